What follows belongs to an exercise in optimizing a design on an open flow for a short achievable clock period and few clock cycles; a production flow would make more cautious choices. Function was checked by simulation only, so behaviour that the tests miss may differ from the original. The runs stand in the order in which they began. Some may have run side by side, so a run need not build on the results above it, and the first need not be the original design. The series may have gaps, and a smaller design here may also do less where the tests do not look. No activity file was given, so power comes from the tool's default toggle rates.

## design.v

```verilog
package rv_isa_pkg;
	localparam int XLEN     = 32;
	localparam int NUM_REGS = 32;
	typedef logic [XLEN-1:0] word_t;
	typedef logic [4:0]      reg_idx_t;
	typedef logic [XLEN-3:0] mem_addr_t;
	typedef logic [6:0]      opcode_t;
	typedef logic [2:0]      funct3_t;
	localparam opcode_t OP_RTYPE  = 7'b0110011;
	localparam opcode_t OP_ITYPE  = 7'b0010011;
	localparam opcode_t OP_LOAD   = 7'b0000011;
	localparam opcode_t OP_STORE  = 7'b0100011;
	localparam opcode_t OP_BRANCH = 7'b1100011;
	localparam opcode_t OP_JAL    = 7'b1101111;
	localparam opcode_t OP_JALR   = 7'b1100111;
	localparam funct3_t F3_ADD  = 3'b000;
	localparam funct3_t F3_SLL  = 3'b001;
	localparam funct3_t F3_SLT  = 3'b010;
	localparam funct3_t F3_SLTU = 3'b011;
	localparam funct3_t F3_XOR  = 3'b100;
	localparam funct3_t F3_SR   = 3'b101;
	localparam funct3_t F3_OR   = 3'b110;
	localparam funct3_t F3_AND  = 3'b111;
	localparam funct3_t F3_BEQ  = 3'b000;
	localparam funct3_t F3_BNE  = 3'b001;
	localparam funct3_t F3_BLT  = 3'b100;
	localparam funct3_t F3_BGE  = 3'b101;
	localparam funct3_t F3_BLTU = 3'b110;
	localparam funct3_t F3_BGEU = 3'b111;
endpackage
package rv_pipe_pkg;
	typedef logic [3:0] alu_op_t;
	localparam alu_op_t ALU_ADD  = 4'd0;
	localparam alu_op_t ALU_SUB  = 4'd1;
	localparam alu_op_t ALU_XOR  = 4'd2;
	localparam alu_op_t ALU_OR   = 4'd3;
	localparam alu_op_t ALU_AND  = 4'd4;
	localparam alu_op_t ALU_SLL  = 4'd5;
	localparam alu_op_t ALU_SRL  = 4'd6;
	localparam alu_op_t ALU_SRA  = 4'd7;
	localparam alu_op_t ALU_SLT  = 4'd8;
	localparam alu_op_t ALU_SLTU = 4'd9;
	typedef logic [1:0] fwd_sel_t;
	localparam fwd_sel_t FWD_REG = 2'd0;
	localparam fwd_sel_t FWD_WB  = 2'd1;
	localparam fwd_sel_t FWD_MEM = 2'd2;
	localparam fwd_sel_t FWD_EX  = 2'd3;
	localparam logic [31:0] NOP_INSTR = 32'h0000_0013;
endpackage
`timescale 1ns/1ps
module rv_fetch_decode (
	input  logic      Clk,
	input  logic      rst_n,
	input  rv_isa_pkg::word_t     i_imem_rdata,
	input  logic      i_stall,
	input  logic      i_redirect,
	input  rv_isa_pkg::word_t     i_redirect_pc,
	input  logic      i_upd_br,
	input  logic [1:0] i_upd_ctr,
	input  logic      i_upd_jalr,
	input  logic [8:2] i_upd_pc,
	input  logic [11:1] i_upd_tgt,
	output rv_isa_pkg::mem_addr_t o_imem_addr,
	output logic      o_valid,
	output rv_isa_pkg::word_t     o_ir,
	output rv_isa_pkg::word_t     o_pc,
	output logic      o_pred_taken,
	output logic [1:0] o_ctr,
	output rv_isa_pkg::word_t     o_jalr_pred
);
	localparam int BHT_N = 64;
	localparam int BTB_N = 16;
	rv_isa_pkg::word_t pc;
	rv_isa_pkg::word_t fi;
	rv_isa_pkg::word_t pc_seq;
	rv_isa_pkg::word_t imm_j;
	rv_isa_pkg::word_t imm_b;
	rv_isa_pkg::word_t t_jal;
	rv_isa_pkg::word_t t_br;
	rv_isa_pkg::word_t t_jalr;
	rv_isa_pkg::word_t pred_npc;
	logic [12:0] lo_b;
	logic [20:0] lo_j;
	logic co_b;
	logic co_j;
	logic [31:13] pc_hi_p;
	logic [31:13] pc_hi_m;
	logic [31:21] pc_jhi_p;
	logic [31:21] pc_jhi_m;
	logic take_jalr;
	logic take_seq;
	logic f_jal;
	logic f_br;
	logic f_jalr;
	logic f_br_pred;
	logic bht_taken;
	logic [1:0] bht_ctr;
	logic btb_hit;
	logic [1:0]  bht     [BHT_N];
	logic        btb_v   [BTB_N];
	logic [2:0]  btb_tag [BTB_N];
	logic [11:1] btb_tgt [BTB_N];
	assign fi = i_imem_rdata;
	assign o_imem_addr = pc[rv_isa_pkg::XLEN-1:2];
	assign f_jal  = (fi[6:0] == rv_isa_pkg::OP_JAL);
	assign f_br   = (fi[6:0] == rv_isa_pkg::OP_BRANCH);
	assign f_jalr = (fi[6:0] == rv_isa_pkg::OP_JALR);
	assign imm_b = {{19{fi[31]}}, fi[31], fi[7], fi[30:25], fi[11:8], 1'b0};
	assign imm_j = {{11{fi[31]}}, fi[31], fi[19:12], fi[20], fi[30:21], 1'b0};
	always_comb begin
		bht_ctr = '0;
		for (int i = 0; i < BHT_N; i++) begin
			bht_ctr = bht_ctr | ({2{pc[7:2] == 6'(i)}} & bht[i]);
		end
	end
	assign bht_taken = bht_ctr[1];
	assign btb_hit   = btb_v[pc[5:2]] && (btb_tag[pc[5:2]] == pc[8:6]);
	assign f_br_pred = f_br && (fi[14:13] != 2'b01) && (fi[31] || bht_taken);
	rv_incdec #(.W(30), .L(5)) u_seq (
		.i_x   (pc[31:2]),
		.o_inc (pc_seq[31:2]),
		.o_dec ()
	);
	assign pc_seq[1:0] = pc[1:0];
	rv_incdec #(.W(19), .L(5)) u_hi_b (
		.i_x   (pc[31:13]),
		.o_inc (pc_hi_p),
		.o_dec (pc_hi_m)
	);
	rv_adder #(.W(13), .L(4)) u_add_b (
		.i_a    (pc[12:0]),
		.i_b    (imm_b[12:0]),
		.i_cin  (1'b0),
		.o_sum  (lo_b),
		.o_cout (co_b)
	);
	rv_adder #(.W(21), .L(5)) u_add_j (
		.i_a    (pc[20:0]),
		.i_b    (imm_j[20:0]),
		.i_cin  (1'b0),
		.o_sum  (lo_j),
		.o_cout (co_j)
	);
	rv_incdec #(.W(11), .L(4)) u_hi_j (
		.i_x   (pc[31:21]),
		.o_inc (pc_jhi_p),
		.o_dec (pc_jhi_m)
	);
	assign t_br  = {(co_b == fi[31]) ? pc[31:13] : (co_b ? pc_hi_p : pc_hi_m), lo_b};
	assign t_jal = {(co_j == fi[31]) ? pc[31:21] : (co_j ? pc_jhi_p : pc_jhi_m), lo_j};
	assign t_jalr = {pc[31:12], btb_tgt[pc[5:2]], 1'b0};
	assign take_jalr = f_jalr && btb_hit;
	assign take_seq  = !(f_jal || f_br_pred || take_jalr);
	assign pred_npc = ({32{f_jal}} & t_jal) | ({32{f_br_pred}} & t_br) |
		({32{take_jalr}} & t_jalr) | ({32{take_seq}} & pc_seq);
	always_ff @(posedge Clk) begin
		if (!rst_n) begin
			pc <= '0;
		end else if (i_redirect) begin
			pc <= i_redirect_pc;
		end else if (!i_stall) begin
			pc <= pred_npc;
		end
	end
	always_ff @(posedge Clk) begin
		if (!rst_n || i_redirect) begin
			o_valid <= 1'b0;
		end else if (!i_stall) begin
			o_valid <= 1'b1;
		end
	end
	always_ff @(posedge Clk) begin
		if (!i_stall) begin
			o_ir         <= fi;
			o_pc         <= pc;
			o_pred_taken <= f_br_pred;
			o_ctr        <= bht_ctr;
			o_jalr_pred  <= btb_hit ? t_jalr : pc_seq;
		end
	end
	always_ff @(posedge Clk) begin
		if (!rst_n) begin
			for (int i = 0; i < BHT_N; i++) begin
				bht[i] <= 2'b01;
			end
		end else if (i_upd_br) begin
			bht[i_upd_pc[7:2]] <= i_upd_ctr;
		end
	end
	always_ff @(posedge Clk) begin
		if (!rst_n) begin
			for (int i = 0; i < BTB_N; i++) begin
				btb_v[i] <= 1'b0;
			end
		end else if (i_upd_jalr) begin
			btb_v[i_upd_pc[5:2]] <= 1'b1;
		end
	end
	always_ff @(posedge Clk) begin
		if (i_upd_jalr) begin
			btb_tag[i_upd_pc[5:2]] <= i_upd_pc[8:6];
			btb_tgt[i_upd_pc[5:2]] <= i_upd_tgt;
		end
	end
endmodule
`timescale 1ns/1ps
module rv_reg_file (
	input  logic     Clk,
	input  logic     rst_n,
	input  rv_isa_pkg::reg_idx_t i_rs1,
	input  rv_isa_pkg::reg_idx_t i_rs2,
	input  rv_isa_pkg::reg_idx_t i_wr_idx,
	input  logic     i_wr_en,
	input  rv_isa_pkg::word_t    i_wr_data,
	output rv_isa_pkg::word_t    o_rs1_data,
	output rv_isa_pkg::word_t    o_rs2_data
);
	rv_isa_pkg::word_t regs [1:rv_isa_pkg::NUM_REGS-1];
	always_ff @(posedge Clk) begin
		if (!rst_n) begin
			for (int i = 1; i < rv_isa_pkg::NUM_REGS; i++) begin
				regs[i] <= '0;
			end
		end else if (i_wr_en) begin
			regs[i_wr_idx] <= i_wr_data;
		end
	end
	assign o_rs1_data = (i_rs1 == '0) ? '0 : regs[i_rs1];
	assign o_rs2_data = (i_rs2 == '0) ? '0 : regs[i_rs2];
endmodule
`timescale 1ns/1ps
module rv_hazard_unit (
	input  logic     i_valid,
	input  rv_isa_pkg::reg_idx_t i_rs1,
	input  rv_isa_pkg::reg_idx_t i_rs2,
	input  logic     i_use_rs1,
	input  logic     i_use_rs2,
	input  rv_isa_pkg::reg_idx_t i_ex_rd,
	input  rv_isa_pkg::reg_idx_t i_mem_rd,
	input  logic     i_ex_wen,
	input  logic     i_mem_wen,
	input  logic     i_ex_is_load,
	output logic     o_ex_rs1,
	output logic     o_mem_rs1,
	output logic     o_ex_rs2,
	output logic     o_mem_rs2,
	output logic     o_stall
);
	assign o_ex_rs1  = i_ex_wen && (i_ex_rd == i_rs1);
	assign o_mem_rs1 = i_mem_wen && (i_mem_rd == i_rs1);
	assign o_ex_rs2  = i_ex_wen && (i_ex_rd == i_rs2);
	assign o_mem_rs2 = i_mem_wen && (i_mem_rd == i_rs2);
	assign o_stall = i_valid && i_ex_is_load && i_ex_wen &&
		((i_use_rs1 && (i_ex_rd == i_rs1)) || (i_use_rs2 && (i_ex_rd == i_rs2)));
endmodule
`timescale 1ns/1ps
module rv_adder #(
	parameter int W = 32,
	parameter int L = 5
) (
	input  logic [W-1:0] i_a,
	input  logic [W-1:0] i_b,
	input  logic         i_cin,
	output logic [W-1:0] o_sum,
	output logic         o_cout
);
	logic [W-1:0] p0;
	logic [W-1:0] g [0:L];
	logic [W-1:0] p [0:L];
	assign p0   = i_a ^ i_b;
	assign p[0] = p0;
	assign g[0] = (i_a & i_b) | {{(W-1){1'b0}}, p0[0] & i_cin};
	for (genvar l = 0; l < L; l++) begin : g_lvl
		for (genvar i = 0; i < W; i++) begin : g_bit
			if (i >= (1 << l)) begin : g_comb
				assign g[l+1][i] = g[l][i] | (p[l][i] & g[l][i-(1<<l)]);
				assign p[l+1][i] = p[l][i] & p[l][i-(1<<l)];
			end else begin : g_pass
				assign g[l+1][i] = g[l][i];
				assign p[l+1][i] = p[l][i];
			end
		end
	end
	assign o_sum  = p0 ^ {g[L][W-2:0], i_cin};
	assign o_cout = g[L][W-1];
endmodule
module rv_incdec #(
	parameter int W = 32,
	parameter int L = 5
) (
	input  logic [W-1:0] i_x,
	output logic [W-1:0] o_inc,
	output logic [W-1:0] o_dec
);
	logic [W-1:0] ones  [0:L];
	logic [W-1:0] zeros [0:L];
	assign ones[0]  = i_x;
	assign zeros[0] = ~i_x;
	for (genvar l = 0; l < L; l++) begin : g_lvl
		for (genvar i = 0; i < W; i++) begin : g_bit
			if (i >= (1 << l)) begin : g_comb
				assign ones[l+1][i]  = ones[l][i] & ones[l][i-(1<<l)];
				assign zeros[l+1][i] = zeros[l][i] & zeros[l][i-(1<<l)];
			end else begin : g_pass
				assign ones[l+1][i]  = ones[l][i];
				assign zeros[l+1][i] = zeros[l][i];
			end
		end
	end
	assign o_inc = i_x ^ {ones[L][W-2:0], 1'b1};
	assign o_dec = i_x ^ {zeros[L][W-2:0], 1'b1};
endmodule
module rv_execute (
	input  logic      Clk,
	input  logic      rst_n,
	input  logic      i_bubble,
	input  rv_isa_pkg::reg_idx_t  i_rd,
	input  rv_isa_pkg::word_t     i_op_a,
	input  rv_isa_pkg::word_t     i_op_b,
	input  rv_isa_pkg::word_t     i_store_data,
	input  rv_isa_pkg::word_t     i_link,
	input  rv_isa_pkg::word_t     i_alt_pc,
	input  rv_isa_pkg::word_t     i_jalr_q0,
	input  rv_isa_pkg::word_t     i_jalr_q1,
	input  logic [8:2] i_pc,
	input  logic [9:0] i_sel,
	input  logic      i_sra,
	input  logic [6:0] i_mis,
	input  logic      i_pred_taken,
	input  logic [1:0] i_ctr,
	input  logic      i_is_branch,
	input  logic      i_is_jalr,
	input  logic      i_is_load,
	input  logic      i_is_store,
	input  logic      i_wen,
	input  rv_isa_pkg::word_t     i_dmem_rdata,
	output logic      o_redirect,
	output rv_isa_pkg::word_t     o_redirect_pc,
	output logic      o_upd_br,
	output logic [1:0] o_upd_ctr,
	output logic      o_upd_jalr,
	output logic [8:2] o_upd_pc,
	output logic [11:1] o_upd_tgt,
	output rv_isa_pkg::word_t     o_ex_result,
	output rv_isa_pkg::reg_idx_t  o_ex_rd,
	output logic      o_ex_wen,
	output logic      o_ex_is_load,
	output rv_isa_pkg::reg_idx_t  o_mem_rd,
	output logic      o_mem_wen,
	output rv_isa_pkg::word_t     o_mem_result,
	output logic      o_dmem_ren,
	output logic      o_dmem_wen,
	output rv_isa_pkg::mem_addr_t o_dmem_addr,
	output rv_isa_pkg::word_t     o_dmem_wdata
);
	localparam int S_ADD  = 0;
	localparam int S_SUB  = 1;
	localparam int S_XOR  = 2;
	localparam int S_OR   = 3;
	localparam int S_AND  = 4;
	localparam int S_SLL  = 5;
	localparam int S_SR   = 6;
	localparam int S_SLT  = 7;
	localparam int S_SLTU = 8;
	localparam int S_LINK = 9;
	localparam int M_EQ  = 0;
	localparam int M_NE  = 1;
	localparam int M_LT  = 2;
	localparam int M_GE  = 3;
	localparam int M_LTU = 4;
	localparam int M_GEU = 5;
	localparam int M_ANY = 6;
	rv_isa_pkg::word_t a;
	rv_isa_pkg::word_t b;
	rv_isa_pkg::word_t sdata;
	rv_isa_pkg::word_t link;
	rv_isa_pkg::word_t alt_pc;
	rv_isa_pkg::word_t q0;
	rv_isa_pkg::word_t q1;
	logic [8:2] pcl;
	logic [9:0] sel;
	logic       sra;
	logic [6:0] mis;
	logic       pred_taken;
	logic [1:0] ctr;
	logic       taken;
	logic       is_branch;
	logic       is_jalr;
	logic       is_load;
	logic       is_store;
	logic       wen;
	rv_isa_pkg::reg_idx_t rd;
	rv_isa_pkg::word_t sum_add;
	rv_isa_pkg::word_t sum_sub;
	logic       cout_add;
	logic       cout_sub;
	rv_isa_pkg::word_t sll;
	rv_isa_pkg::word_t sr;
	logic       eq;
	logic       lt;
	logic       ltu;
	logic       mis_br;
	logic       mis_jalr;
	logic       upd_br;
	logic [1:0] upd_ctr;
	logic       upd_jalr;
	logic [8:2] upd_pc;
	logic [11:1] upd_tgt;
	rv_isa_pkg::word_t mem_res;
	rv_isa_pkg::word_t mem_sdata;
	logic       mem_is_load;
	logic       mem_is_store;
	always_ff @(posedge Clk) begin
		if (!rst_n || i_bubble) begin
			is_branch <= 1'b0;
			is_jalr   <= 1'b0;
			is_load   <= 1'b0;
			is_store  <= 1'b0;
			wen       <= 1'b0;
			mis       <= '0;
		end else begin
			is_branch <= i_is_branch;
			is_jalr   <= i_is_jalr;
			is_load   <= i_is_load;
			is_store  <= i_is_store;
			wen       <= i_wen;
			mis       <= i_mis;
		end
	end
	always_ff @(posedge Clk) begin
		a          <= i_op_a;
		b          <= i_op_b;
		sdata      <= i_store_data;
		link       <= i_link;
		alt_pc     <= i_alt_pc;
		q0         <= i_jalr_q0;
		q1         <= i_jalr_q1;
		pcl        <= i_pc;
		sel        <= i_sel;
		sra        <= i_sra;
		pred_taken <= i_pred_taken;
		ctr        <= i_ctr;
		rd         <= i_rd;
	end
	rv_adder #(.W(32)) u_add (
		.i_a    (a),
		.i_b    (b),
		.i_cin  (1'b0),
		.o_sum  (sum_add),
		.o_cout (cout_add)
	);
	rv_adder #(.W(32)) u_sub (
		.i_a    (a),
		.i_b    (~b),
		.i_cin  (1'b1),
		.o_sum  (sum_sub),
		.o_cout (cout_sub)
	);
	assign sll = a << b[4:0];
	assign sr  = rv_isa_pkg::word_t'({{32{sra & a[31]}}, a} >> b[4:0]);
	assign eq  = (a == b);
	assign ltu = !cout_sub;
	assign lt  = (a[31] ^ b[31]) ? a[31] : ltu;
	assign o_ex_result =
		({32{sel[S_ADD]}}  & sum_add) |
		({32{sel[S_SUB]}}  & sum_sub) |
		({32{sel[S_XOR]}}  & (a ^ b)) |
		({32{sel[S_OR]}}   & (a | b)) |
		({32{sel[S_AND]}}  & (a & b)) |
		({32{sel[S_SLL]}}  & sll) |
		({32{sel[S_SR]}}   & sr) |
		{31'b0, sel[S_SLT] & lt} |
		{31'b0, sel[S_SLTU] & ltu} |
		({32{sel[S_LINK]}} & link);
	assign mis_br = (mis[M_EQ] & eq) | (mis[M_NE] & !eq) |
		(mis[M_LT] & lt) | (mis[M_GE] & !lt) |
		(mis[M_LTU] & ltu) | (mis[M_GEU] & !ltu) | mis[M_ANY];
	assign mis_jalr = is_jalr && (a != q0) && (a != q1);
	assign taken = pred_taken ^ mis_br;
	assign o_redirect    = mis_br || mis_jalr;
	assign o_redirect_pc = is_jalr ? {sum_add[31:1], 1'b0} : alt_pc;
	always_ff @(posedge Clk) begin
		if (!rst_n) begin
			upd_br   <= 1'b0;
			upd_jalr <= 1'b0;
		end else begin
			upd_br   <= is_branch;
			upd_jalr <= is_jalr;
		end
	end
	always_ff @(posedge Clk) begin
		if (taken) begin
			upd_ctr <= (ctr == 2'b11) ? 2'b11 : ctr + 2'b01;
		end else begin
			upd_ctr <= (ctr == 2'b00) ? 2'b00 : ctr - 2'b01;
		end
		upd_pc    <= pcl;
		upd_tgt   <= sum_add[11:1];
	end
	assign o_upd_br    = upd_br;
	assign o_upd_ctr   = upd_ctr;
	assign o_upd_jalr  = upd_jalr;
	assign o_upd_pc    = upd_pc;
	assign o_upd_tgt   = upd_tgt;
	assign o_ex_rd      = rd;
	assign o_ex_wen     = wen;
	assign o_ex_is_load = is_load;
	always_ff @(posedge Clk) begin
		if (!rst_n) begin
			o_mem_wen    <= 1'b0;
			mem_is_load  <= 1'b0;
			mem_is_store <= 1'b0;
		end else begin
			o_mem_wen    <= wen;
			mem_is_load  <= is_load;
			mem_is_store <= is_store;
		end
	end
	always_ff @(posedge Clk) begin
		o_mem_rd  <= rd;
		mem_res   <= o_ex_result;
		mem_sdata <= sdata;
	end
	assign o_dmem_ren   = mem_is_load;
	assign o_dmem_wen   = mem_is_store;
	assign o_dmem_addr  = mem_res[rv_isa_pkg::XLEN-1:2];
	assign o_dmem_wdata = mem_sdata;
	assign o_mem_result = mem_is_load ? i_dmem_rdata : mem_res;
endmodule
`timescale 1ns/1ps
module rv_core (
	input  logic      Clk,
	input  logic      rst_n,
	input  rv_isa_pkg::word_t     i_imem_rdata,
	input  rv_isa_pkg::word_t     i_dmem_rdata,
	output rv_isa_pkg::mem_addr_t o_imem_addr,
	output logic      o_dmem_ren,
	output logic      o_dmem_wen,
	output rv_isa_pkg::mem_addr_t o_dmem_addr,
	output rv_isa_pkg::word_t     o_dmem_wdata
);
	logic     id_valid;
	rv_isa_pkg::word_t    ir;
	rv_isa_pkg::word_t    id_pc;
	logic     id_pred_taken;
	rv_isa_pkg::word_t    id_jalr_pred;
	rv_isa_pkg::opcode_t  opcode;
	rv_isa_pkg::funct3_t  funct3;
	rv_isa_pkg::reg_idx_t rs1;
	rv_isa_pkg::reg_idx_t rs2;
	rv_isa_pkg::reg_idx_t rd;
	logic     is_rtype;
	logic     is_itype;
	logic     is_load;
	logic     is_store;
	logic     is_branch;
	logic     is_jal;
	logic     is_jalr;
	logic     use_rs1;
	logic     use_rs2;
	logic     wen;
	logic [9:0] sel;
	logic     sra;
	logic [6:0] mis;
	logic     f3_eq;
	logic     f3_ne;
	logic     f3_lt;
	logic     f3_ge;
	logic     f3_ltu;
	logic     f3_geu;
	logic     use_b_rs2;
	rv_isa_pkg::word_t    jalr_q0;
	rv_isa_pkg::word_t    jalr_q1;
	rv_isa_pkg::word_t    op_a;
	rv_isa_pkg::word_t    op_b;
	rv_isa_pkg::word_t    st_data;
	rv_isa_pkg::word_t    imm_i;
	rv_isa_pkg::word_t    imm_s;
	rv_isa_pkg::word_t    imm_b;
	rv_isa_pkg::word_t    rs1_data;
	rv_isa_pkg::word_t    rs2_data;
	rv_isa_pkg::word_t    rs1_val;
	rv_isa_pkg::word_t    rs2_val;
	rv_isa_pkg::word_t    pc_inc;
	rv_isa_pkg::word_t    alt_pc;
	logic     stall;
	logic     bubble;
	logic     ex_rs1;
	logic     mem_rs1;
	logic     ex_rs2;
	logic     mem_rs2;
	logic     redirect;
	rv_isa_pkg::word_t    redirect_pc;
	logic     upd_br;
	logic [1:0] upd_ctr;
	logic [1:0] id_ctr;
	logic     upd_jalr;
	logic [8:2] upd_pc;
	logic [11:1] upd_tgt;
	rv_isa_pkg::word_t    ex_result;
	rv_isa_pkg::reg_idx_t ex_rd;
	logic     ex_wen;
	logic     ex_is_load;
	rv_isa_pkg::reg_idx_t mem_rd;
	logic     mem_wen;
	rv_isa_pkg::word_t    mem_result;
	rv_fetch_decode u_fetch (
		.Clk           (Clk),
		.rst_n         (rst_n),
		.i_imem_rdata  (i_imem_rdata),
		.i_stall       (stall),
		.i_redirect    (redirect),
		.i_redirect_pc (redirect_pc),
		.i_upd_br      (upd_br),
		.i_upd_ctr     (upd_ctr),
		.i_upd_jalr    (upd_jalr),
		.i_upd_pc      (upd_pc),
		.i_upd_tgt     (upd_tgt),
		.o_imem_addr   (o_imem_addr),
		.o_valid       (id_valid),
		.o_ir          (ir),
		.o_pc          (id_pc),
		.o_pred_taken  (id_pred_taken),
		.o_ctr         (id_ctr),
		.o_jalr_pred   (id_jalr_pred)
	);
	assign opcode = ir[6:0];
	assign funct3 = ir[14:12];
	assign rs1    = ir[19:15];
	assign rs2    = ir[24:20];
	assign rd     = ir[11:7];
	assign is_rtype  = (opcode == rv_isa_pkg::OP_RTYPE);
	assign is_itype  = (opcode == rv_isa_pkg::OP_ITYPE);
	assign is_load   = (opcode == rv_isa_pkg::OP_LOAD);
	assign is_store  = (opcode == rv_isa_pkg::OP_STORE);
	assign is_branch = (opcode == rv_isa_pkg::OP_BRANCH);
	assign is_jal    = (opcode == rv_isa_pkg::OP_JAL);
	assign is_jalr   = (opcode == rv_isa_pkg::OP_JALR);
	assign use_rs1 = is_rtype || is_itype || is_load || is_store || is_branch || is_jalr;
	assign use_rs2 = is_rtype || is_store || is_branch;
	assign wen     = (is_rtype || is_itype || is_load || is_jal || is_jalr) && (rd != '0);
	assign imm_i = {{20{ir[31]}}, ir[31:20]};
	assign imm_s = {{20{ir[31]}}, ir[31:25], ir[11:7]};
	assign imm_b = {{19{ir[31]}}, ir[31], ir[7], ir[30:25], ir[11:8], 1'b0};
	always_comb begin
		sel = '0;
		sra = 1'b0;
		if (is_rtype || is_itype) begin
			case (funct3)
				(rv_isa_pkg::F3_ADD):  begin sel[1] = is_rtype && ir[30]; sel[0] = !(is_rtype && ir[30]); end
				(rv_isa_pkg::F3_SLL):  sel[5] = 1'b1;
				(rv_isa_pkg::F3_SLT):  sel[7] = 1'b1;
				(rv_isa_pkg::F3_SLTU): sel[8] = 1'b1;
				(rv_isa_pkg::F3_XOR):  sel[2] = 1'b1;
				(rv_isa_pkg::F3_SR):   begin sel[6] = 1'b1; sra = ir[30]; end
				(rv_isa_pkg::F3_OR):   sel[3] = 1'b1;
				default:               sel[4] = 1'b1;
			endcase
		end else if (is_jal || is_jalr) begin
			sel[9] = 1'b1;
		end else begin
			sel[0] = 1'b1;
		end
	end
	assign f3_eq  = (funct3 == rv_isa_pkg::F3_BEQ);
	assign f3_ne  = (funct3 == rv_isa_pkg::F3_BNE);
	assign f3_lt  = (funct3 == rv_isa_pkg::F3_BLT);
	assign f3_ge  = (funct3 == rv_isa_pkg::F3_BGE);
	assign f3_ltu = (funct3 == rv_isa_pkg::F3_BLTU);
	assign f3_geu = (funct3 == rv_isa_pkg::F3_BGEU);
	assign mis[0] = is_branch && ((f3_eq && !id_pred_taken) || (f3_ne && id_pred_taken));
	assign mis[1] = is_branch && ((f3_ne && !id_pred_taken) || (f3_eq && id_pred_taken));
	assign mis[2] = is_branch && ((f3_lt && !id_pred_taken) || (f3_ge && id_pred_taken));
	assign mis[3] = is_branch && ((f3_ge && !id_pred_taken) || (f3_lt && id_pred_taken));
	assign mis[4] = is_branch && ((f3_ltu && !id_pred_taken) || (f3_geu && id_pred_taken));
	assign mis[5] = is_branch && ((f3_geu && !id_pred_taken) || (f3_ltu && id_pred_taken));
	assign mis[6] = is_branch && (funct3[2:1] == 2'b01) && id_pred_taken;
	rv_adder #(.W(32)) u_q0 (
		.i_a    (id_jalr_pred),
		.i_b    (~imm_i),
		.i_cin  (1'b1),
		.o_sum  (jalr_q0),
		.o_cout ()
	);
	rv_adder #(.W(32)) u_q1 (
		.i_a    ({id_jalr_pred[31:1], 1'b1}),
		.i_b    (~imm_i),
		.i_cin  (1'b1),
		.o_sum  (jalr_q1),
		.o_cout ()
	);
	rv_reg_file u_reg_file (
		.Clk        (Clk),
		.rst_n      (rst_n),
		.i_rs1      (rs1),
		.i_rs2      (rs2),
		.i_wr_idx   (mem_rd),
		.i_wr_en    (mem_wen),
		.i_wr_data  (mem_result),
		.o_rs1_data (rs1_data),
		.o_rs2_data (rs2_data)
	);
	rv_hazard_unit u_hazard (
		.i_valid      (id_valid),
		.i_rs1        (rs1),
		.i_rs2        (rs2),
		.i_use_rs1    (use_rs1),
		.i_use_rs2    (use_rs2),
		.i_ex_rd      (ex_rd),
		.i_mem_rd     (mem_rd),
		.i_ex_wen     (ex_wen),
		.i_mem_wen    (mem_wen),
		.i_ex_is_load (ex_is_load),
		.o_ex_rs1     (ex_rs1),
		.o_mem_rs1    (mem_rs1),
		.o_ex_rs2     (ex_rs2),
		.o_mem_rs2    (mem_rs2),
		.o_stall      (stall)
	);
	assign use_b_rs2 = is_rtype || is_branch;
	assign rs1_val = mem_rs1 ? mem_result : rs1_data;
	assign rs2_val = mem_rs2 ? mem_result : rs2_data;
	assign op_a    = ex_rs1 ? ex_result : rs1_val;
	assign op_b    = (use_b_rs2 && ex_rs2) ? ex_result :
		use_b_rs2 ? rs2_val : (is_store ? imm_s : imm_i);
	assign st_data = ex_rs2 ? ex_result : rs2_val;
	assign pc_inc = id_pc + 32'd4;
	assign alt_pc = id_pred_taken ? pc_inc : (id_pc + imm_b);
	assign bubble = !id_valid || stall || redirect;
	rv_execute u_execute (
		.Clk           (Clk),
		.rst_n         (rst_n),
		.i_bubble      (bubble),
		.i_rd          (rd),
		.i_op_a        (op_a),
		.i_op_b        (op_b),
		.i_store_data  (st_data),
		.i_link        (pc_inc),
		.i_alt_pc      (alt_pc),
		.i_jalr_q0     (jalr_q0),
		.i_jalr_q1     (jalr_q1),
		.i_pc          (id_pc[8:2]),
		.i_sel         (sel),
		.i_sra         (sra),
		.i_mis         (mis),
		.i_pred_taken  (id_pred_taken),
		.i_ctr         (id_ctr),
		.i_is_branch   (is_branch),
		.i_is_jalr     (is_jalr),
		.i_is_load     (is_load),
		.i_is_store    (is_store),
		.i_wen         (wen),
		.i_dmem_rdata  (i_dmem_rdata),
		.o_redirect    (redirect),
		.o_redirect_pc (redirect_pc),
		.o_upd_br      (upd_br),
		.o_upd_ctr     (upd_ctr),
		.o_upd_jalr    (upd_jalr),
		.o_upd_pc      (upd_pc),
		.o_upd_tgt     (upd_tgt),
		.o_ex_result   (ex_result),
		.o_ex_rd       (ex_rd),
		.o_ex_wen      (ex_wen),
		.o_ex_is_load  (ex_is_load),
		.o_mem_rd      (mem_rd),
		.o_mem_wen     (mem_wen),
		.o_mem_result  (mem_result),
		.o_dmem_ren    (o_dmem_ren),
		.o_dmem_wen    (o_dmem_wen),
		.o_dmem_addr   (o_dmem_addr),
		.o_dmem_wdata  (o_dmem_wdata)
	);
endmodule
```

## run.sh

```bash
#!/bin/bash
# synth_recipe.tcl (not shown) runs the flow's synth.tcl, then flattens the netlist and writes it again
# the make line also repeats each setting of config.mk as NAME=value (left out here)
make -C /OpenROAD-flow-scripts/flow DESIGN_CONFIG=/design/flow/config.mk WORK_HOME=/design/flow/orfs CLKGATE_MAP_FILE= SYNTH_SCRIPT=/design/flow/synth_recipe.tcl finish
```

## config.mk

```make
export PLATFORM = sky130hd
export DESIGN_NAME = rv_core
export DESIGN_NICKNAME = rv_core
export VERILOG_FILES = /design/flow/design.v
export SDC_FILE = /design/flow/constraint.sdc
export NUM_CORES = 4
export LEC_CHECK = 0
export ABC_CLOCK_PERIOD_IN_PS = 2700
export CAP_MARGIN = 20
export CORE_MARGIN = 2
export CORE_UTILIZATION = 40
export SETUP_SLACK_MARGIN = 3.3
export SLEW_MARGIN = 20
```

## constraint.sdc

```tcl
create_clock -name core_clock -period 6.0 [get_ports {Clk}]
set_input_delay 1.2000 -clock core_clock [delete_from_list [all_inputs] [get_ports {Clk}]]
set_output_delay 1.2000 -clock core_clock [all_outputs]
set_load 0.01 [all_outputs]
```

==> out/qor.csv, run 1 <==
stage,metric,value,unit
outcome,status,no timing/DRC/antenna violations,
clock_network,clock buffer depth,3,
setup_path,maximum fanout along the worst path,5,
setup_path,r2r startpoint,u_execute.b[29],
clock_network,Clock Sinks,1893,
clock_network,total CTS buffers,201,
floorplanning,Die Wd,505,µm
setup_path,CP required,6.80,ns
cells_and_area,nets@finish,9001,
global_route,pin count of the biggest net entering global routing,69,
cells_and_area,"Area growth, synth to finish",27.9,%
global_route,grt total ovfl,0,
sta,Final Max Tran Viols,0,
run,max cap viols,0,
sta,period utilization,63.1,%
routing,DR pass1 iterations,8,
power,peak supply drop,0.295,mV
power,pwr/cell area,340,mW/mm²
power,LEAKAGE,46.9,nW
floorplanning,initial core utilization,40.1,%
logic_synthesis,register area share after synthesis,52.4,%
min_path,Min-Delay Endpoint,u_execute.alt_pc[0],
logic_synthesis,top-area cell type share of the netlist area,44.1,%
clock_network,H-tree levels,4,
placement,Detailed Place HPWL,266000,µm
logic_synthesis,Syn Nets,8416,
logic_synthesis,Mapped Cells,8154,
sta,Slew headroom,17.0,%
floorplanning,num ports,160,
sta,RSZ-0062 raised after global routing,yes,
floorplanning,row count,184,
clock_network,clk root buf,clkbuf_16,
logic_synthesis,Yosys cell types,95,
routing,vias per cell,6.51,
logic_synthesis,top post-synthesis cells by area,"edfxtp_1 (44%), mux4_2 (17%), dfxtp_1 (8.3%)",
setup_path,CP Capture Type,flip-flop,
floorplanning,Die Span Y,505,µm
sta,Hold WS,0.295,ns
logic_synthesis,Synth top cells by count,"edfxtp_1 (1,475), nor2_1 (1,451), mux4_2 (766)",
floorplanning,core area,0.251,mm²
min_path,Hold WC Path Type,flip-flop to flip-flop,
routing,routed vias,80000,
clock_network,Clock transition at path regs,0.07,ns
cells_and_area,share of cells above drive strength 1,36.9,%
routing,Routed Antenna Nets,0,
routing,1st-iter DRT viols,12300,
sta,final hold violation count,0,
logic_synthesis,number of flops mapped to enable cells by yosys,1475,
sta,Period minus WS final,3.78,ns
min_path,Min-Delay Startpoint,u_fetch.o_pc[0],
placement,PortBufs,159,
logic_synthesis,syn_area_per_cell,12.3,µm²
routing,final wirelength,435000,µm
global_route,vias in the first global route,76800,
setup_path,FF-to-FF End,u_execute.mis[0],
routing,DRC errors left,0,
logic_synthesis,number of synthesized register bits,1893,
global_route,global-route wire length before repair,593000,µm
floorplanning,Die ar.,0.255,mm²
global_route,initial antenna violation count,17,
setup_path,FF-to-FF setup slack,2.22,ns
sta,Worst-Margin Slew,1.24,ns
logic_synthesis,top-count cell post-synth,edfxtp_1,
setup_path,"Arr. time, crit path",4.58,ns
min_path,hold path depth,0,
cells_and_area,# fillers,21000,
setup_path,Worst Reg-to-Reg Cells,13,
logic_synthesis,ys flop type,edfxtp_1,
logic_synthesis,Synth warnings,22,
logic_synthesis,Post-Syn Area,0.101,mm²
clock_network,CTS tree,done,
clock_network,Skew-Pair Late Insertion Delay,0.89,ns
sta,Fmax,264,MHz
routing,WL per Instance,35.4,µm
setup_path,startpoint types,flip-flop,
logic_synthesis,"area leader, netlist",edfxtp_1,
sta,clk_skew,0.0680,ns
setup_path,WS Path Type,flip-flop to flip-flop,
global_route,Tot GR Track Use,32.8,%
sta,Sum Neg Setup Slack,0,ns
sta,setup violators final,0,
placement,Final GP Congestion,0.984,
logic_synthesis,"Async S/R FF share, synth",0,%
## power by group
part / switching [W] / internal (W)
Sequential: 0.00120 / 0.0155
Combinational: 0.00825 / 0.00568
Clock: 0.00573 / 0.00745
## worst max path at each step
| stage | endpoint | start | slack, ns | depth (start not counted) |
|---|---|---|---|---|
| 4_1_cts | u_fetch.pc[10] | u_execute.b[29] | 2.17 | 15 |
| 2_1_floorplan | u_fetch.pc[28] | i_imem_rdata[8] | 2.28 | 12 |
| 5_1_grt | u_fetch.pc[10] | u_execute.b[29] | 2.15 | 15 |
| 3_5_place_dp | u_execute.mis[0] | u_execute.a[13] | 0.81 | 13 |
| 3_3_place_gp | u_fetch.pc[29] | u_execute.a[13] | 0.22 | 12 |
| 6_report | u_execute.mis[0] | u_execute.b[29] | 2.22 | 13 |
## cells in the final DEF, fill, tap and decap left out, drive strengths merged, types with 28 or more instances in the layout
cell type | Yosys | final
mux2i | 130 | 130
clkdlybuf4s50 | 0 | 55
clkinv | 3 | 95
and3 | 38 | 38
buf | 203 | 1005
ha | 190 | 190
nand4 | 58 | 58
nor3 | 133 | 133
nand2 | 411 | 430
nor4 | 45 | 45
mux4 | 766 | 766
or3 | 84 | 84
o21ai | 311 | 311
o22ai | 46 | 46
nand3 | 109 | 109
and2 | 31 | 32
nor2b | 38 | 38
a21oi | 289 | 289
inv | 235 | 241
nor2 | 1451 | 1451
xor2 | 120 | 120
edfxtp | 1475 | 1475
a221oi | 75 | 75
a22oi | 41 | 41
dfxtp | 418 | 418
clkbuf | 572 | 262
a21o | 64 | 64
a31oi | 38 | 38
o211ai | 41 | 41
mux2 | 60 | 60
o21a | 28 | 28
clkdlybuf4s15 | 0 | 34
nand2b | 47 | 47
a211oi | 44 | 44
xnor2 | 184 | 184
## cell families (layout without fill, tap and decap cells)
family          after synthesis  count (layout)  synth area share (%)
buf+inv                    1013            1754                  4.07
simple gates               2549            2571                  11.1
fa+ha+maj                   198             198                  2.50
flops                      1893            1893                  52.4
mux                         956             956                  19.1
other cells                   0              12                     0
compound gates             1241            1241                  8.14
xor+xnor                    304             304                  2.65
## state kept, by name (all words and copies together), names as in the netlist, 10 cells and up, named ones only
name                 cells
u_fetch.o_jalr_pred     32
u_fetch.btb_v           16
u_reg_file.regs       1024
u_execute.upd_tgt       11
u_fetch.btb_tgt        176
u_fetch.bht            128
u_execute.mem_sdata     32
u_execute.mem_res       32
u_execute.q1            32
u_execute.alt_pc        32
u_execute.sel           10
u_execute.b             32
u_execute.a             32
u_execute.sdata         32
u_fetch.btb_tag         48
u_execute.link          31
u_fetch.o_ir            32
u_fetch.o_pc            32
u_execute.q0            32
u_fetch.pc              32
## through the flow
stage | worst slack [ns] | instances | util [%] | total power [W] | cell area (µm²)
2_1_floorplan | 2.28 | 8154 | - | 0.0228 | 103000
3_3_place_gp | 0.217 | 11200 | 43.0 | 0.0271 | 108000
3_5_place_dp | 0.809 | 11200 | 43.0 | 0.0271 | 108000
4_1_cts | 2.17 | 12000 | 49.5 | 0.0423 | 124000
5_1_grt | 2.15 | 12300 | 51.3 | 0.0448 | 129000
6_report | 2.22 | 12300 | 51.3 | 0.0438 | 129000
## what timing repair did
item,CTS,global route
gates cloned,44,16
hold buffers,0,0
endpoints found under the hold margin,0,0
setup buffers,433,228
pin swaps,269,287
resized for setup,1410,503
endpoints found under the setup margin,1337,664
## per-layer routing
metal / global-route usage [%] / vias to the layer above / share of wire, %
li1: - / 31900 / -
met1: 43.5 / 40700 / 37
met2: 48.4 / 5978 / 43
met3: 9.45 / 1312 / 13
met4: 18.0 / 8 / 6.9
met5: 0.225 / - / 0.027
## critical path, cell delays in order (launching register included)
cell and delay (ns):
dfxtp_4 0.39, inv_4 0.05, ha_4 0.21, or4_4 0.55, or4b_4 0.60, a21o_1 0.27, a31o_1 0.29, a211oi_4 0.28
buf_12 0.21, nand4_4 0.12, nor4_4 0.32, buf_12 0.18, nand2_4 0.06, nor3_2 0.11
## layout make-up
cell class	instances	area, µm²	area share, %
flip-flops and latches	1893	53000	41.2
multi-input cells	5270	51300	39.9
repair buffers	1135	12200	9.45
clock buffers	248	5370	4.18
well taps	3348	4190	3.26
clock inverters	133	1530	1.19
inverters	238	971	0.755
diodes	12	30.0	0.0234
Testbench counts, summed over its fixed seeds: cycles 144,246.
==> run 2, diff against run 1 <==
--- a/design.v
+++ b/design.v
@@ -73,2 +73,4 @@
 	rv_isa_pkg::word_t pc;
+	rv_isa_pkg::word_t pc_d;
+	rv_isa_pkg::mem_addr_t pc_port_n;
 	rv_isa_pkg::word_t fi;
@@ -103,3 +105,3 @@
 	assign fi = i_imem_rdata;
-	assign o_imem_addr = pc[rv_isa_pkg::XLEN-1:2];
+	assign o_imem_addr = ~pc_port_n;
 	assign f_jal  = (fi[6:0] == rv_isa_pkg::OP_JAL);
@@ -155,9 +157,11 @@
 		({32{take_jalr}} & t_jalr) | ({32{take_seq}} & pc_seq);
-	always_ff @(posedge Clk) begin
+	always_comb begin
 		if (!rst_n) begin
-			pc <= '0;
+			pc_d = '0;
 		end else if (i_redirect) begin
-			pc <= i_redirect_pc;
+			pc_d = i_redirect_pc;
 		end else if (!i_stall) begin
-			pc <= pred_npc;
+			pc_d = pred_npc;
+		end else begin
+			pc_d = pc;
 		end
@@ -165,2 +169,6 @@
 	always_ff @(posedge Clk) begin
+		pc        <= pc_d;
+		pc_port_n <= ~pc_d[rv_isa_pkg::XLEN-1:2];
+	end
+	always_ff @(posedge Clk) begin
 		if (!rst_n || i_redirect) begin
@@ -172,3 +180,9 @@
 	always_ff @(posedge Clk) begin
-		if (!i_stall) begin
+		if (!rst_n) begin
+			o_ir         <= '0;
+			o_pc         <= '0;
+			o_pred_taken <= 1'b0;
+			o_ctr        <= '0;
+			o_jalr_pred  <= '0;
+		end else if (!i_stall) begin
 			o_ir         <= fi;
@@ -312,2 +326,27 @@
 endmodule
+module rv_ltu #(
+	parameter int W = 32,
+	parameter int L = 5
+) (
+	input  logic [W-1:0] i_a,
+	input  logic [W-1:0] i_b,
+	output logic         o_ltu
+);
+	logic [W-1:0] g [0:L];
+	logic [W-1:0] t [0:L];
+	assign g[0] = i_a & ~i_b;
+	assign t[0] = i_a | ~i_b;
+	for (genvar l = 0; l < L; l++) begin : g_lvl
+		for (genvar i = 0; i < W; i++) begin : g_bit
+			if (i >= (1 << l)) begin : g_comb
+				assign g[l+1][i] = g[l][i] | (t[l][i] & g[l][i-(1<<l)]);
+				assign t[l+1][i] = t[l][i] & t[l][i-(1<<l)];
+			end else begin : g_pass
+				assign g[l+1][i] = g[l][i];
+				assign t[l+1][i] = t[l][i];
+			end
+		end
+	end
+	assign o_ltu = !(g[L][W-1] | t[L][W-1]);
+endmodule
 module rv_execute (
@@ -374,2 +413,6 @@
 	rv_isa_pkg::word_t b;
+	rv_isa_pkg::word_t a_s;
+	rv_isa_pkg::word_t b_s;
+	rv_isa_pkg::word_t a_c;
+	rv_isa_pkg::word_t b_c;
 	rv_isa_pkg::word_t sdata;
@@ -430,2 +473,15 @@
 	always_ff @(posedge Clk) begin
+		if (!rst_n) begin
+			a_s <= '1;
+			b_s <= '1;
+			a_c <= '0;
+			b_c <= '0;
+		end else begin
+			a_s <= i_op_a;
+			b_s <= i_op_b;
+			a_c <= i_op_a;
+			b_c <= i_op_b;
+		end
+	end
+	always_ff @(posedge Clk) begin
 		a          <= i_op_a;
@@ -445,4 +501,4 @@
 	rv_adder #(.W(32)) u_add (
-		.i_a    (a),
-		.i_b    (b),
+		.i_a    (a_s),
+		.i_b    (b_s),
 		.i_cin  (1'b0),
@@ -460,5 +516,9 @@
 	assign sr  = rv_isa_pkg::word_t'({{32{sra & a[31]}}, a} >> b[4:0]);
-	assign eq  = (a == b);
-	assign ltu = !cout_sub;
-	assign lt  = (a[31] ^ b[31]) ? a[31] : ltu;
+	assign eq  = (a_c == b_c);
+	rv_ltu #(.W(32), .L(5)) u_ltu (
+		.i_a   (a_c),
+		.i_b   (b_c),
+		.o_ltu (ltu)
+	);
+	assign lt  = (a_c[31] ^ b_c[31]) ? a_c[31] : ltu;
 	assign o_ex_result =
@@ -477,3 +537,3 @@
 		(mis[M_LTU] & ltu) | (mis[M_GEU] & !ltu) | mis[M_ANY];
-	assign mis_jalr = is_jalr && (a != q0) && (a != q1);
+	assign mis_jalr = is_jalr && (a_c != q0) && (a_c != q1);
 	assign taken = pred_taken ^ mis_br;
--- a/config.mk
+++ b/config.mk
@@ -7,2 +7,3 @@
 export LEC_CHECK = 0
+export ABC_AREA = 1
 export ABC_CLOCK_PERIOD_IN_PS = 2700
@@ -11,3 +12,3 @@
 export CORE_UTILIZATION = 40
-export SETUP_SLACK_MARGIN = 3.3
+export SETUP_SLACK_MARGIN = 3.5
 export SLEW_MARGIN = 20
==> run 2 against run 1 <==
Net effect: critical path depth increased by 5; critical path type unchanged; fmax increased by 27%; sequential share of layout area decreased by 3.4 points; power decreased by 6.3%; still clean on timing, DRC and antenna; via count increased by 38%; combinational power decreased by 25%; first-iteration DRC count increased by 28%; cell area increased by 14%; cell count increased by 50%; largest cell class is now multi-input gates.
==> out/qor.csv, run 2 <==
stage,metric,value,unit
clock_network,CTS tree,done,
setup_path,FF-to-FF setup slack,3.01,ns
cells_and_area,"commonest non-fill, non-tap cell in the layout",nand2_1,
clock_network,total CTS buffers,228,
logic_synthesis,top post-synthesis cells by area,"edfxtp_1 (37%), dfxtp_1 (12%), nand2_1 (8.2%)",
logic_synthesis,Yosys cell types,59,
setup_path,"Arr. time, crit path",3.70,ns
run,max cap viols,0,
setup_path,"critical path, cell by cell",inv_2 -> ha_4 -> nand4_1 -> nor3_4 -> nand2_1 -> nand2_1 -> nand2_1 -> nor2_1 -> nand2_2 -> nor2_4 -> nand4_4 -> buf_8 -> buf_12 -> nor2_4 -> buf_8 -> nand2_2 -> nand2_1 -> a21oi_1,
logic_synthesis,Mapped Cells,14100,
placement,Final GP Congestion,1.02,
logic_synthesis,register area share after synthesis,48.9,%
setup_path,maximum fanout along the worst path,6,
logic_synthesis,multiplexer share of the synthesized area,0.144,%
logic_synthesis,"area leader, netlist",edfxtp_1,
logic_synthesis,Compound-Gate Fraction of Synth Area,16.8,%
logic_synthesis,XOR/XNOR share of the synthesized area,1.71,%
min_path,Hold WC Path Type,flip-flop to flip-flop,
routing,1st-iter DRT viols,15800,
global_route,global-route wire length before repair,724000,µm
clock_network,Skew-Pair Late Insertion Delay,0.96,ns
routing,final wirelength,525000,µm
sta,Period minus WS final,2.99,ns
global_route,vias in the first global route,101000,
setup_path,"CP delay by family, top",simple AND/OR/NAND/NOR gates,
global_route,pin count of the biggest net entering global routing,177,
sta,setup violators final,0,
cells_and_area,"Area growth, synth to finish",30.4,%
setup_path,CP Capture Type,flip-flop,
setup_path,crit path buf inv count,4,
logic_synthesis,Synth warnings,25,
cells_and_area,nets@finish,14800,
routing,DRC errors left,0,
setup_path,startpoint types,flip-flop,
cells_and_area,most frequent cells in the layout,"nand2_1 (1,992), nor2_1 (1,649), edfxtp_1 (1,376), inv_1 (1,288), o21ai_0 (1,176)",
logic_synthesis,"Async S/R FF share, synth",0,%
floorplanning,Die Span Y,533,µm
clock_network,Clock transition at path regs,0.06,ns
floorplanning,Die Wd,533,µm
sta,Final Max Tran Viols,0,
routing,Routed Antenna Nets,0,
logic_synthesis,post-synthesis adder-cell area fraction,3.28,%
sta,Worst-Margin Slew,1.18,ns
logic_synthesis,number of flops mapped to enable cells by yosys,1376,
floorplanning,row count,194,
routing,WL per Instance,28.6,µm
routing,DR pass1 iterations,9,
global_route,initial antenna violation count,15,
floorplanning,num ports,160,
cells_and_area,Largest Register,u_reg_file.regs,
sta,Slew headroom,21.5,%
sta,Sum Neg Setup Slack,0,ns
sta,clk_skew,0.122,ns
sta,final hold violation count,0,
placement,Detailed Place HPWL,302000,µm
clock_network,H-tree levels,4,
sta,Fmax,335,MHz
setup_path,WS Path Type,flip-flop to flip-flop,
sta,period utilization,49.8,%
logic_synthesis,top-count cell post-synth,nand2_1,
outcome,status,no timing/DRC/antenna violations,
sta,RSZ-0062 raised after global routing,yes,
global_route,Tot GR Track Use,34.7,%
logic_synthesis,Post-Syn Area,0.112,mm²
logic_synthesis,simple-gate share of the synthesized area,20.5,%
setup_path,most frequent CP cell,nand2_1,
setup_path,CP required,6.71,ns
global_route,grt total ovfl,0,
logic_synthesis,Syn Nets,14400,
logic_synthesis,Synth top cells by count,"nand2_1 (2,459), nor2_1 (1,846), o21ai_0 (1,485)",
floorplanning,initial core utilization,40.1,%
power,pwr/cell area,281,mW/mm²
cells_and_area,# fillers,25300,
cells_and_area,share of cells above drive strength 1,23.7,%
cells_and_area,max reg flops,1024,
logic_synthesis,ys flop type,edfxtp_1,
clock_network,Clock Sinks,2047,
clock_network,clock buffer depth,4,
routing,routed vias,110000,
routing,vias per cell,6.02,
clock_network,hold buffers post-CTS,0,
setup_path,CP max-delay cell,nor3_4,
logic_synthesis,top-area cell type share of the netlist area,36.9,%
power,peak supply drop,0.292,mV
logic_synthesis,number of synthesized register bits,2047,
floorplanning,core area,0.279,mm²
logic_synthesis,largest family of logic cells by synthesized area,simple AND/OR/NAND/NOR gates,
cells_and_area,final core occ,52.3,%
floorplanning,Die ar.,0.284,mm²
setup_path,CP max stage delay,0.36,ns
clock_network,clk root buf,clkbuf_16,
logic_synthesis,syn_area_per_cell,7.96,µm²
power,LEAKAGE,58.6,nW
placement,PortBufs,159,
[run 2: cell types whose count changed after synthesis, moves of 126 or more]
cell      change
a21oi_1     +953
clkbuf_1    +141
dfxtp_1     +253
inv_1      +1227
mux4_2      -766
nand2_1    +2049
nand3_1     +866
nor2_1      +395
o211ai_1    +212
o21ai_0    +1177
o221ai_1    +126
xnor2_1     -157
[run 2: kinds of logic after synthesis]
| kind of cell | Yosys count |
|---|---|
| compound gates | 3419 |
| xor+xnor | 219 |
| fa+ha+maj | 290 |
| buf+inv | 2468 |
| flops | 2047 |
| mux | 16 |
| simple gates | 5598 |
[run 2: per-layer routing]
metal  GRT usage, %  routed length, µm
met5              0                 84
met4           23.1              44100
met3           8.43              64200
met2           52.5             225000
met1           44.1             191000
[run 2: where the power goes]
part / internal [W] / switching, W / total, W
Clock: 0.00795 / 0.00617 / 0.0141
Sequential: 0.0158 / 0.000651 / 0.0165
Combinational: 0.00353 / 0.00688 / 0.0104
[run 2: final timing paths]
kind,from,to,cells past startpoint
max,u_execute.b_c[2],u_fetch.pc[14],18
max reg2reg,u_execute.b_c[2],u_fetch.pc[14],18
min,u_execute.sdata[27],u_execute.mem_sdata[27],0
min reg2reg,u_execute.sdata[27],u_execute.mem_sdata[27],0
[run 2: repair_timing]
| action | 4_1_cts | 5_1_grt |
|---|---|---|
| resized for setup | 2526 | 1173 |
| pin swaps | 343 | 442 |
| setup buffers | 408 | 197 |
| hold endpoints to repair | 0 | 0 |
| setup endpoints to repair | 1713 | 1582 |
| cloned | 107 | 36 |
[run 2: layout make-up]
cell class	instances	area [µm²]	area share, %
Multi-Input combinational cell	9562	58700	40.2
Antenna cell	7	17.5	0.0120
Timing Repair Buffer	1105	14000	9.59
Inverter	1484	5900	4.04
Timing Repair inverter	13	111	0.0763
Clock buffer	304	6430	4.40
Tap cell	3724	4660	3.19
Clock inverter	109	908	0.622
Sequential cell	2047	55200	37.9
[run 2: stage by stage]
step	hold WS [ns]	total power [W]	instance area [µm²]	worst slack (ns)	std cells
floorplan	0.310	0.0205	114000	2.89	14100
global placement	0.311	0.0237	118000	1.58	17200
detailed placement	0.313	0.0237	118000	1.60	17200
CTS	0.323	0.0395	139000	3.08	18100
global route	0.329	0.0420	146000	2.90	18400
finish	0.326	0.0410	146000	3.01	18400
Testbench counts for the RTL of run 2, summed over its fixed seeds: cycles 144,246.
==> run 3, diff against run 2 <==
--- a/design.v
+++ b/design.v
@@ -56,2 +56,3 @@
 	input  logic      i_redirect,
+	input  logic      i_redirect2,
 	input  rv_isa_pkg::word_t     i_redirect_pc,
@@ -65,2 +66,4 @@
 	output rv_isa_pkg::word_t     o_ir,
+	output logic [31:1] o_rs1_oh,
+	output logic [31:1] o_rs2_oh,
 	output rv_isa_pkg::word_t     o_pc,
@@ -68,2 +71,3 @@
 	output logic [1:0] o_ctr,
+	output logic [8:2] o_key,
 	output rv_isa_pkg::word_t     o_jalr_pred
@@ -74,2 +78,4 @@
 	rv_isa_pkg::word_t pc_d;
+	rv_isa_pkg::word_t pc_keep;
+	rv_isa_pkg::word_t redir_v;
 	rv_isa_pkg::mem_addr_t pc_port_n;
@@ -92,2 +98,8 @@
 	logic take_jalr;
+	logic li_ok;
+	logic f_fuse;
+	logic f_zero;
+	logic jalr_known;
+	logic [12:0] li_sum;
+	rv_isa_pkg::word_t t_jalr_k;
 	logic take_seq;
@@ -99,4 +111,13 @@
 	logic [1:0] bht_ctr;
+	logic [1:0] bht_raw;
+	logic bht_hit;
+	logic btb_hit_raw;
+	logic [1:0] nx_ctr;
+	logic nx_hit;
+	logic nx_bhit;
+	logic [11:1] nx_tgt;
+	logic [8:2] nx_key;
 	logic btb_hit;
 	logic [1:0]  bht     [BHT_N];
+	logic        bht_v   [BHT_N];
 	logic        btb_v   [BTB_N];
@@ -112,9 +133,28 @@
 	always_comb begin
-		bht_ctr = '0;
+		bht_raw = '0;
+		bht_hit = 1'b0;
 		for (int i = 0; i < BHT_N; i++) begin
-			bht_ctr = bht_ctr | ({2{pc[7:2] == 6'(i)}} & bht[i]);
+			bht_raw = bht_raw | ({2{pc[7:2] == 6'(i)}} & bht[i]);
+			bht_hit = bht_hit | ((pc[7:2] == 6'(i)) & bht_v[i]);
 		end
 	end
+	assign btb_hit_raw = btb_v[pc[5:2]] && (btb_tag[pc[5:2]] == pc[8:6]);
+	always_ff @(posedge Clk) begin
+		if (!rst_n) begin
+			nx_ctr  <= '0;
+			nx_hit  <= 1'b0;
+			nx_bhit <= 1'b0;
+			nx_tgt  <= '0;
+			nx_key  <= '0;
+		end else if (!i_stall) begin
+			nx_ctr  <= bht_raw;
+			nx_hit  <= bht_hit;
+			nx_bhit <= btb_hit_raw;
+			nx_tgt  <= btb_tgt[pc[5:2]];
+			nx_key  <= pc[8:2];
+		end
+	end
+	assign bht_ctr   = nx_hit ? nx_ctr : {fi[12], !fi[12]};
 	assign bht_taken = bht_ctr[1];
-	assign btb_hit   = btb_v[pc[5:2]] && (btb_tag[pc[5:2]] == pc[8:6]);
+	assign btb_hit   = nx_bhit;
 	assign f_br_pred = f_br && (fi[14:13] != 2'b01) && (fi[31] || bht_taken);
@@ -152,18 +192,24 @@
 	assign t_jal = {(co_j == fi[31]) ? pc[31:21] : (co_j ? pc_jhi_p : pc_jhi_m), lo_j};
-	assign t_jalr = {pc[31:12], btb_tgt[pc[5:2]], 1'b0};
-	assign take_jalr = f_jalr && btb_hit;
+	assign t_jalr = {pc[31:12], nx_tgt, 1'b0};
+	assign li_ok  = o_valid && (o_ir[6:0] == rv_isa_pkg::OP_ITYPE) &&
+		(o_ir[14:12] == rv_isa_pkg::F3_ADD) && (o_ir[19:15] == 5'd0) && (o_ir[11:7] != 5'd0);
+	assign f_fuse = li_ok && (fi[19:15] == o_ir[11:7]);
+	assign f_zero = (fi[19:15] == 5'd0);
+	rv_adder #(.W(13), .L(4)) u_add_li (
+		.i_a    ({o_ir[31], o_ir[31:20]}),
+		.i_b    ({fi[31], fi[31:20]}),
+		.i_cin  (1'b0),
+		.o_sum  (li_sum),
+		.o_cout ()
+	);
+	assign t_jalr_k = f_fuse ? {{19{li_sum[12]}}, li_sum[12:1], 1'b0} :
+		f_zero ? {{20{fi[31]}}, fi[31:21], 1'b0} : t_jalr;
+	assign jalr_known = f_fuse || f_zero || btb_hit;
+	assign take_jalr = f_jalr && jalr_known;
 	assign take_seq  = !(f_jal || f_br_pred || take_jalr);
 	assign pred_npc = ({32{f_jal}} & t_jal) | ({32{f_br_pred}} & t_br) |
-		({32{take_jalr}} & t_jalr) | ({32{take_seq}} & pc_seq);
-	always_comb begin
-		if (!rst_n) begin
-			pc_d = '0;
-		end else if (i_redirect) begin
-			pc_d = i_redirect_pc;
-		end else if (!i_stall) begin
-			pc_d = pred_npc;
-		end else begin
-			pc_d = pc;
-		end
-	end
+		({32{take_jalr}} & t_jalr_k) | ({32{take_seq}} & pc_seq);
+	assign redir_v = {{16{i_redirect2}}, {16{i_redirect}}};
+	assign pc_keep = i_stall ? pc : pred_npc;
+	assign pc_d    = {32{rst_n}} & ((redir_v & i_redirect_pc) | (~redir_v & pc_keep));
 	always_ff @(posedge Clk) begin
@@ -182,2 +228,4 @@
 			o_ir         <= '0;
+			o_rs1_oh     <= '0;
+			o_rs2_oh     <= '0;
 			o_pc         <= '0;
@@ -185,2 +233,3 @@
 			o_ctr        <= '0;
+			o_key        <= '0;
 			o_jalr_pred  <= '0;
@@ -188,2 +237,6 @@
 			o_ir         <= fi;
+			for (int i = 1; i < 32; i++) begin
+				o_rs1_oh[i] <= (fi[19:15] == 5'(i));
+				o_rs2_oh[i] <= (fi[24:20] == 5'(i));
+			end
 			o_pc         <= pc;
@@ -191,3 +244,4 @@
 			o_ctr        <= bht_ctr;
-			o_jalr_pred  <= btb_hit ? t_jalr : pc_seq;
+			o_key        <= nx_key;
+			o_jalr_pred  <= jalr_known ? t_jalr_k : pc_seq;
 		end
@@ -205,2 +259,11 @@
 		if (!rst_n) begin
+			for (int i = 0; i < BHT_N; i++) begin
+				bht_v[i] <= 1'b0;
+			end
+		end else if (i_upd_br) begin
+			bht_v[i_upd_pc[7:2]] <= 1'b1;
+		end
+	end
+	always_ff @(posedge Clk) begin
+		if (!rst_n) begin
 			for (int i = 0; i < BTB_N; i++) begin
@@ -223,4 +286,4 @@
 	input  logic     rst_n,
-	input  rv_isa_pkg::reg_idx_t i_rs1,
-	input  rv_isa_pkg::reg_idx_t i_rs2,
+	input  logic [31:1] i_rs1_oh,
+	input  logic [31:1] i_rs2_oh,
 	input  rv_isa_pkg::reg_idx_t i_wr_idx,
@@ -241,4 +304,10 @@
 	end
-	assign o_rs1_data = (i_rs1 == '0) ? '0 : regs[i_rs1];
-	assign o_rs2_data = (i_rs2 == '0) ? '0 : regs[i_rs2];
+	always_comb begin
+		o_rs1_data = '0;
+		o_rs2_data = '0;
+		for (int i = 1; i < rv_isa_pkg::NUM_REGS; i++) begin
+			o_rs1_data = o_rs1_data | ({rv_isa_pkg::XLEN{i_rs1_oh[i]}} & regs[i]);
+			o_rs2_data = o_rs2_data | ({rv_isa_pkg::XLEN{i_rs2_oh[i]}} & regs[i]);
+		end
+	end
 endmodule
@@ -246,7 +315,11 @@
 module rv_hazard_unit (
+	input  logic     Clk,
+	input  logic     rst_n,
 	input  logic     i_valid,
+	input  logic     i_redirect,
+	input  logic     i_is_load,
+	input  rv_isa_pkg::reg_idx_t i_rd,
+	input  rv_isa_pkg::word_t    i_fetch,
 	input  rv_isa_pkg::reg_idx_t i_rs1,
 	input  rv_isa_pkg::reg_idx_t i_rs2,
-	input  logic     i_use_rs1,
-	input  logic     i_use_rs2,
 	input  rv_isa_pkg::reg_idx_t i_ex_rd,
@@ -255,3 +328,2 @@
 	input  logic     i_mem_wen,
-	input  logic     i_ex_is_load,
 	output logic     o_ex_rs1,
@@ -266,4 +338,21 @@
 	assign o_mem_rs2 = i_mem_wen && (i_mem_rd == i_rs2);
-	assign o_stall = i_valid && i_ex_is_load && i_ex_wen &&
-		((i_use_rs1 && (i_ex_rd == i_rs1)) || (i_use_rs2 && (i_ex_rd == i_rs2)));
+	logic f_use_rs1;
+	logic f_use_rs2;
+	logic stall_q;
+	rv_isa_pkg::opcode_t f_op;
+	assign f_op = i_fetch[6:0];
+	assign f_use_rs1 = (f_op == rv_isa_pkg::OP_RTYPE) || (f_op == rv_isa_pkg::OP_ITYPE) ||
+		(f_op == rv_isa_pkg::OP_LOAD) || (f_op == rv_isa_pkg::OP_STORE) ||
+		(f_op == rv_isa_pkg::OP_BRANCH) || (f_op == rv_isa_pkg::OP_JALR);
+	assign f_use_rs2 = (f_op == rv_isa_pkg::OP_RTYPE) || (f_op == rv_isa_pkg::OP_STORE) ||
+		(f_op == rv_isa_pkg::OP_BRANCH);
+	always_ff @(posedge Clk) begin
+		if (!rst_n || i_redirect || stall_q || !i_valid) begin
+			stall_q <= 1'b0;
+		end else begin
+			stall_q <= i_is_load && (i_rd != '0) &&
+				((f_use_rs1 && (i_fetch[19:15] == i_rd)) || (f_use_rs2 && (i_fetch[24:20] == i_rd)));
+		end
+	end
+	assign o_stall = stall_q;
 endmodule
@@ -351,2 +440,34 @@
 endmodule
+module rv_bru (
+	input  rv_isa_pkg::word_t i_a,
+	input  rv_isa_pkg::word_t i_b,
+	input  rv_isa_pkg::word_t i_q0,
+	input  rv_isa_pkg::word_t i_q1,
+	input  logic [6:0] i_mis,
+	input  logic       i_is_jalr,
+	output logic       o_lt,
+	output logic       o_ltu,
+	output logic       o_mis_br,
+	output logic       o_redirect
+);
+	localparam int M_EQ  = 0;
+	localparam int M_NE  = 1;
+	localparam int M_LT  = 2;
+	localparam int M_GE  = 3;
+	localparam int M_LTU = 4;
+	localparam int M_GEU = 5;
+	localparam int M_ANY = 6;
+	logic eq;
+	assign eq = (i_a == i_b);
+	rv_ltu #(.W(32), .L(5)) u_ltu (
+		.i_a   (i_a),
+		.i_b   (i_b),
+		.o_ltu (o_ltu)
+	);
+	assign o_lt = (i_a[31] ^ i_b[31]) ? i_a[31] : o_ltu;
+	assign o_mis_br = (i_mis[M_EQ] & eq) | (i_mis[M_NE] & !eq) |
+		(i_mis[M_LT] & o_lt) | (i_mis[M_GE] & !o_lt) |
+		(i_mis[M_LTU] & o_ltu) | (i_mis[M_GEU] & !o_ltu) | i_mis[M_ANY];
+	assign o_redirect = o_mis_br || (i_is_jalr && (i_a != i_q0) && (i_a != i_q1));
+endmodule
 module rv_execute (
@@ -376,2 +497,3 @@
 	output logic      o_redirect,
+	output logic      o_redirect2,
 	output rv_isa_pkg::word_t     o_redirect_pc,
@@ -404,11 +526,6 @@
 	localparam int S_LINK = 9;
-	localparam int M_EQ  = 0;
-	localparam int M_NE  = 1;
-	localparam int M_LT  = 2;
-	localparam int M_GE  = 3;
-	localparam int M_LTU = 4;
-	localparam int M_GEU = 5;
-	localparam int M_ANY = 6;
 	rv_isa_pkg::word_t a;
 	rv_isa_pkg::word_t b;
+	rv_isa_pkg::word_t a_d_n;
+	rv_isa_pkg::word_t b_d_n;
 	rv_isa_pkg::word_t a_s;
@@ -445,3 +562,9 @@
 	logic       mis_br;
-	logic       mis_jalr;
+	logic       kill;
+	logic       is_branch_v;
+	logic       is_jalr_v;
+	logic       is_load_v;
+	logic       is_store_v;
+	logic       wen_v;
+	logic [6:0] mis_v;
 	logic       upd_br;
@@ -454,2 +577,3 @@
 	logic       mem_is_load;
+	logic       mem_ren_n;
 	logic       mem_is_store;
@@ -474,2 +598,15 @@
 		if (!rst_n) begin
+			kill <= 1'b0;
+		end else begin
+			kill <= o_redirect;
+		end
+	end
+	assign is_branch_v = is_branch && !kill;
+	assign is_jalr_v   = is_jalr && !kill;
+	assign is_load_v   = is_load && !kill;
+	assign is_store_v  = is_store && !kill;
+	assign wen_v       = wen && !kill;
+	assign mis_v       = mis & {7{!kill}};
+	always_ff @(posedge Clk) begin
+		if (!rst_n) begin
 			a_s <= '1;
@@ -486,2 +623,4 @@
 	always_ff @(posedge Clk) begin
+		a_d_n      <= ~i_op_a;
+		b_d_n      <= ~i_op_b;
 		a          <= i_op_a;
@@ -516,9 +655,26 @@
 	assign sr  = rv_isa_pkg::word_t'({{32{sra & a[31]}}, a} >> b[4:0]);
-	assign eq  = (a_c == b_c);
-	rv_ltu #(.W(32), .L(5)) u_ltu (
-		.i_a   (a_c),
-		.i_b   (b_c),
-		.o_ltu (ltu)
+	rv_bru u_bru (
+		.i_a        (a_c),
+		.i_b        (b_c),
+		.i_q0       (q0),
+		.i_q1       (q1),
+		.i_mis      (mis_v),
+		.i_is_jalr  (is_jalr_v),
+		.o_lt       (lt),
+		.o_ltu      (ltu),
+		.o_mis_br   (mis_br),
+		.o_redirect (o_redirect)
+	);
+	rv_bru u_bru2 (
+		.i_a        (~a_d_n),
+		.i_b        (~b_d_n),
+		.i_q0       (q0),
+		.i_q1       (q1),
+		.i_mis      (mis_v),
+		.i_is_jalr  (is_jalr_v),
+		.o_lt       (),
+		.o_ltu      (),
+		.o_mis_br   (),
+		.o_redirect (o_redirect2)
 	);
-	assign lt  = (a_c[31] ^ b_c[31]) ? a_c[31] : ltu;
 	assign o_ex_result =
@@ -534,9 +690,4 @@
 		({32{sel[S_LINK]}} & link);
-	assign mis_br = (mis[M_EQ] & eq) | (mis[M_NE] & !eq) |
-		(mis[M_LT] & lt) | (mis[M_GE] & !lt) |
-		(mis[M_LTU] & ltu) | (mis[M_GEU] & !ltu) | mis[M_ANY];
-	assign mis_jalr = is_jalr && (a_c != q0) && (a_c != q1);
 	assign taken = pred_taken ^ mis_br;
-	assign o_redirect    = mis_br || mis_jalr;
-	assign o_redirect_pc = is_jalr ? {sum_add[31:1], 1'b0} : alt_pc;
+	assign o_redirect_pc = is_jalr_v ? {sum_add[31:1], 1'b0} : alt_pc;
 	always_ff @(posedge Clk) begin
@@ -546,4 +697,4 @@
 		end else begin
-			upd_br   <= is_branch;
-			upd_jalr <= is_jalr;
+			upd_br   <= is_branch_v;
+			upd_jalr <= is_jalr_v;
 		end
@@ -565,4 +716,4 @@
 	assign o_ex_rd      = rd;
-	assign o_ex_wen     = wen;
-	assign o_ex_is_load = is_load;
+	assign o_ex_wen     = wen_v;
+	assign o_ex_is_load = is_load_v;
 	always_ff @(posedge Clk) begin
@@ -571,7 +722,9 @@
 			mem_is_load  <= 1'b0;
+			mem_ren_n    <= 1'b1;
 			mem_is_store <= 1'b0;
 		end else begin
-			o_mem_wen    <= wen;
-			mem_is_load  <= is_load;
-			mem_is_store <= is_store;
+			o_mem_wen    <= wen_v;
+			mem_is_load  <= is_load_v;
+			mem_ren_n    <= !is_load_v;
+			mem_is_store <= is_store_v;
 		end
@@ -583,3 +736,3 @@
 	end
-	assign o_dmem_ren   = mem_is_load;
+	assign o_dmem_ren   = !mem_ren_n;
 	assign o_dmem_wen   = mem_is_store;
@@ -603,2 +756,4 @@
 	rv_isa_pkg::word_t    ir;
+	logic [31:1] rs1_oh;
+	logic [31:1] rs2_oh;
 	rv_isa_pkg::word_t    id_pc;
@@ -618,4 +773,2 @@
 	logic     is_jalr;
-	logic     use_rs1;
-	logic     use_rs2;
 	logic     wen;
@@ -652,2 +805,3 @@
 	logic     redirect;
+	logic     redirect2;
 	rv_isa_pkg::word_t    redirect_pc;
@@ -656,2 +810,3 @@
 	logic [1:0] id_ctr;
+	logic [8:2] id_key;
 	logic     upd_jalr;
@@ -672,2 +827,3 @@
 		.i_redirect    (redirect),
+		.i_redirect2   (redirect2),
 		.i_redirect_pc (redirect_pc),
@@ -681,2 +837,4 @@
 		.o_ir          (ir),
+		.o_rs1_oh      (rs1_oh),
+		.o_rs2_oh      (rs2_oh),
 		.o_pc          (id_pc),
@@ -684,2 +842,3 @@
 		.o_ctr         (id_ctr),
+		.o_key         (id_key),
 		.o_jalr_pred   (id_jalr_pred)
@@ -698,4 +857,2 @@
 	assign is_jalr   = (opcode == rv_isa_pkg::OP_JALR);
-	assign use_rs1 = is_rtype || is_itype || is_load || is_store || is_branch || is_jalr;
-	assign use_rs2 = is_rtype || is_store || is_branch;
 	assign wen     = (is_rtype || is_itype || is_load || is_jal || is_jalr) && (rd != '0);
@@ -754,4 +911,4 @@
 		.rst_n      (rst_n),
-		.i_rs1      (rs1),
-		.i_rs2      (rs2),
+		.i_rs1_oh   (rs1_oh),
+		.i_rs2_oh   (rs2_oh),
 		.i_wr_idx   (mem_rd),
@@ -763,7 +920,11 @@
 	rv_hazard_unit u_hazard (
+		.Clk          (Clk),
+		.rst_n        (rst_n),
 		.i_valid      (id_valid),
+		.i_redirect   (redirect),
+		.i_is_load    (is_load),
+		.i_rd         (rd),
+		.i_fetch      (i_imem_rdata),
 		.i_rs1        (rs1),
 		.i_rs2        (rs2),
-		.i_use_rs1    (use_rs1),
-		.i_use_rs2    (use_rs2),
 		.i_ex_rd      (ex_rd),
@@ -772,3 +933,2 @@
 		.i_mem_wen    (mem_wen),
-		.i_ex_is_load (ex_is_load),
 		.o_ex_rs1     (ex_rs1),
@@ -788,3 +948,3 @@
 	assign alt_pc = id_pred_taken ? pc_inc : (id_pc + imm_b);
-	assign bubble = !id_valid || stall || redirect;
+	assign bubble = !id_valid || stall;
 	rv_execute u_execute (
@@ -801,3 +961,3 @@
 		.i_jalr_q1     (jalr_q1),
-		.i_pc          (id_pc[8:2]),
+		.i_pc          (id_key),
 		.i_sel         (sel),
@@ -814,2 +974,3 @@
 		.o_redirect    (redirect),
+		.o_redirect2   (redirect2),
 		.o_redirect_pc (redirect_pc),
==> run 3 against run 2 <==
Net effect: synthesized cell count is 2.0% higher; non-clock buffer count is 46 lower; critical endpoint is now u_execute.a_c[26]; sequential power is 8% higher; synthesized area is 3.2% higher; clock power is 12% higher; highest routed layer unchanged; global-route usage is 4.6 points higher; first-iteration DRC count is 25% higher; register-to-register slack better by 0.12 ns; sequential cell count is 173 higher; critical path depth is 9 lower; via count is 6.1% higher.
==> out/qor.csv, run 3 <==
stage,metric,value,unit
outcome,status,no timing/DRC/antenna violations,
sta,Period minus WS final,2.87,ns
placement,post-place setup slack,1.25,ns
global_route,vias in the first global route,105000,
sta,Worst-Margin Slew,1.33,ns
clock_network,CTS tree,done,
clock_network,Clock Sinks,2220,
global_route,global-route wire length before repair,812000,µm
placement,Detailed Place HPWL,385000,µm
clock_network,Skew-Pair Late Insertion Delay,1.05,ns
cells_and_area,share of cells above drive strength 1,24.0,%
sta,Final WS setup,3.13,ns
routing,WL per Instance,32.3,µm
floorplanning,num ports,160,
setup_path,crit path buf inv count,1,
sta,RSZ-0062 raised after global routing,yes,
power,LEAKAGE,60.4,nW
setup_path,WS Path Type,flip-flop to flip-flop,
setup_path,maximum fanout along the worst path,12,
power,peak supply drop,0.297,mV
global_route,grt total ovfl,0,
logic_synthesis,top post-synthesis cells by area,"edfxtp_1 (35%), dfxtp_1 (15%), nand2_1 (13%)",
global_route,initial antenna violation count,46,
routing,DRC errors left,0,
routing,1st-iter DRT viols,19700,
logic_synthesis,syn_area_per_cell,8.05,µm²
setup_path,CP Capture Type,flip-flop,
logic_synthesis,number of synthesized register bits,2220,
global_route,Tot GR Track Use,39.4,%
floorplanning,Die Span Y,541,µm
cells_and_area,"commonest non-fill, non-tap cell in the layout",nand2_1,
logic_synthesis,Yosys cell types,78,
clock_network,Clock transition at path regs,0.06,ns
logic_synthesis,register area share after synthesis,50.1,%
sta,Final Max Tran Viols,0,
global_route,pin count of the biggest net entering global routing,108,
setup_path,"CP delay by family, top",simple AND/OR/NAND/NOR gates,
routing,Routed Antenna Nets,0,
floorplanning,row count,197,
cells_and_area,Largest Register,u_reg_file.regs,
sta,setup violators final,0,
cells_and_area,most frequent cells in the layout,"nand2_1 (3,469), nor2_1 (1,892), edfxtp_1 (1,344), inv_1 (1,077), buf_4 (585)",
sta,clk_skew,0.164,ns
setup_path,CP required,6.77,ns
logic_synthesis,"area leader, netlist",edfxtp_1,
power,pwr/cell area,281,mW/mm²
setup_path,CP max-delay cell,nand4_1,
setup_path,FF-to-FF setup slack,3.13,ns
placement,Final GP Congestion,1.04,
setup_path,most frequent CP cell,nand4_1,
sta,Sum Neg Setup Slack,0,ns
cells_and_area,max reg flops,992,
logic_synthesis,Mapped Cells,14300,
logic_synthesis,top-area cell type share of the netlist area,34.9,%
logic_synthesis,number of flops mapped to enable cells by yosys,1344,
floorplanning,Die Wd,541,µm
routing,routed vias,117000,
clock_network,H-tree levels,4,
routing,final wirelength,611000,µm
logic_synthesis,"Async S/R FF share, synth",0,%
clock_network,hold buffers post-CTS,0,
logic_synthesis,Post-Syn Area,0.116,mm²
placement,PortBufs,159,
logic_synthesis,Synth top cells by count,"nand2_1 (3,905), nor2_1 (2,129), edfxtp_1 (1,344)",
clock_network,clock buffer depth,4,
logic_synthesis,top-count cell post-synth,nand2_1,
clock_network,total CTS buffers,245,
cells_and_area,"Area growth, synth to finish",28.4,%
floorplanning,core area,0.288,mm²
setup_path,startpoint types,flip-flop,
floorplanning,Die ar.,0.293,mm²
sta,period utilization,47.9,%
run,max cap viols,0,
cells_and_area,nets@finish,15300,
sta,Slew headroom,10.6,%
cells_and_area,# fillers,26800,
logic_synthesis,ys flop type,edfxtp_1,
sta,Hold WS,0.179,ns
routing,DR pass1 iterations,12,
sta,Fmax,348,MHz
clock_network,clk root buf,clkbuf_16,
setup_path,"Arr. time, crit path",3.64,ns
setup_path,CP max stage delay,0.57,ns
sta,final hold violation count,0,
floorplanning,initial core utilization,40.2,%
setup_path,"critical path, cell by cell",buf_6 -> nand2_1 -> nand4_1 -> nor4_4 -> nand4_1 -> o21ai_2 -> nand2_4 -> nand2_8 -> nor2_1,
logic_synthesis,Synth warnings,26,
min_path,Hold WC Path Type,flip-flop to flip-flop,
routing,vias per cell,6.20,
logic_synthesis,Syn Nets,14800,
-- run 3: cell types whose count changed after synthesis, moves of 205 or more --
cell and delta:
nand2_1 +1446, nand4_1 +253, a21oi_1 -707, nand3_1 -354
nor2_1 +283, dfxtp_1 +205, o21ai_0 -786
-- run 3: stage by stage --
stage | cells | util (%) | instance area [µm²] | total power, W
after detailed placement | 17800 | 42.6 | 122000 | 0.0237
final | 18900 | 51.6 | 148000 | 0.0417
after CTS | 18600 | 48.8 | 141000 | 0.0403
after global routing | 18900 | 51.5 | 148000 | 0.0425
after global placement | 17800 | 42.6 | 122000 | 0.0237
after floorplan | 14300 | - | 117000 | 0.0209
-- run 3: worst reg2reg max path, stage by stage (launching register included) --
cell and delay, ns:
dfxtp_4 0.46, buf_6 0.25, nand2_1 0.13, nand4_1 0.14, nor4_4 0.36, nand4_1 0.57
o21ai_2 0.40, nand2_4 0.17, nand2_8 0.14, nor2_1 0.05
-- run 3: final cells by class --
cell class	instances	area [µm²]	share of cell area [%]
clock inverters	140	1510	1.02
multi-input cells	10000	59800	40.3
inverters	1310	5320	3.59
clock buffers	317	6730	4.53
well taps	3781	4730	3.19
diodes	29	72.6	0.0489
flip-flops and latches	2220	58700	39.6
repair buffers	1059	11300	7.65
repair inverters	12	106	0.0717
-- run 3: cell families (layout without fill, tap and decap cells) --
family | after synthesis | count (layout) | synth area share (%)
adders and majority gates | 366 | 366 | 4.01
DFF | 2220 | 2220 | 50.1
muxes | 17 | 17 | 0.148
buffers and inverters | 2118 | 2838 | 7.09
AOI/OAI and AO/OA | 2105 | 2105 | 11.2
and+or+nand+nor | 7308 | 7327 | 25.9
xor gates and xnor gates | 211 | 211 | 1.61
other | 0 | 29 | 0
-- run 3: metal layers --
metal	part of all wire, %	vias up	global-route usage (%)
met5	0.098	-	1.33
met4	9.2	47	27.3
met3	15	2909	15.4
met2	40	9648	56.0
met1	36	55600	48.6
li1	-	49000	-
-- run 3: where the power goes --
part           switching [W]  internal (W)  leakage, nW  total, W
clock network        0.00682       0.00901         4.04    0.0158
registers           0.000828        0.0169         20.6    0.0178
logic                0.00552       0.00257         35.8   0.00809
total                 0.0132        0.0285         60.4    0.0417
-- run 3: worst paths after layout --
check                                          start                       to  depth (start not counted)
worst max-delay path            u_fetch.o_rs1_oh[31]        u_execute.a_c[26]                          9
worst max register to register  u_fetch.o_rs1_oh[31]        u_execute.a_c[26]                          9
worst min-delay path             u_execute.sdata[26]  u_execute.mem_sdata[26]                          0
worst min register to register   u_execute.sdata[26]  u_execute.mem_sdata[26]                          0
-- run 3: repair_timing --
item / CTS / global route
setup endpoints to repair: 1205 / 874
pin swaps: 282 / 465
setup buffers: 311 / 274
gates cloned: 41 / 19
hold endpoints to repair: 0 / 0
resized for setup: 2296 / 1328
Testbench counts for the RTL of run 3, summed over its fixed seeds: cycles 141,434.
==> run 4, diff against run 3 <==
--- a/design.v
+++ b/design.v
@@ -554,2 +554,3 @@
 	rv_isa_pkg::word_t sum_sub;
+	rv_isa_pkg::word_t sum_sub_n;
 	logic       cout_add;
@@ -647,8 +648,9 @@
 	rv_adder #(.W(32)) u_sub (
-		.i_a    (a),
-		.i_b    (~b),
-		.i_cin  (1'b1),
-		.o_sum  (sum_sub),
+		.i_a    (~a),
+		.i_b    (b),
+		.i_cin  (1'b0),
+		.o_sum  (sum_sub_n),
 		.o_cout (cout_sub)
 	);
+	assign sum_sub = ~sum_sub_n;
 	assign sll = a << b[4:0];
==> run 4 against run 3 <==
Net effect: cell count down 0.15%; still clean on timing, DRC and antenna; synthesized cell count fell by 0.38%; highest routed layer unchanged; sequential power about the same; clock skew fell by 0.046 ns; cell area increased by 0.61%; global-route usage increased by 1.8 points.
==> out/qor.csv, run 4 <==
stage,metric,value,unit
floorplanning,Die ar.,0.294,mm²
logic_synthesis,ys flop type,edfxtp_1,
logic_synthesis,syn_area_per_cell,8.11,µm²
min_path,Hold WC Path Type,flip-flop to flip-flop,
sta,Worst-Margin Slew,1.15,ns
setup_path,WS Path Type,flip-flop to flip-flop,
floorplanning,Die Span Y,542,µm
routing,final wirelength,632000,µm
clock_network,Clock transition at path regs,0.07,ns
logic_synthesis,Synth warnings,26,
logic_synthesis,Mapped Cells,14300,
sta,Slew headroom,22.3,%
clock_network,total CTS buffers,246,
sta,Period minus WS final,2.92,ns
global_route,vias in the first global route,108000,
placement,Detailed Place HPWL,397000,µm
routing,vias per cell,6.32,
global_route,initial antenna violation count,50,
clock_network,Clock Sinks,2220,
sta,period utilization,48.6,%
cells_and_area,Seq. cell area,0.0587,mm²
run,max cap viols,0,
global_route,pin count of the biggest net entering global routing,183,
cells_and_area,Final Non-Filler Cells,18900,
logic_synthesis,Synth top cells by count,"nand2_1 (3,834), nor2_1 (2,074), edfxtp_1 (1,344)",
power,switch share,31.8,%
sta,Sum Neg Setup Slack,0,ns
cells_and_area,"commonest non-fill, non-tap cell in the layout",nand2_1,
routing,DR pass1 iterations,15,
setup_path,CP required,6.78,ns
outcome,status,no timing/DRC/antenna violations,
placement,PortBufs,159,
clock_network,clk root buf,clkbuf_16,
power,pwr/cell area,280,mW/mm²
logic_synthesis,Post-Syn Area,0.116,mm²
global_route,global-route wire length before repair,848000,µm
setup_path,maximum fanout along the worst path,8,
power,Clock power frac,37.5,%
cells_and_area,Largest Register,u_reg_file.regs,
setup_path,"Arr. time, crit path",3.70,ns
routing,DRC errors left,0,
logic_synthesis,register area share after synthesis,49.9,%
power,Logic pwr share,20.1,%
logic_synthesis,"area leader, netlist",edfxtp_1,
logic_synthesis,top-count cell post-synth,nand2_1,
clock_network,clock buffer depth,4,
floorplanning,Die Wd,542,µm
placement,Final GP Congestion,1.03,
routing,1st-iter DRT viols,22000,
logic_synthesis,number of synthesized register bits,2220,
sta,final hold violation count,0,
routing,routed vias,119000,
floorplanning,core area,0.288,mm²
cells_and_area,"Area growth, synth to finish",28.7,%
sta,Final Max Tran Viols,0,
cells_and_area,most frequent cells in the layout,"nand2_1 (3,376), nor2_1 (1,884), edfxtp_1 (1,344), inv_1 (1,019), buf_4 (579)",
setup_path,CP Capture Type,flip-flop,
power,Psw,0.0133,W
cells_and_area,share of cells above drive strength 1,24.1,%
placement,Placed Cells,17700,
routing,WL per Instance,33.5,µm
cells_and_area,# fillers,26700,
logic_synthesis,Syn Nets,14700,
routing,Routed Antenna Nets,0,
setup_path,startpoint types,flip-flop,
clock_network,H-tree levels,4,
global_route,Tot GR Track Use,41.1,%
global_route,grt total ovfl,0,
floorplanning,row count,197,
clock_network,CTS tree,done,
floorplanning,num ports,160,
logic_synthesis,number of flops mapped to enable cells by yosys,1344,
logic_synthesis,top post-synthesis cells by area,"edfxtp_1 (35%), dfxtp_1 (15%), nand2_1 (12%)",
power,sequential power share,42.4,%
cells_and_area,footprint of the multi-input gates,0.0605,mm²
power,Internal Power,0.0285,W
cells_and_area,max reg flops,992,
clock_network,Skew-Pair Late Insertion Delay,0.97,ns
sta,setup violators final,0,
logic_synthesis,Yosys cell types,79,
power,LEAKAGE,60.4,nW
sta,clk_skew,0.118,ns
logic_synthesis,top-area cell type share of the netlist area,34.8,%
clock_network,hold buffers post-CTS,0,
floorplanning,initial core utilization,40.2,%
sta,RSZ-0062 raised after global routing,yes,
logic_synthesis,"Async S/R FF share, synth",0,%
cells_and_area,nets@finish,15300,
power,peak supply drop,0.314,mV
sta,Fmax,343,MHz
==> run 4: through the flow <==
stage,worst slack [ns],hold slack (ns),power (W),cell area (µm²),utilization [%]
5_1_grt,3.03,0.300,0.0425,149000,51.7
2_1_floorplan,3.01,0.310,0.0209,117000,-
3_3_place_gp,1.14,0.311,0.0239,123000,42.6
4_1_cts,3.16,0.285,0.0406,143000,49.6
3_5_place_dp,1.12,0.312,0.0239,123000,42.7
6_report,3.08,0.284,0.0418,149000,51.8
==> run 4: cell type report <==
class                           instances  area share (%)
Sequential cell                      2220            39.3
Multi-Input combinational cell      10000            40.6
Tap cell                             3781            3.17
Clock inverter                        133           0.886
Timing Repair inverter                  3          0.0159
Timing Repair Buffer                 1084            7.95
Clock buffer                          318            4.56
Antenna cell                           38          0.0637
Inverter                             1278            3.46
==> run 4: power by group through the flow <==
stage,logic [W],clock network (W),registers [W]
floorplan,0.00331,0,0.0176
global route,0.00854,0.0162,0.0178
global placement,0.00588,0,0.0180
detailed placement,0.00589,0,0.0180
finish,0.00840,0.0157,0.0177
CTS,0.00729,0.0156,0.0177
==> run 4: what timing repair did <==
item,in CTS,in global routing
gates resized for setup,2539,1061
pin swaps,360,459
cloned,50,7
setup buffers,372,244
setup endpoints to repair,1926,778
==> run 4: worst max-delay path, cell delays in order (launching register included) <==
cell	delay [ns]
dfxtp_2	0.40
inv_1	0.10
ha_1	0.21
or2_2	0.35
nor3_4	0.29
nand2_2	0.12
nand4_1	0.16
nand2_2	0.09
nor2_4	0.23
nand3_2	0.14
nor2_4	0.13
buf_6	0.12
buf_12	0.12
buf_16	0.15
nand2_2	0.06
nand3_1	0.07
==> run 4: cell families (layout without fill, tap and decap cells) <==
group                      Yosys count  count (layout)  share of synthesized area (%)
and+or+nand+nor                   7330            7351                           26.2
DFF                               2220            2220                           49.9
buffers and inverters             2081            2816                           7.02
AOI/OAI and AO/OA                 2017            2017                           10.7
adders and majority gates          366             366                           4.00
xor gates and xnor gates           242             242                           1.85
muxes                               34              34                          0.294
other                                0              38                              0
==> run 4: path summary, 6_finish.rpt <==
kind | startpoint | end | slack [ns] | cells past startpoint
worst min-delay path | u_execute.sdata[4] | u_execute.mem_sdata[4] | 0.28 | 0
worst min register to register | u_execute.sdata[4] | u_execute.mem_sdata[4] | 0.28 | 0
worst max register to register | u_execute.a_c[25] | u_fetch.pc_port_n[4] | 3.08 | 15
worst max-delay path | u_execute.a_c[25] | u_fetch.pc_port_n[4] | 3.08 | 15
==> run 4: metal layers <==
layer | GRT usage (%) | wire length, µm | up-vias
met1 | 51.5 | 225000 | 56500
met2 | 56.9 | 247000 | 10700
met5 | 1.71 | 991 | -
met4 | 27.5 | 56100 | 48
met3 | 17.6 | 102000 | 2981
li1 | - | - | 49000
Testbench counts for the RTL of run 4, summed over its fixed seeds: cycles 141,434.

static timing again, ports no longer ideal:
The flow's constraints put no driver on any port. The routed layouts listed below were extracted and timed again, unchanged, in two steps.
Step 1 sets driving cells, clkbuf_16 on the clock port and buf_2 on the other inputs (assumed; they add their load-dependent delay and slew).
Step 2, shift: input delay + t, output delay - t, t = (earliest + latest rising clock arrival at the registers) / 2. This alone moves slack from input paths to output paths.
Slacks: ideal ports / drivers / drivers and shift; pairs: ideal ports / drivers.
| run | shift t [ns] | setup WS [ns] | worst setup path at the end | worst data-port slew with drivers (ns) | pins driven straight from the clock port |
|---|---|---|---|---|---|
| run 1 | 0.965 | 2.215 / 2.215 / 1.389 | input to register | 0.12 | 1 |
| run 2 | 0.995 | 3.012 / 3.012 / 2.128 | input to register | 0.06 | 1 |
| run 3 | 1.075 | 3.129 / 3.129 / 2.288 | input to register | 0.11 | 1 |
| run 4 | 1.030 | 3.084 / 3.006 / 1.976 | input to register | 0.46 | 1 |
After both steps every run listed still meets setup and hold. The setup slack of run 4, which loses most, moves by -0.078 ns with the drivers and by -1.108 ns with both steps.
